Context: an optimization exercise on an open-source flow, tuned for small area and a short achievable clock period. The choices shown serve that exercise and are no tape-out recipe. The RTL was checked by simulation tests, not by an equivalence proof against the original design. Order is by start time. A run may have started before the one above it ended, and the first run may already hold edits. Some runs may be left out. An edit can pass the tests and still lose a function that they never use. No driver is modelled on the clock port, so clocking that relies on it looks cheaper here than on a real chip. Power figures rest on the tool's default switching activity, not on a simulated workload.

==> design/flow/design.v <==
package ramio_pkg;
  localparam int addr_w = 32;
  localparam int data_w = 32;
  localparam int ram_words = 256;
  localparam int ram_idx_w = $clog2(ram_words);
  localparam logic [addr_w-1:0] addr_led      = 32'hffff_fffc;
  localparam logic [addr_w-1:0] addr_uart_out = 32'hffff_fff8;
  localparam logic [addr_w-1:0] addr_uart_in  = 32'hffff_fff4;
  localparam logic [2:0] rd_none = 3'b000;
  localparam logic [2:0] rd_byte = 3'b001;
  localparam logic [2:0] rd_half = 3'b010;
  localparam logic [2:0] rd_word = 3'b011;
  localparam int rd_signed_bit = 2;
  localparam logic [1:0] wr_none = 2'b00;
  localparam logic [1:0] wr_byte = 2'b01;
  localparam logic [1:0] wr_half = 2'b10;
  localparam logic [1:0] wr_word = 2'b11;
  localparam logic [data_w-1:0] uart_idle = '1;
  localparam int clks_per_bit = 16;
  localparam int baud_w = $clog2(clks_per_bit);
  typedef union packed {
    logic [31:0]       word;
    logic [3:0][7:0]   bytes;
    logic [1:0][15:0]  halves;
  } ram_word_u;
endpackage
`timescale 1ns/100ps
module bus_decode (
  input  logic                          enable,
  input  logic [2:0]                    read_type,
  input  logic [1:0]                    write_type,
  input  logic [ramio_pkg::addr_w-1:0]  address,
  input  logic [ramio_pkg::data_w-1:0]  data_in,
  output logic [ramio_pkg::data_w-1:0]  data_out,
  output logic                          data_out_ready,
  output logic                          ram_en,
  output logic [3:0]                    ram_we,
  output ramio_pkg::ram_word_u          ram_wdata,
  input  ramio_pkg::ram_word_u          ram_rdata,
  input  logic                          ram_ready,
  output logic                          uart_out_wr,
  output logic [7:0]                    uart_out_byte,
  output logic                          uart_in_rd,
  input  logic [ramio_pkg::data_w-1:0]  tx_word,
  input  logic [ramio_pkg::data_w-1:0]  rx_word
);
  logic is_uart_out;
  logic is_uart_in;
  logic is_led;
  logic is_io;
  logic rd_req;
  logic wr_req;
  logic [7:0]                   sel_byte;
  logic [15:0]                  sel_half;
  logic                         sign_ext;
  logic [ramio_pkg::data_w-1:0] ram_value;
  assign is_uart_out = address == ramio_pkg::addr_uart_out;
  assign is_uart_in  = address == ramio_pkg::addr_uart_in;
  assign is_led      = address == ramio_pkg::addr_led;
  assign is_io       = is_uart_out || is_uart_in || is_led;
  assign rd_req = read_type != ramio_pkg::rd_none;
  assign wr_req = write_type != ramio_pkg::wr_none;
  assign ram_en = enable && !is_io && (rd_req || wr_req);
  assign uart_out_wr   = enable && is_uart_out && wr_req;
  assign uart_out_byte = data_in[7:0];
  assign uart_in_rd    = enable && is_uart_in && rd_req;
  assign data_out_ready = is_io ? 1'b1 : ram_ready;
  always_comb begin
    ram_we    = '0;
    ram_wdata = '0;
    if (ram_en) begin
      case (write_type)
        ramio_pkg::wr_byte: begin
          ram_we[address[1:0]]          = 1'b1;
          ram_wdata.bytes[address[1:0]] = data_in[7:0];
        end
        ramio_pkg::wr_half: begin
          if (!address[0]) begin
            ram_we[{address[1], 1'b0} +: 2] = 2'b11;
            ram_wdata.halves[address[1]]    = data_in[15:0];
          end
        end
        ramio_pkg::wr_word: begin
          ram_we         = 4'b1111;
          ram_wdata.word = data_in;
        end
        default: ;
      endcase
    end
  end
  assign sel_byte = ram_rdata.bytes[address[1:0]];
  assign sel_half = ram_rdata.halves[address[1]];
  assign sign_ext = read_type[ramio_pkg::rd_signed_bit];
  always_comb begin
    case (read_type[1:0])
      ramio_pkg::rd_byte[1:0]: ram_value = {{24{sign_ext && sel_byte[7]}}, sel_byte};
      ramio_pkg::rd_half[1:0]: begin
        if (address[0]) begin
          ram_value = '0;
        end else begin
          ram_value = {{16{sign_ext && sel_half[15]}}, sel_half};
        end
      end
      ramio_pkg::rd_word[1:0]: ram_value = ram_rdata.word;
      default:                 ram_value = '0;
    endcase
  end
  always_comb begin
    data_out = '0;
    if (enable && rd_req) begin
      if (is_uart_out) begin
        data_out = tx_word;
      end else if (is_uart_in) begin
        data_out = rx_word;
      end else if (!is_led) begin
        data_out = ram_value;
      end
    end
  end
endmodule
`timescale 1ns/100ps
module word_ram (
  input  logic                          clk,
  input  logic                          rst_n,
  input  logic                          ram_en,
  input  logic [3:0]                    ram_we,
  input  logic [ramio_pkg::addr_w-1:0]  address,
  input  ramio_pkg::ram_word_u          ram_wdata,
  output ramio_pkg::ram_word_u          ram_rdata,
  output logic                          ram_ready
);
  logic [31:0] mem [ramio_pkg::ram_words];
  logic [ramio_pkg::ram_idx_w-1:0] idx;
  logic [ramio_pkg::ram_idx_w-1:0] rd_idx;
  logic                            rd_valid;
  logic                            rd_req;
  assign idx    = address[ramio_pkg::ram_idx_w+1:2];
  assign rd_req = ram_en && ram_we == 4'b0000;
  always_ff @(posedge clk) begin
    if (ram_en) begin
      for (int i = 0; i < 4; i++) begin
        if (ram_we[i]) mem[idx][8*i +: 8] <= ram_wdata.word[8*i +: 8];
      end
      ram_rdata <= mem[idx];
    end
    rd_idx <= idx;
  end
  always_ff @(posedge clk) begin
    if (!rst_n) begin
      rd_valid <= 1'b0;
    end else begin
      rd_valid <= rd_req;
    end
  end
  assign ram_ready = rd_valid && rd_req && rd_idx == idx;
endmodule
`timescale 1ns/100ps
module uart_regs (
  input  logic                          clk,
  input  logic                          rst_n,
  input  logic                          uart_out_wr,
  input  logic [7:0]                    uart_out_byte,
  input  logic                          uart_in_rd,
  output logic [ramio_pkg::data_w-1:0]  tx_word,
  output logic [ramio_pkg::data_w-1:0]  rx_word,
  output logic                          tx_go,
  output logic [7:0]                    tx_byte,
  input  logic                          tx_bsy,
  output logic                          rx_go,
  input  logic [7:0]                    rx_data,
  input  logic                          rx_ready,
  output logic                          rx_pending
);
  logic tx_go_new;
  always_ff @(posedge clk) begin
    if (!rst_n) begin
      tx_word   <= ramio_pkg::uart_idle;
      tx_go     <= 1'b0;
      tx_go_new <= 1'b0;
      rx_word   <= ramio_pkg::uart_idle;
      rx_go     <= 1'b1;
    end else begin
      tx_go_new <= 1'b0;
      if (uart_in_rd) begin
        rx_word <= ramio_pkg::uart_idle;
      end else if (rx_go && rx_ready) begin
        rx_word <= {24'h00_0000, rx_data};
        rx_go   <= 1'b0;
      end
      if (!rx_go) rx_go <= 1'b1;
      if (tx_go && !tx_bsy && !tx_go_new) begin
        tx_go   <= 1'b0;
        tx_word <= ramio_pkg::uart_idle;
      end
      if (uart_out_wr) begin
        tx_word   <= {24'h00_0000, uart_out_byte};
        tx_go     <= 1'b1;
        tx_go_new <= 1'b1;
      end
    end
  end
  assign tx_byte    = tx_word[7:0];
  assign rx_pending = rx_word != ramio_pkg::uart_idle;
endmodule
`timescale 1ns/100ps
module uart_tx (
  input  logic       clk,
  input  logic       rst_n,
  input  logic       tx_go,
  input  logic [7:0] tx_byte,
  output logic       tx_bsy,
  output logic       uart_tx
);
  logic [8:0]                   frame;
  logic [3:0]                   bit_cnt;
  logic [ramio_pkg::baud_w-1:0] baud_cnt;
  logic                         wait_ack;
  logic                         start;
  logic                         bit_end;
  assign start   = tx_go && !tx_bsy && !wait_ack;
  assign bit_end = tx_bsy && baud_cnt == ramio_pkg::baud_w'(ramio_pkg::clks_per_bit - 1);
  always_ff @(posedge clk) begin
    if (start) begin
      frame <= {1'b1, tx_byte};
    end else if (bit_end) begin
      frame <= {1'b1, frame[8:1]};
    end
  end
  always_ff @(posedge clk) begin
    if (!rst_n) begin
      uart_tx  <= 1'b1;
      tx_bsy   <= 1'b0;
      wait_ack <= 1'b0;
      bit_cnt  <= '0;
      baud_cnt <= '0;
    end else if (start) begin
      uart_tx  <= 1'b0;
      tx_bsy   <= 1'b1;
      bit_cnt  <= '0;
      baud_cnt <= '0;
    end else if (tx_bsy) begin
      baud_cnt <= bit_end ? '0 : baud_cnt + 1'b1;
      if (bit_end) begin
        if (bit_cnt == 4'd9) begin
          tx_bsy   <= 1'b0;
          wait_ack <= 1'b1;
        end else begin
          bit_cnt <= bit_cnt + 1'b1;
          uart_tx <= frame[0];
        end
      end
    end else if (wait_ack && !tx_go) begin
      wait_ack <= 1'b0;
    end
  end
endmodule
`timescale 1ns/100ps
module uart_rx (
  input  logic       clk,
  input  logic       rst_n,
  input  logic       rx_go,
  input  logic       uart_rx,
  output logic [7:0] rx_data,
  output logic       rx_ready
);
  logic [1:0]                   sync;
  logic                         line;
  logic                         busy;
  logic [3:0]                   bit_cnt;
  logic [ramio_pkg::baud_w-1:0] baud_cnt;
  logic [ramio_pkg::baud_w-1:0] bit_last;
  logic                         tick;
  assign line = sync[1];
  assign bit_last = (bit_cnt == 4'd0) ?
                    ramio_pkg::baud_w'(ramio_pkg::clks_per_bit / 2 - 1) :
                    ramio_pkg::baud_w'(ramio_pkg::clks_per_bit - 1);
  assign tick = busy && baud_cnt == bit_last;
  always_ff @(posedge clk) begin
    if (tick && bit_cnt != 4'd0 && bit_cnt != 4'd9) begin
      rx_data <= {line, rx_data[7:1]};
    end
  end
  always_ff @(posedge clk) begin
    if (!rst_n) begin
      sync     <= 2'b11;
      busy     <= 1'b0;
      rx_ready <= 1'b0;
      bit_cnt  <= '0;
      baud_cnt <= '0;
    end else begin
      sync <= {sync[0], uart_rx};
      if (!rx_go) rx_ready <= 1'b0;
      if (!busy) begin
        if (rx_go && !rx_ready && !line) begin
          busy     <= 1'b1;
          bit_cnt  <= '0;
          baud_cnt <= '0;
        end
      end else if (tick) begin
        baud_cnt <= '0;
        if (bit_cnt == 4'd0 && line) begin
          busy <= 1'b0;
        end else if (bit_cnt == 4'd9) begin
          busy     <= 1'b0;
          rx_ready <= 1'b1;
        end else begin
          bit_cnt <= bit_cnt + 1'b1;
        end
      end else begin
        baud_cnt <= baud_cnt + 1'b1;
      end
    end
  end
endmodule
`timescale 1ns/100ps
module ramio_top (
  input  logic                          clk,
  input  logic                          rst_n,
  input  logic                          enable,
  input  logic [2:0]                    read_type,
  input  logic [1:0]                    write_type,
  input  logic [ramio_pkg::addr_w-1:0]  address,
  input  logic [ramio_pkg::data_w-1:0]  data_in,
  output logic [ramio_pkg::data_w-1:0]  data_out,
  output logic                          data_out_ready,
  output logic                          uart_tx,
  input  logic                          uart_rx,
  output logic [3:0]                    led
);
  logic                 ram_en;
  logic [3:0]           ram_we;
  ramio_pkg::ram_word_u ram_wdata;
  ramio_pkg::ram_word_u ram_rdata;
  logic                 ram_ready;
  logic                         uart_out_wr;
  logic [7:0]                   uart_out_byte;
  logic                         uart_in_rd;
  logic [ramio_pkg::data_w-1:0] tx_word;
  logic [ramio_pkg::data_w-1:0] rx_word;
  logic       tx_go;
  logic [7:0] tx_byte;
  logic       tx_bsy;
  logic       rx_go;
  logic [7:0] rx_data;
  logic       rx_ready;
  logic       rx_pending;
  assign led[0] = uart_tx;
  assign led[1] = uart_rx;
  assign led[2] = 1'b1;
  assign led[3] = !rx_pending;
  bus_decode u_decode (
    .enable, .read_type, .write_type, .address, .data_in,
    .data_out, .data_out_ready,
    .ram_en, .ram_we, .ram_wdata, .ram_rdata, .ram_ready,
    .uart_out_wr, .uart_out_byte, .uart_in_rd, .tx_word, .rx_word
  );
  word_ram u_ram (
    .clk, .rst_n, .ram_en, .ram_we, .address, .ram_wdata, .ram_rdata, .ram_ready
  );
  uart_regs u_regs (
    .clk, .rst_n, .uart_out_wr, .uart_out_byte, .uart_in_rd, .tx_word, .rx_word,
    .tx_go, .tx_byte, .tx_bsy, .rx_go, .rx_data, .rx_ready, .rx_pending
  );
  uart_tx u_tx (
    .clk, .rst_n, .tx_go, .tx_byte, .tx_bsy, .uart_tx
  );
  uart_rx u_rx (
    .clk, .rst_n, .rx_go, .uart_rx, .rx_data, .rx_ready
  );
endmodule
==> design/flow/run.sh <==
#!/bin/bash
# synth_recipe.tcl (not shown) runs the flow's synth.tcl, then flattens the netlist and writes it again
# the make line also repeats each setting of config.mk as NAME=value (left out here)
make -C /OpenROAD-flow-scripts/flow DESIGN_CONFIG=/design/flow/config.mk WORK_HOME=/design/flow/orfs CLKGATE_MAP_FILE= SYNTH_SCRIPT=/design/flow/synth_recipe.tcl finish
==> design/flow/config.mk <==
export PLATFORM = sky130hd
export DESIGN_NAME = ramio_top
export DESIGN_NICKNAME = ramio_top
export VERILOG_FILES = /design/flow/design.v
export SDC_FILE = /design/flow/constraint.sdc
export NUM_CORES = 4
export LEC_CHECK = 0
export CAP_MARGIN = 20
export CORE_MARGIN = 2
export CORE_UTILIZATION = 30
export PLACE_DENSITY = 0.4
export SLEW_MARGIN = 20
export SYNTH_MEMORY_MAX_BITS = 16384
==> design/flow/constraint.sdc <==
create_clock -name core_clock -period 5.0 [get_ports {clk}]
set_input_delay 1.0000 -clock core_clock [delete_from_list [all_inputs] [get_ports {clk}]]
set_output_delay 1.0000 -clock core_clock [all_outputs]
set_load 0.01 [all_outputs]
==> results.toml, run 1 <==
[outcome]
outcome = "no timing/DRC/antenna violations"

[cells_and_area]
multiInputGateArea_um2 = 69700
mostFrequentLayoutCell = "edfxtp_1"
fin_area_um2 = 391000
final_cell_mix = "edfxtp_1, mux4_2, buf_4, nor2_1, clkbuf_16"
layout.cells.non_filler = 32580
final_layout_size_suffix_gt1_frac = 0.335
nets = 17666
area_growth_pct = 21.6
regArea_um2 = 248000
fill_cells = 98601

[sta]
skew_ns = 0.154
setup_ws_ns = 0.0838
finalSetupTns_ns = 0
hold_slack_ns = 0.286
rsz0062_at_grt = "false"
relSlewSlack = 0.113
hold_violations = 0
finalCritPeriodShare = 0.983
finalSetupViolations = 0
tightest_slew_ns = 1.32
drv_slew = 0
fmax_mhz = 203
layout_min_cycle_time_ns = 4.92

[global_route]
grt_pass1_vias = 171327
grtUsageTotal = 0.233
grt_max_degree = 99
grt_pass1_wl_um = 1690000
antenna_found_initial = 148
grt_overflow = 0

[placed_design]
dp_hpwl_um = 909000
port_buffers = 109
placedInstanceArea_um2 = 362000
post-place-ws_ns = -0.478
gp_congestion = 0.877
dp_cells = 30802

[synthesis]
synth_cell_types = 74
netlist_area_um2 = 322000
synth_fp_nets = 15025
synthFlopType = "edfxtp_1"
async_flop_share = 0
synth_warnings = 5
synth_seq_area_share = 0.772
ys_ff_latch = 8293
syn_avg_cell_area_um2 = 21.5
synthCells = 14940
synth-edff-count = 8240

[clocking]
clockBufferDepth = 5
cts_buffers = 903
cts-root-buf = "clkbuf_16"
cts_resized = 0
cts_htree_levels = 6
clkSlewWorstSetupHoldPaths_ns = 0.06
clk_latency_ns = 1.24
cts_tree = "done"
cts.sinks = 8293

[floorplan]
die_w_um = 1040
rows = 380
die_h_um = 1040
start_util = 0.301
core_um2 = 1070000
die_area_um2 = 1080000
pin_count = 111

[detailed_routing]
vias = 173327
wl_per_cell_um = 39.5
first_pass_iters = 8
routed_wl_um = 1290000
vias_per_cell = 5.32
drc = 0
first_iter_violations = 22263
drtAntennaViolNets = 0

[worst_hold_path]
hold_path_class = "input pin to flop"

[worst_setup_path]
crit_path_end_kind = "output pin"
setup.worst_path.class = "flop to output pin"
setup.worst_path.start_class = "flop"
arrival_ns = 3.92
required_ns = 4.00
path_max_fanout = 2

[power_and_ir_drop]
power.leakage_nw = 112
p_sw_frac = 0.234
ir_drop_mv = 0.345
pwr-share-seq = 0.501
intPower_mw = 118
switching_power_mw = 35.9
power_density_nw_per_um2 = 393
p_comb_frac = 0.063
power_frac_clock = 0.437

[job]
max_cap_violations = 0
==> path summary, 6_finish.rpt <==
path	endpoint	cells after the start	from	slack [ns]
min	u_ram.rd_idx[7]	2	address[9]	0.29
min reg2reg	u_rx.rx_data[5]	0	u_rx.rx_data[6]	0.38
max	data_out[2]	7	u_ram.ram_rdata[18]	0.08
max reg2reg	u_ram.ram_rdata[15]	5	u_ram.mem[231][15]	1.35
==> sequential cells by signal (all words and copies together), names as in the netlist <==
register,cells
u_rx.bit_cnt,4
u_ram.ram_rdata,32
u_regs.tx_word,9
u_rx.rx_data,8
u_regs.tx_go,1
u_tx.wait_ack,1
u_tx.frame,8
u_regs.rx_word,9
u_ram.rd_idx,8
u_tx.bit_cnt,4
u_ram.mem,8192
u_rx.rx_ready,1
u_rx.busy,1
u_ram.rd_valid,1
u_rx.sync,2
u_tx.baud_cnt,4
u_tx.uart_tx,1
u_tx.tx_bsy,1
u_regs.rx_go,1
u_regs.tx_go_new,1
u_rx.baud_cnt,4
==> timing repair <==
item,4_1_cts,5_1_grt
setup buffers,4,1
hold buffers,0,0
endpoints found under the setup margin,17,16
==> Yosys cell counts (8+ instances only) <==
cell type	n	area, µm²
a2111oi_0	11	96.3
inv_1	19	71.3
nor2_1	1161	4360
o211a_1	10	100
o221ai_1	15	131
a211oi_1	26	195
nand3_1	78	390
clkbuf_1	244	916
a21o_1	8	60.1
mux2_2	37	417
a21oi_1	131	656
buf_4	108	811
ha_1	12	150
o21ai_0	89	445
a32oi_1	69	604
buf_1	96	360
o211ai_1	16	120
nor4_1	24	150
a222oi_1	15	150
nand2b_1	28	175
xor2_1	10	87.6
a31oi_1	31	194
buf_2	408	2040
or2_2	9	56.3
buf_6	29	327
nand4_1	35	219
and2_1	11	68.8
edfxtp_1	8240	247000
nand2_1	682	2560
and3_1	38	238
a22o_1	37	324
o22ai_1	148	926
a221oi_1	33	289
or3_1	16	100
dfxtp_1	53	1060
nor3_1	40	200
mux4_2	2150	48400
a22oi_1	220	1650
mux2i_1	425	4250
nor2b_1	30	188
or4_1	11	82.6
==> power by group through the flow <==
stage          combinational (mW)  sequential (mW)  clock (mW)
4_1_cts                      9.67             77.0        68.4
3_5_place_dp                 9.62             78.5           0
5_1_grt                      9.87             77.0        71.0
2_1_floorplan                3.85             78.6           0
3_3_place_gp                 9.57             78.5           0
6_report                     9.63             77.0        67.1
==> cell type report <==
cell class / count / share of cell area
clock inverter: 588 / 0.0150
multi-input combinational: 5742 / 0.178
sequential: 8293 / 0.635
antenna: 99 / 0.000633
clock buffer: 1083 / 0.0599
timing repair buffer: 2621 / 0.0655
tap: 14134 / 0.0452
inverter: 20 / 0.000384
==> per-stage QoR <==
| stage | total power, mW | util |
|---|---|---|
| after floorplan | 82.4 | - |
| after global placement | 88.1 | 0.338 |
| after detailed placement | 88.1 | 0.338 |
| after CTS | 155 | 0.365 |
| after global routing | 158 | 0.366 |
| final | 154 | 0.366 |
==> cell families (layout without fill, tap and decap cells) <==
family,count (synthesis),count (layout),synth area share
XOR/XNOR,16,16,0.000435
multiplexers,2612,2612,0.165
buffers and inverters,905,4312,0.0141
AO/OA/AOI/OAI,915,915,0.0199
other,1,100,0.0000117
AND/OR/NAND/NOR,2186,2186,0.0279
flip-flops,8293,8293,0.772
adder cells (fa/ha/maj),12,12,0.000467
==> critical path: stages, from the launching register on <==
cell	delay, ns
edfxtp_1	0.78
mux2_2	0.46
a222oi_1	0.44
nor3_1	0.12
a21oi_1	0.16
nand2_1	0.07
o211a_1	0.14
clkdlybuf4s50_1	0.48
==> layer usage <==
metal | vias up | part of all wire | global-route usage
met5 | - | 0.000084 | 0
met4 | 14 | 0.040 | 0.0820
met3 | 1561 | 0.065 | 0.0363
met2 | 7063 | 0.47 | 0.371
met1 | 96709 | 0.43 | 0.325
li1 | 67980 | - | -
==> inputs of run 2 (changes only) <==
==> design/flow/design.v (replaced) <==
package ramio_pkg;
  localparam int addr_w = 32;
  localparam int data_w = 32;
  localparam int ram_words = 256;
  localparam int ram_idx_w = $clog2(ram_words);
  localparam logic [addr_w-1:0] addr_led      = 32'hffff_fffc;
  localparam logic [addr_w-1:0] addr_uart_out = 32'hffff_fff8;
  localparam logic [addr_w-1:0] addr_uart_in  = 32'hffff_fff4;
  localparam logic [2:0] rd_none = 3'b000;
  localparam logic [2:0] rd_byte = 3'b001;
  localparam logic [2:0] rd_half = 3'b010;
  localparam logic [2:0] rd_word = 3'b011;
  localparam int rd_signed_bit = 2;
  localparam logic [1:0] wr_none = 2'b00;
  localparam logic [1:0] wr_byte = 2'b01;
  localparam logic [1:0] wr_half = 2'b10;
  localparam logic [1:0] wr_word = 2'b11;
  localparam logic [data_w-1:0] uart_idle = '1;
  localparam int clks_per_bit = 16;
  localparam int baud_w = $clog2(clks_per_bit);
  typedef union packed {
    logic [31:0]       word;
    logic [3:0][7:0]   bytes;
    logic [1:0][15:0]  halves;
  } ram_word_u;
endpackage
`timescale 1ns/100ps
module bus_decode (
  input  logic                          enable,
  input  logic [2:0]                    read_type,
  input  logic [1:0]                    write_type,
  input  logic [ramio_pkg::addr_w-1:0]  address,
  input  logic [ramio_pkg::data_w-1:0]  data_in,
  output logic [ramio_pkg::data_w-1:0]  data_out,
  output logic                          data_out_ready,
  output logic [3:0]                    lane_we,
  output logic                          io_word,
  output logic                          rd_hold,
  output logic [ramio_pkg::data_w-1:0]  ram_wdata,
  input  logic [ramio_pkg::data_w-1:0]  ram_rdata,
  input  logic [ramio_pkg::ram_idx_w-1:0] rd_idx,
  input  logic                          rd_valid,
  output logic                          uart_out_wr,
  output logic [7:0]                    uart_out_byte,
  output logic                          uart_in_rd,
  input  logic [7:0]                    tx_byte,
  input  logic                          tx_idle,
  input  logic [7:0]                    rx_byte,
  input  logic                          rx_empty
);
  logic       hi_ones;
  logic       is_io;
  logic       rd_req;
  logic       wr_req;
  logic       ram_sel;
  logic       sx;
  logic [3:0] rd_b;
  logic       rd_h0;
  logic       rd_h1;
  logic       rd_w;
  logic       io_tx;
  logic       io_rx;
  logic       byte_sign;
  logic       upper_sign;
  logic       io_fill;
  assign hi_ones = &address[31:4];
  assign io_word = hi_ones && address[1:0] == 2'b00;
  assign is_io   = io_word && address[3:2] != 2'b00;
  assign rd_req = read_type != ramio_pkg::rd_none;
  assign wr_req = write_type != ramio_pkg::wr_none;
  assign uart_out_wr   = enable && is_io && address[3:2] == 2'b10 && wr_req;
  assign uart_out_byte = data_in[7:0];
  assign uart_in_rd    = enable && is_io && address[3:2] == 2'b01 && rd_req;
  assign rd_hold = enable && !is_io && (rd_req || wr_req) && lane_we == 4'b0000;
  assign data_out_ready = is_io || (rd_valid && rd_idx == address[ramio_pkg::ram_idx_w+1:2]);
  always_comb begin
    lane_we = '0;
    if (enable) begin
      case (write_type)
        ramio_pkg::wr_byte: lane_we[address[1:0]] = 1'b1;
        ramio_pkg::wr_half: if (!address[0]) lane_we[{address[1], 1'b0} +: 2] = 2'b11;
        ramio_pkg::wr_word: lane_we = 4'b1111;
        default: ;
      endcase
    end
  end
  always_comb begin
    case (write_type)
      ramio_pkg::wr_byte: ram_wdata = {4{data_in[7:0]}};
      ramio_pkg::wr_half: ram_wdata = {2{data_in[15:0]}};
      default:            ram_wdata = data_in;
    endcase
  end
  always_comb begin
    ram_sel = !is_io;
    sx      = read_type[ramio_pkg::rd_signed_bit];
    for (int l = 0; l < 4; l++) begin
      rd_b[l] = ram_sel && read_type[1:0] == 2'd1 && address[1:0] == 2'(l);
    end
    rd_h0 = ram_sel && read_type[1:0] == 2'd2 && address[1:0] == 2'd0;
    rd_h1 = ram_sel && read_type[1:0] == 2'd2 && address[1:0] == 2'd2;
    rd_w  = ram_sel && read_type[1:0] == 2'd3;
    io_tx = is_io && address[3:2] == 2'b10;
    io_rx = is_io && address[3:2] == 2'b01;
    byte_sign  = (ram_rdata[7]  && sx && rd_b[0]) || (ram_rdata[15] && sx && rd_b[1]) ||
                 (ram_rdata[23] && sx && rd_b[2]) || (ram_rdata[31] && sx && rd_b[3]);
    upper_sign = byte_sign || (ram_rdata[15] && sx && rd_h0) || (ram_rdata[31] && sx && rd_h1);
    io_fill    = (tx_idle && io_tx) || (rx_empty && io_rx);
    data_out[7:0]   = (ram_rdata[7:0]   & {8{rd_w || rd_h0 || rd_b[0]}}) |
                      (ram_rdata[15:8]  & {8{rd_b[1]}}) |
                      (ram_rdata[23:16] & {8{rd_h1 || rd_b[2]}}) |
                      (ram_rdata[31:24] & {8{rd_b[3]}}) |
                      (tx_byte & {8{io_tx}}) | (rx_byte & {8{io_rx}}) | {8{io_fill}};
    data_out[15:8]  = (ram_rdata[15:8]  & {8{rd_w || rd_h0}}) |
                      (ram_rdata[31:24] & {8{rd_h1}}) |
                      {8{byte_sign || io_fill}};
    data_out[31:16] = (ram_rdata[31:16] & {16{rd_w}}) |
                      {16{upper_sign || io_fill}};
  end
endmodule
`timescale 1ns/100ps
module word_ram (
  input  logic                          clk,
  input  logic                          rst_n,
  input  logic [3:0]                    lane_we,
  input  logic                          io_word,
  input  logic                          rd_hold,
  input  logic [ramio_pkg::addr_w-1:0]  address,
  input  logic [ramio_pkg::data_w-1:0]  ram_wdata,
  output logic [ramio_pkg::data_w-1:0]  ram_rdata,
  output logic [ramio_pkg::ram_idx_w-1:0] rd_idx,
  output logic                          rd_valid
);
  logic [31:0] mem [ramio_pkg::ram_words];
  logic [ramio_pkg::ram_idx_w-1:0] idx;
  assign idx = address[ramio_pkg::ram_idx_w+1:2];
  for (genvar w = 0; w < ramio_pkg::ram_words; w++) begin : g_word
    logic word_sel;
    if (w >= 253) begin : g_io
      assign word_sel = idx == w && !io_word;
    end else begin : g_ram
      assign word_sel = idx == w;
    end
    for (genvar l = 0; l < 4; l++) begin : g_lane
      always_ff @(posedge clk) begin
        if (word_sel && lane_we[l]) mem[w][8*l +: 8] <= ram_wdata[8*l +: 8];
      end
    end
  end
  logic [31:0] lv1 [64];
  logic [31:0] lv2 [16];
  logic [31:0] lv3 [4];
  logic [31:0] lv4;
  for (genvar g = 0; g < 64; g++) begin : g_lv1
    assign lv1[g] = address[3] ? (address[2] ? mem[4*g+3] : mem[4*g+2])
                               : (address[2] ? mem[4*g+1] : mem[4*g]);
  end
  for (genvar g = 0; g < 16; g++) begin : g_lv2
    assign lv2[g] = address[5] ? (address[4] ? lv1[4*g+3] : lv1[4*g+2])
                               : (address[4] ? lv1[4*g+1] : lv1[4*g]);
  end
  for (genvar g = 0; g < 4; g++) begin : g_lv3
    assign lv3[g] = address[7] ? (address[6] ? lv2[4*g+3] : lv2[4*g+2])
                               : (address[6] ? lv2[4*g+1] : lv2[4*g]);
  end
  assign lv4 = address[9] ? (address[8] ? lv3[3] : lv3[2])
                          : (address[8] ? lv3[1] : lv3[0]);
  always_ff @(posedge clk) begin
    ram_rdata <= lv4;
    rd_idx    <= idx;
  end
  always_ff @(posedge clk) begin
    if (!rst_n) begin
      rd_valid <= 1'b0;
    end else begin
      rd_valid <= rd_hold;
    end
  end
endmodule
`timescale 1ns/100ps
module uart_regs (
  input  logic       clk,
  input  logic       rst_n,
  input  logic       uart_out_wr,
  input  logic [7:0] uart_out_byte,
  input  logic       uart_in_rd,
  output logic [7:0] tx_byte,
  output logic       tx_idle,
  output logic [7:0] rx_byte,
  output logic       rx_empty,
  output logic       tx_go,
  input  logic       tx_bsy,
  output logic       rx_go,
  input  logic [7:0] rx_data,
  input  logic       rx_ready,
  output logic       rx_pending
);
  logic tx_go_new;
  always_ff @(posedge clk) begin
    if (uart_out_wr) tx_byte <= uart_out_byte;
    if (!uart_in_rd && rx_go && rx_ready) rx_byte <= rx_data;
  end
  always_ff @(posedge clk) begin
    if (!rst_n) begin
      tx_idle   <= 1'b1;
      tx_go     <= 1'b0;
      tx_go_new <= 1'b0;
      rx_empty  <= 1'b1;
      rx_go     <= 1'b1;
    end else begin
      tx_go_new <= 1'b0;
      if (uart_in_rd) begin
        rx_empty <= 1'b1;
      end else if (rx_go && rx_ready) begin
        rx_empty <= 1'b0;
        rx_go    <= 1'b0;
      end
      if (!rx_go) rx_go <= 1'b1;
      if (tx_go && !tx_bsy && !tx_go_new) begin
        tx_go   <= 1'b0;
        tx_idle <= 1'b1;
      end
      if (uart_out_wr) begin
        tx_idle   <= 1'b0;
        tx_go     <= 1'b1;
        tx_go_new <= 1'b1;
      end
    end
  end
  assign rx_pending = !rx_empty;
endmodule
`timescale 1ns/100ps
module uart_tx (
  input  logic       clk,
  input  logic       rst_n,
  input  logic       tx_go,
  input  logic [7:0] tx_byte,
  output logic       tx_bsy,
  output logic       uart_tx
);
  logic [8:0]                   frame;
  logic [3:0]                   bit_cnt;
  logic [ramio_pkg::baud_w-1:0] baud_cnt;
  logic                         wait_ack;
  logic                         start;
  logic                         bit_end;
  assign start   = tx_go && !tx_bsy && !wait_ack;
  assign bit_end = tx_bsy && baud_cnt == ramio_pkg::baud_w'(ramio_pkg::clks_per_bit - 1);
  always_ff @(posedge clk) begin
    if (start) begin
      frame <= {1'b1, tx_byte};
    end else if (bit_end) begin
      frame <= {1'b1, frame[8:1]};
    end
  end
  always_ff @(posedge clk) begin
    if (!rst_n) begin
      uart_tx  <= 1'b1;
      tx_bsy   <= 1'b0;
      wait_ack <= 1'b0;
      bit_cnt  <= '0;
      baud_cnt <= '0;
    end else if (start) begin
      uart_tx  <= 1'b0;
      tx_bsy   <= 1'b1;
      bit_cnt  <= '0;
      baud_cnt <= '0;
    end else if (tx_bsy) begin
      baud_cnt <= bit_end ? '0 : baud_cnt + 1'b1;
      if (bit_end) begin
        if (bit_cnt == 4'd9) begin
          tx_bsy   <= 1'b0;
          wait_ack <= 1'b1;
        end else begin
          bit_cnt <= bit_cnt + 1'b1;
          uart_tx <= frame[0];
        end
      end
    end else if (wait_ack && !tx_go) begin
      wait_ack <= 1'b0;
    end
  end
endmodule
`timescale 1ns/100ps
module uart_rx (
  input  logic       clk,
  input  logic       rst_n,
  input  logic       rx_go,
  input  logic       uart_rx,
  output logic [7:0] rx_data,
  output logic       rx_ready
);
  logic [1:0]                   sync;
  logic                         line;
  logic                         busy;
  logic [3:0]                   bit_cnt;
  logic [ramio_pkg::baud_w-1:0] baud_cnt;
  logic [ramio_pkg::baud_w-1:0] bit_last;
  logic                         tick;
  assign line = sync[1];
  assign bit_last = (bit_cnt == 4'd0) ?
                    ramio_pkg::baud_w'(ramio_pkg::clks_per_bit / 2 - 1) :
                    ramio_pkg::baud_w'(ramio_pkg::clks_per_bit - 1);
  assign tick = busy && baud_cnt == bit_last;
  always_ff @(posedge clk) begin
    if (tick && bit_cnt != 4'd0 && bit_cnt != 4'd9) begin
      rx_data <= {line, rx_data[7:1]};
    end
  end
  always_ff @(posedge clk) begin
    if (!rst_n) begin
      sync     <= 2'b11;
      busy     <= 1'b0;
      rx_ready <= 1'b0;
      bit_cnt  <= '0;
      baud_cnt <= '0;
    end else begin
      sync <= {sync[0], uart_rx};
      if (!rx_go) rx_ready <= 1'b0;
      if (!busy) begin
        if (rx_go && !rx_ready && !line) begin
          busy     <= 1'b1;
          bit_cnt  <= '0;
          baud_cnt <= '0;
        end
      end else if (tick) begin
        baud_cnt <= '0;
        if (bit_cnt == 4'd0 && line) begin
          busy <= 1'b0;
        end else if (bit_cnt == 4'd9) begin
          busy     <= 1'b0;
          rx_ready <= 1'b1;
        end else begin
          bit_cnt <= bit_cnt + 1'b1;
        end
      end else begin
        baud_cnt <= baud_cnt + 1'b1;
      end
    end
  end
endmodule
`timescale 1ns/100ps
module ramio_top (
  input  logic                          clk,
  input  logic                          rst_n,
  input  logic                          enable,
  input  logic [2:0]                    read_type,
  input  logic [1:0]                    write_type,
  input  logic [ramio_pkg::addr_w-1:0]  address,
  input  logic [ramio_pkg::data_w-1:0]  data_in,
  output logic [ramio_pkg::data_w-1:0]  data_out,
  output logic                          data_out_ready,
  output logic                          uart_tx,
  input  logic                          uart_rx,
  output logic [3:0]                    led
);
  logic [3:0]                   lane_we;
  logic                         io_word;
  logic                         rd_hold;
  logic [ramio_pkg::data_w-1:0] ram_wdata;
  logic [ramio_pkg::data_w-1:0] ram_rdata;
  logic [ramio_pkg::ram_idx_w-1:0] rd_idx;
  logic                         rd_valid;
  logic       uart_out_wr;
  logic [7:0] uart_out_byte;
  logic       uart_in_rd;
  logic [7:0] tx_byte;
  logic       tx_idle;
  logic [7:0] rx_byte;
  logic       rx_empty;
  logic       tx_go;
  logic       tx_bsy;
  logic       rx_go;
  logic [7:0] rx_data;
  logic       rx_ready;
  logic       rx_pending;
  assign led[0] = uart_tx;
  assign led[1] = uart_rx;
  assign led[2] = 1'b1;
  assign led[3] = !rx_pending;
  bus_decode u_decode (
    .enable, .read_type, .write_type, .address, .data_in,
    .data_out, .data_out_ready,
    .lane_we, .io_word, .rd_hold, .ram_wdata, .ram_rdata, .rd_idx, .rd_valid,
    .uart_out_wr, .uart_out_byte, .uart_in_rd,
    .tx_byte, .tx_idle, .rx_byte, .rx_empty
  );
  word_ram u_ram (
    .clk, .rst_n, .lane_we, .io_word, .rd_hold, .address, .ram_wdata,
    .ram_rdata, .rd_idx, .rd_valid
  );
  uart_regs u_regs (
    .clk, .rst_n, .uart_out_wr, .uart_out_byte, .uart_in_rd,
    .tx_byte, .tx_idle, .rx_byte, .rx_empty,
    .tx_go, .tx_bsy, .rx_go, .rx_data, .rx_ready, .rx_pending
  );
  uart_tx u_tx (
    .clk, .rst_n, .tx_go, .tx_byte, .tx_bsy, .uart_tx
  );
  uart_rx u_rx (
    .clk, .rst_n, .rx_go, .uart_rx, .rx_data, .rx_ready
  );
endmodule
--- a/design/flow/config.mk
+++ b/design/flow/config.mk
@@ -7,7 +7,11 @@
 export LEC_CHECK = 0
 export CAP_MARGIN = 20
 export CORE_MARGIN = 2
-export CORE_UTILIZATION = 30
-export PLACE_DENSITY = 0.4
+export CORE_UTILIZATION = 45
+export CTS_CLUSTER_DIAMETER = 100
+export CTS_CLUSTER_SIZE = 30
+export PLACE_DENSITY = 0.55
+export SETUP_SLACK_MARGIN = 1.5
 export SLEW_MARGIN = 20
+export SYNTH_HIERARCHICAL = 1
 export SYNTH_MEMORY_MAX_BITS = 16384
==> run 2 against run 1 <==
  * Via count fell by 11%
  * Maximum frequency is 15% higher
  * Worst hold slack improved by 0.064 ns
  * Global-route usage up 0.051 points
  * Critical path type unchanged
  * Worst setup slack better by 0.64 ns
  * Largest power group unchanged
  * Critical path depth up 3
  * Sequential share of layout area rose by 6.8 points
  * Register-to-register slack improved by 1.1 ns
  * Wire length down 34%
  * Die area is 34% lower
==> results.toml, run 2 <==
[placed_design]
port_buffers = 109
post-place-ws_ns = 0.00941
dp_hpwl_um = 519000
gp_congestion = 0.806

[synthesis]
async_flop_share = 0
yosysMostFrequentCell = "edfxtp_1"
synth_top_area_cell = "edfxtp_1"
synth_warnings = 15
synthCells = 14537
synth_common_cells = "edfxtp_1, mux4_2, nor2_1"
synth_top_area_frac = 0.778
ys_ff_latch = 8293
yosys-top-cells-area = "edfxtp_1, mux4_2, a22oi_1, nor2_1, a21oi_1"
synth_seq_area_share = 0.783
synth_fp_nets = 14621
synth-edff-count = 8224
synthFlopType = "edfxtp_1"
syn_avg_cell_area_um2 = 21.8
synth_cell_types = 71
netlist_area_um2 = 317000

[worst_setup_path]
crit_family = "buffers and inverters"
path_max_fanout = 9
crit_path_end_kind = "output pin"
r2r-end = "u_ram.ram_rdata[2]"
path_buf_inv = 6
regToRegStartpoint = "u_ram.mem[174][2]"
critical-path-slowest-cell = "mux4_2"
arrival_ns = 3.27
reg2reg_depth = 5
max_stage_delay_ns = 0.51
required_ns = 4.00
setup.worst_path.class = "flop to output pin"
r2r_setup_slack_ns = 2.44
crit_path_cell_trace = "buf_6, mux4_2, and3_4, a21boi_4, buf_12, buf_16, buf_12, buf_16, nand3_1, buf_2"
setup.worst_path.start_class = "flop"

[cells_and_area]
multiInputGateArea_um2 = 65500
nets = 15966
fill_cells = 56002
regMostFlops = "u_ram.mem"
mostFrequentLayoutCell = "edfxtp_1"
final_cell_mix = "edfxtp_1, mux4_2, buf_4, nor2_1, a22oi_1"
largest_register_ffs = 8192
regArea_um2 = 248000
final_layout_size_suffix_gt1_frac = 0.287
area_growth_pct = 11.3
reg_top3 = "u_ram.mem: 8192 flops, u_ram.ram_rdata: 32 flops"
final_util = 0.502

[floorplan]
pin_count = 111
die_area_um2 = 712000
start_util = 0.451
rows = 308
die_w_um = 844
core_um2 = 703000
die_h_um = 844

[clocking]
cts.sinks = 8293
clkSlewWorstSetupHoldPaths_ns = 0.11
clk_latency_ns = 1.07
cts_htree_levels = 5
cts-root-buf = "clkbuf_16"
cts_tree = "done"
cts_buffers = 318
cts-hold-fix-buffers = 0
clockBufferDepth = 4

[sta]
hold_violations = 0
hold_slack_ns = 0.350
rsz0062_at_grt = "true"
layout_min_cycle_time_ns = 4.27
skew_ns = 0.0453
fmax_mhz = 234
finalCritPeriodShare = 0.854
tightest_slew_ns = 1.19
relSlewSlack = 0.205
drv_slew = 0
setup_ws_ns = 0.729
finalSetupViolations = 0

[detailed_routing]
routed.top_layer = "met5"
wl_per_cell_um = 33.6
vias_per_cell = 6.08
drc = 0
vias = 153780
first_iter_violations = 18993
drtAntennaViolNets = 0
wl_met3_um = 61600
wl_met1_um = 364000
wl_met2_um = 404000
routed_wl_um = 850000
first_pass_iters = 6

[global_route]
grt_pass1_wl_um = 1190000
grt_max_degree = 185
grtUsageTotal = 0.233
grt_overflow = 0
antenna_found_initial = 47
grt_pass1_vias = 152881

[worst_hold_path]
worstHoldPathCells = 1
hp-start = "data_in[5]"
whs_endpoint = "u_ram.mem[238][5]"
hold_path_class = "input pin to flop"

[job]
max_cap_violations = 0

[outcome]
outcome = "no timing/DRC/antenna violations"

[power_and_ir_drop]
power_density_nw_per_um2 = 337
power.leakage_nw = 105
p_total_mw = 119
ir_drop_mv = 0.283
[run 2: cell types whose count changed in the layout (fill, tap and decap cells not counted), moves of 196 or more]
cell       delta
a21oi_1     +401
a22oi_1     +821
buf_12      -196
buf_4       -445
clkbuf_16   -574
clkinv_1    -226
mux2i_1     -401
nand2_1     -637
[run 2: worst max-delay path by stage]
stage / endpoint / cells past startpoint / startpoint
after floorplan: u_ram.mem[0][16] / 6 / write_type[0]
after global placement: data_out[7] / 9 / address[1]
after detailed placement: data_out[7] / 9 / address[1]
after CTS: data_out[30] / 10 / u_ram.ram_rdata[31]
after global routing: data_out[30] / 10 / u_ram.ram_rdata[31]
final: data_out[30] / 10 / u_ram.ram_rdata[15]
[run 2: cell families (layout without fill, tap and decap cells)]
family,after synthesis,in the layout,share of synthesized area
muxes,2068,2068,0.146
AOI/OAI and AO/OA,1781,1781,0.0385
adders and majority gates,11,11,0.000434
other,1,24,0.0000118
DFF,8293,8293,0.783
buffers and inverters,994,2441,0.0142
and+or+nand+nor,1378,1378,0.0178
xor gates and xnor gates,11,11,0.000304
[run 2: repair_timing]
action                                  4_1_cts  5_1_grt
endpoints found under the setup margin       34       35
pin swaps                                    18       11
resized for setup                           269       28
setup buffers                                26        9
gates cloned                                  4        0
[run 2: layer usage]
layer  global-route usage  vias up
met3               0.0337      657
met5                    0        -
met4               0.0471        8
li1                     -    63548
met1                0.349    84095
met2                0.371     5472
[run 2: per-stage QoR]
step / instances / TNS, ns / instance area (µm²)
after floorplan: 14537 / 0 / 318000
after global placement: 24823 / -0.00685 / 344000
after detailed placement: 24823 / 0 / 344000
after CTS: 25275 / 0 / 353000
after global routing: 25285 / 0 / 353000
final: 25307 / 0 / 353000
[run 2: Yosys stat by module, one instance, submodules excluded]
module | times used | flip-flops and latches | area, µm²
bus_decode | 1 | 0 | 1700
ramio_top | 1 | 0 | 30.0
uart_regs | 1 | 21 | 653
uart_rx | 1 | 20 | 892
uart_tx | 1 | 19 | 908
word_ram | 1 | 8233 | 313000
[run 2: power by group]
part           switching, mW  internal (mW)  leakage [nW]  total (mW)
clock                   20.5           12.4          4.33        33.0
sequential             0.298           77.4          71.1        77.7
combinational           5.71           2.67          29.3        8.39
[run 2: cell type report]
cell class / count / share of cell area
Tap cell: 9300 / 0.0330
Clock buffer: 396 / 0.0241
Multi-Input combinational cell: 5250 / 0.186
Timing Repair Buffer: 1998 / 0.0524
Sequential cell: 8293 / 0.703
Antenna cell: 23 / 0.000163
Clock inverter: 26 / 0.00112
Inverter: 21 / 0.000273
==> inputs of run 3 (changes only) <==
--- a/design/flow/design.v
+++ b/design/flow/design.v
@@ -48,31 +48,18 @@
   input  logic [7:0]                    rx_byte,
   input  logic                          rx_empty
 );
-  logic       hi_ones;
   logic       is_io;
   logic       rd_req;
   logic       wr_req;
-  logic       ram_sel;
-  logic       sx;
-  logic [3:0] rd_b;
-  logic       rd_h0;
-  logic       rd_h1;
-  logic       rd_w;
-  logic       io_tx;
-  logic       io_rx;
-  logic       byte_sign;
-  logic       upper_sign;
-  logic       io_fill;
-  assign hi_ones = &address[31:4];
-  assign io_word = hi_ones && address[1:0] == 2'b00;
-  assign is_io   = io_word && address[3:2] != 2'b00;
+  io_match u_match (
+    .address, .rd_idx, .rd_valid, .io_word, .is_io, .data_out_ready
+  );
   assign rd_req = read_type != ramio_pkg::rd_none;
   assign wr_req = write_type != ramio_pkg::wr_none;
   assign uart_out_wr   = enable && is_io && address[3:2] == 2'b10 && wr_req;
   assign uart_out_byte = data_in[7:0];
   assign uart_in_rd    = enable && is_io && address[3:2] == 2'b01 && rd_req;
   assign rd_hold = enable && !is_io && (rd_req || wr_req) && lane_we == 4'b0000;
-  assign data_out_ready = is_io || (rd_valid && rd_idx == address[ramio_pkg::ram_idx_w+1:2]);
   always_comb begin
     lane_we = '0;
     if (enable) begin
@@ -91,33 +78,104 @@
       default:            ram_wdata = data_in;
     endcase
   end
+  logic [3:0]  sel_lo;
+  logic [1:0]  sel_mid;
+  logic        sel_w;
+  logic [3:0]  sel_sb;
+  logic [3:0]  sel_su;
+  logic [31:0] ram_value;
+  logic [7:0]  io_low;
+  logic        io_fill;
+  rd_select u_sel (
+    .read_type, .addr_lo(address[1:0]),
+    .sel_lo, .sel_mid, .sel_w, .sel_sb, .sel_su
+  );
+  rd_lanes u_lanes (
+    .rdata(ram_rdata), .sel_lo, .sel_mid, .sel_w, .sel_sb, .sel_su,
+    .value(ram_value)
+  );
+  always_comb begin
+    case (address[3:2])
+      2'b01:   begin io_low = rx_byte | {8{rx_empty}}; io_fill = rx_empty; end
+      2'b10:   begin io_low = tx_byte | {8{tx_idle}};  io_fill = tx_idle;  end
+      default: begin io_low = '0;                      io_fill = 1'b0;     end
+    endcase
+  end
+  rd_final u_final (
+    .is_io, .io_low, .io_fill, .ram_value, .data_out
+  );
+endmodule
+module rd_select (
+  input  logic [2:0] read_type,
+  input  logic [1:0] addr_lo,
+  output logic [3:0] sel_lo,
+  output logic [1:0] sel_mid,
+  output logic       sel_w,
+  output logic [3:0] sel_sb,
+  output logic [3:0] sel_su
+);
+  logic       sx;
+  logic [3:0] rd_b;
+  logic       rd_h0;
+  logic       rd_h1;
   always_comb begin
-    ram_sel = !is_io;
-    sx      = read_type[ramio_pkg::rd_signed_bit];
+    sx = read_type[ramio_pkg::rd_signed_bit];
     for (int l = 0; l < 4; l++) begin
-      rd_b[l] = ram_sel && read_type[1:0] == 2'd1 && address[1:0] == 2'(l);
+      rd_b[l] = read_type[1:0] == 2'd1 && addr_lo == 2'(l);
     end
-    rd_h0 = ram_sel && read_type[1:0] == 2'd2 && address[1:0] == 2'd0;
-    rd_h1 = ram_sel && read_type[1:0] == 2'd2 && address[1:0] == 2'd2;
-    rd_w  = ram_sel && read_type[1:0] == 2'd3;
-    io_tx = is_io && address[3:2] == 2'b10;
-    io_rx = is_io && address[3:2] == 2'b01;
-    byte_sign  = (ram_rdata[7]  && sx && rd_b[0]) || (ram_rdata[15] && sx && rd_b[1]) ||
-                 (ram_rdata[23] && sx && rd_b[2]) || (ram_rdata[31] && sx && rd_b[3]);
-    upper_sign = byte_sign || (ram_rdata[15] && sx && rd_h0) || (ram_rdata[31] && sx && rd_h1);
-    io_fill    = (tx_idle && io_tx) || (rx_empty && io_rx);
-    data_out[7:0]   = (ram_rdata[7:0]   & {8{rd_w || rd_h0 || rd_b[0]}}) |
-                      (ram_rdata[15:8]  & {8{rd_b[1]}}) |
-                      (ram_rdata[23:16] & {8{rd_h1 || rd_b[2]}}) |
-                      (ram_rdata[31:24] & {8{rd_b[3]}}) |
-                      (tx_byte & {8{io_tx}}) | (rx_byte & {8{io_rx}}) | {8{io_fill}};
-    data_out[15:8]  = (ram_rdata[15:8]  & {8{rd_w || rd_h0}}) |
-                      (ram_rdata[31:24] & {8{rd_h1}}) |
-                      {8{byte_sign || io_fill}};
-    data_out[31:16] = (ram_rdata[31:16] & {16{rd_w}}) |
-                      {16{upper_sign || io_fill}};
+    rd_h0 = read_type[1:0] == 2'd2 && addr_lo == 2'd0;
+    rd_h1 = read_type[1:0] == 2'd2 && addr_lo == 2'd2;
+    sel_w = read_type[1:0] == 2'd3;
+    sel_lo = {rd_b[3], rd_b[2] || rd_h1, rd_b[1], rd_b[0] || rd_h0 || sel_w};
+    sel_mid = {rd_h1, rd_h0 || sel_w};
+    sel_sb = rd_b & {4{sx}};
+    sel_su = {rd_b[3] || rd_h1, rd_b[2], rd_b[1] || rd_h0, rd_b[0]} & {4{sx}};
   end
 endmodule
+module rd_lanes (
+  input  logic [31:0] rdata,
+  input  logic [3:0]  sel_lo,
+  input  logic [1:0]  sel_mid,
+  input  logic        sel_w,
+  input  logic [3:0]  sel_sb,
+  input  logic [3:0]  sel_su,
+  output logic [31:0] value
+);
+  logic [3:0] sgn;
+  assign sgn = {rdata[31], rdata[23], rdata[15], rdata[7]};
+  always_comb begin
+    for (int i = 0; i < 8; i++) begin
+      value[i] = (rdata[i] && sel_lo[0]) || (rdata[8+i] && sel_lo[1]) ||
+                 (rdata[16+i] && sel_lo[2]) || (rdata[24+i] && sel_lo[3]);
+      value[8+i] = (rdata[8+i] && sel_mid[0]) || (rdata[24+i] && sel_mid[1]) ||
+                   |(sgn & sel_sb);
+    end
+    for (int i = 16; i < 32; i++) begin
+      value[i] = (rdata[i] && sel_w) || |(sgn & sel_su);
+    end
+  end
+endmodule
+module rd_final (
+  input  logic        is_io,
+  input  logic [7:0]  io_low,
+  input  logic        io_fill,
+  input  logic [31:0] ram_value,
+  output logic [31:0] data_out
+);
+  assign data_out = is_io ? {{24{io_fill}}, io_low} : ram_value;
+endmodule
+module io_match (
+  input  logic [ramio_pkg::addr_w-1:0]    address,
+  input  logic [ramio_pkg::ram_idx_w-1:0] rd_idx,
+  input  logic                            rd_valid,
+  output logic                            io_word,
+  output logic                            is_io,
+  output logic                            data_out_ready
+);
+  assign io_word = &address[31:4] && address[1:0] == 2'b00;
+  assign is_io   = io_word && address[3:2] != 2'b00;
+  assign data_out_ready = is_io || (rd_valid && rd_idx == address[ramio_pkg::ram_idx_w+1:2]);
+endmodule
 `timescale 1ns/100ps
 module word_ram (
   input  logic                          clk,
@@ -134,12 +192,16 @@
   logic [31:0] mem [ramio_pkg::ram_words];
   logic [ramio_pkg::ram_idx_w-1:0] idx;
   assign idx = address[ramio_pkg::ram_idx_w+1:2];
+  logic [15:0] sel_lo;
+  logic [15:0] sel_hi;
+  assign sel_lo = 16'd1 << address[5:2];
+  assign sel_hi = 16'd1 << address[9:6];
   for (genvar w = 0; w < ramio_pkg::ram_words; w++) begin : g_word
     logic word_sel;
     if (w >= 253) begin : g_io
-      assign word_sel = idx == w && !io_word;
+      assign word_sel = sel_hi[w / 16] && sel_lo[w % 16] && !io_word;
     end else begin : g_ram
-      assign word_sel = idx == w;
+      assign word_sel = sel_hi[w / 16] && sel_lo[w % 16];
     end
     for (genvar l = 0; l < 4; l++) begin : g_lane
       always_ff @(posedge clk) begin
@@ -147,26 +209,22 @@
       end
     end
   end
-  logic [31:0] lv1 [64];
-  logic [31:0] lv2 [16];
-  logic [31:0] lv3 [4];
-  logic [31:0] lv4;
-  for (genvar g = 0; g < 64; g++) begin : g_lv1
-    assign lv1[g] = address[3] ? (address[2] ? mem[4*g+3] : mem[4*g+2])
-                               : (address[2] ? mem[4*g+1] : mem[4*g]);
-  end
-  for (genvar g = 0; g < 16; g++) begin : g_lv2
-    assign lv2[g] = address[5] ? (address[4] ? lv1[4*g+3] : lv1[4*g+2])
-                               : (address[4] ? lv1[4*g+1] : lv1[4*g]);
-  end
-  for (genvar g = 0; g < 4; g++) begin : g_lv3
-    assign lv3[g] = address[7] ? (address[6] ? lv2[4*g+3] : lv2[4*g+2])
-                               : (address[6] ? lv2[4*g+1] : lv2[4*g]);
+  logic [31:0] grp [16];
+  logic [31:0] lv2;
+  always_comb begin
+    for (int g = 0; g < 16; g++) begin
+      grp[g] = '0;
+      for (int k = 0; k < 16; k++) begin
+        grp[g] = grp[g] | (mem[16*g+k] & {32{sel_lo[k]}});
+      end
+    end
+    lv2 = '0;
+    for (int g = 0; g < 16; g++) begin
+      lv2 = lv2 | (grp[g] & {32{sel_hi[g]}});
+    end
   end
-  assign lv4 = address[9] ? (address[8] ? lv3[3] : lv3[2])
-                          : (address[8] ? lv3[1] : lv3[0]);
   always_ff @(posedge clk) begin
-    ram_rdata <= lv4;
+    ram_rdata <= lv2;
     rd_idx    <= idx;
   end
   always_ff @(posedge clk) begin
==> design/flow/flow/run.sh (new file) <==
#!/bin/bash
set -uo pipefail
PINS="address[0] address[1] address[2] address[3] address[4] address[5] address[6] address[7] address[8] address[9] address[10] address[11] address[12] address[13] address[14] address[15] address[16] address[17] address[18] address[19] address[20] address[21] address[22] address[23] address[24] address[25] address[26] address[27] address[28] address[29] address[30] address[31] data_out[0] data_out[1] data_out[2] data_out[3] data_out[4] data_out[5] data_out[6] data_out[7] data_out[8] data_out[9] data_out[10] data_out[11] data_out[12] data_out[13] data_out[14] data_out[15] data_out[16] data_out[17] data_out[18] data_out[19] data_out[20] data_out[21] data_out[22] data_out[23] data_out[24] data_out[25] data_out[26] data_out[27] data_out[28] data_out[29] data_out[30] data_out[31] data_out_ready enable read_type[0] read_type[1] read_type[2]"
bash standard.sh MATCH_CELL_FOOTPRINT=0 \
  "BUFFER_PORTS_ARGS=-buffer_cell sky130_fd_sc_hd__buf_4" \
  "PLACE_PINS_ARGS=-group_pins {$PINS}" \
  finish > flow_standard.log 2>&1
==> design/flow/standard.sh (new file) <==
#!/bin/bash
# synth_recipe.tcl (not shown) runs the flow's synth.tcl, then flattens the netlist and writes it again
# the make line also repeats each setting of config.mk as NAME=value (left out here)
make -C /OpenROAD-flow-scripts/flow DESIGN_CONFIG=/design/flow/config.mk WORK_HOME=/design/flow/orfs CLKGATE_MAP_FILE= SYNTH_SCRIPT=/design/flow/synth_recipe.tcl "${@:-finish}"
--- a/design/flow/config.mk
+++ b/design/flow/config.mk
@@ -8,8 +8,8 @@
 export CAP_MARGIN = 20
 export CORE_MARGIN = 2
 export CORE_UTILIZATION = 45
-export CTS_CLUSTER_DIAMETER = 100
-export CTS_CLUSTER_SIZE = 30
+export CTS_CLUSTER_DIAMETER = 80
+export CTS_CLUSTER_SIZE = 20
 export PLACE_DENSITY = 0.55
 export SETUP_SLACK_MARGIN = 1.5
 export SLEW_MARGIN = 20
removed: design/flow/run.sh
==> run 3 against run 2 <==
  * First-iteration DRC count up 34%
  * Global-route usage up 2.9 points
  * Worst hold slack worse by 0.23 ns
  * Sequential share of layout area up 2.2 points
  * Synthesized cell count up 19%
  * Worst setup slack better by 0.57 ns
  * Clock power up 21%
  * Critical path depth down 2
  * Largest cell class unchanged
  * Largest power group unchanged
==> results.toml, run 3 <==
[detailed_routing]
wl_per_cell_um = 34.3
vias_per_cell = 6.37
drtAntennaViolNets = 0
first_iter_violations = 25456
first_pass_iters = 10
vias = 173819
drc = 0
routed_wl_um = 938000

[sta]
fmax_mhz = 270
hold_violations = 0
tightest_slew_ns = 1.23
finalSetupTns_ns = 0
rsz0062_at_grt = "true"
relSlewSlack = 0.180
finalSetupViolations = 0
skew_ns = 0.0490
finalCritPeriodShare = 0.740
layout_min_cycle_time_ns = 3.70
drv_slew = 0

[clocking]
cts_buffers = 465
cts_htree_levels = 5
cts_tree = "done"
cts.sinks = 8293
clkSlewWorstSetupHoldPaths_ns = 0.08
clk_latency_ns = 1.11
cts-root-buf = "clkbuf_16"
clockBufferDepth = 4

[global_route]
grtUsageTotal = 0.262
grt_overflow = 0
grt_pass1_vias = 166296
grt_use_met2 = 0.416
grt_pass1_wl_um = 1300000
busiest_layer = "met2"
antenna_found_initial = 58
use_met1 = 0.384
grt_max_degree = 202
grtUsageMet3 = 0.0386

[synthesis]
netlist_area_um2 = 307000
synthFlopType = "edfxtp_1"
synthCells = 17339
yosysMostFrequentCell = "edfxtp_1"
async_flop_share = 0
synth_top_area_cell = "edfxtp_1"
synth_seq_area_share = 0.810
synth_common_cells = "edfxtp_1, a22oi_1, nor2_1"
synth_warnings = 15
yosys-top-cells-area = "edfxtp_1, a22oi_1, nor2_1, a22o_1, a222oi_1"
synth-edff-count = 8224
synth_fp_nets = 17425
synth_top_area_frac = 0.805
ys_ff_latch = 8293
synth_cell_types = 100
syn_avg_cell_area_um2 = 17.7

[cells_and_area]
area_growth_pct = 11.6
regMostFlops = "u_ram.mem"
final_cell_mix = "edfxtp_1, a22oi_1, buf_4, nor2_1, clkbuf_16"
final_layout_size_suffix_gt1_frac = 0.141
reg_top3 = "u_ram.mem: 8192 flops, u_ram.ram_rdata: 32 flops"
largest_register_ffs = 8192
mostFrequentLayoutCell = "edfxtp_1"
layout.cells.non_filler = 27308
final_util = 0.503
nets = 18178

[placed_design]
port_buffers = 109
gp_congestion = 0.846
dp_cells = 26574
dp_hpwl_um = 593000

[floorplan]
die_area_um2 = 688000
die_w_um = 830
rows = 303
pin_count = 111
die_h_um = 830
start_util = 0.451
core_um2 = 680000

[worst_setup_path]
arrival_ns = 2.70
setup.worst_path.class = "input pin to output pin"
setup.worst_path.start_class = "input pin"
crit_path_end_kind = "output pin"
required_ns = 4.00
path_max_fanout = 5

[outcome]
outcome = "no timing/DRC/antenna violations"

[power_and_ir_drop]
p_comb_frac = 0.061
p_sw_frac = 0.225
power.leakage_nw = 103
power_frac_clock = 0.317
switching_power_mw = 28.2
ir_drop_mv = 0.311
power_density_nw_per_um2 = 366
intPower_mw = 97.1
pwr-share-seq = 0.621

[worst_hold_path]
hold_path_class = "input pin to flop"

[job]
max_cap_violations = 0
[run 3: layout make-up]
| type | instances | area, µm² |
|---|---|---|
| Fill cell | 55558 | 338000 |
| Sequential cell | 8293 | 248000 |
| Multi-Input combinational cell | 7756 | 54100 |
| Timing Repair Buffer | 1553 | 15500 |
| Clock buffer | 594 | 12300 |
| Tap cell | 8997 | 11300 |
| Clock inverter | 66 | 772 |
| Inverter | 23 | 98.8 |
| Antenna cell | 26 | 65.1 |
[run 3: layer usage]
layer / share of wire / vias to the layer above
met5: 0.000063 / -
met4: 0.029 / 8
met3: 0.090 / 1112
met2: 0.47 / 8535
met1: 0.42 / 91311
li1: - / 72853
[run 3: timing repair]
action / in CTS / in global routing
setup buffers: 37 / 0
gates cloned: 9 / 2
resized for setup: 112 / 35
hold buffers: 0 / 0
endpoints found under the setup margin: 58 / 58
pin swaps: 12 / 8
[run 3: critical path, cell delays in order]
cell      delay (ns)
buf_12          0.10
nand4b_1        0.17
nor4_2          0.35
o2111a_2        0.30
buf_6           0.15
buf_12          0.13
mux2_2          0.34
buf_4           0.14
[run 3: modules after synthesis, one instance, submodules excluded]
module | flops+latches | area (µm²) | times used | cells inside
io_match | 0 | 184 | 1 | 24
rd_lanes | 0 | 567 | 1 | 86
rd_select | 0 | 145 | 1 | 25
uart_regs | 21 | 653 | 1 | 33
bus_decode | 0 | 863 | 1 | 134
rd_final | 0 | 554 | 1 | 38
uart_rx | 20 | 892 | 1 | 78
uart_tx | 19 | 908 | 1 | 76
ramio_top | 0 | 30.0 | 1 | 5
word_ram | 8233 | 302000 | 1 | 16840
[run 3: path summary, 6_finish.rpt]
path,from,endpoint,slack [ns],cells past startpoint
max,address[1],data_out[29],1.30,8
min,address[7],u_ram.rd_idx[5],0.12,1
max reg2reg,u_ram.mem[74][29],u_ram.ram_rdata[29],1.83,6
min reg2reg,u_rx.rx_data[0],u_regs.rx_byte[0],0.43,0
[run 3: stage by stage]
stage | power [mW] | worst slack [ns] | instance area [µm²] | hold slack [ns]
floorplan | 82.7 | 0.404 | 307000 | 0.386
detailed placement | 86.9 | -0.241 | 328000 | 0.395
global placement | 86.8 | -0.845 | 328000 | 0.402
finish | 125 | 1.30 | 342000 | 0.117
CTS | 126 | 1.33 | 342000 | 0.0310
global route | 128 | 1.22 | 342000 | 0.0870
[run 3: power by group through the flow]
stage	clock, mW	sequential (mW)	combinational (mW)
6_report	39.8	77.8	7.69
5_1_grt	42.4	77.8	8.04
4_1_cts	40.2	77.8	7.64
3_5_place_dp	0	79.3	7.54
3_3_place_gp	0	79.3	7.44
2_1_floorplan	0	79.3	3.41
[run 3: cells by family (layout without fill, tap and decap cells)]
group                      count (synthesis)  in the layout  share of synthesized area
AOI/OAI and AO/OA                       4641           4641                      0.116
muxes                                    432            432                     0.0156
buffers and inverters                   1290           2236                     0.0179
other                                      1             27                  0.0000122
and+or+nand+nor                         2658           2658                     0.0403
adders and majority gates                 14             14                   0.000563
DFF                                     8293           8293                      0.810
xor gates and xnor gates                  10             10                   0.000286
==> inputs of run 4 (changes only) <==
--- a/design/flow/design.v
+++ b/design/flow/design.v
@@ -49,10 +49,11 @@
   input  logic                          rx_empty
 );
   logic       is_io;
+  logic       nio;
   logic       rd_req;
   logic       wr_req;
   io_match u_match (
-    .address, .rd_idx, .rd_valid, .io_word, .is_io, .data_out_ready
+    .address, .rd_idx, .rd_valid, .io_word, .is_io, .nio, .data_out_ready
   );
   assign rd_req = read_type != ramio_pkg::rd_none;
   assign wr_req = write_type != ramio_pkg::wr_none;
@@ -78,103 +79,144 @@
       default:            ram_wdata = data_in;
     endcase
   end
-  logic [3:0]  sel_lo;
-  logic [1:0]  sel_mid;
-  logic        sel_w;
-  logic [3:0]  sel_sb;
-  logic [3:0]  sel_su;
-  logic [31:0] ram_value;
-  logic [7:0]  io_low;
-  logic        io_fill;
+  logic [15:0] sel_ram;
+  logic [1:0]  sel_io;
+  logic [15:0] gsel_ram;
+  logic [1:0]  gsel_io;
   rd_select u_sel (
-    .read_type, .addr_lo(address[1:0]),
-    .sel_lo, .sel_mid, .sel_w, .sel_sb, .sel_su
+    .read_type, .addr(address[3:0]), .sel_ram, .sel_io
   );
-  rd_lanes u_lanes (
-    .rdata(ram_rdata), .sel_lo, .sel_mid, .sel_w, .sel_sb, .sel_su,
-    .value(ram_value)
+  sel_gate u_gate (
+    .nio, .is_io, .sel_ram, .sel_io, .gsel_ram, .gsel_io
   );
-  always_comb begin
-    case (address[3:2])
-      2'b01:   begin io_low = rx_byte | {8{rx_empty}}; io_fill = rx_empty; end
-      2'b10:   begin io_low = tx_byte | {8{tx_idle}};  io_fill = tx_idle;  end
-      default: begin io_low = '0;                      io_fill = 1'b0;     end
-    endcase
-  end
-  rd_final u_final (
-    .is_io, .io_low, .io_fill, .ram_value, .data_out
+  rd_out u_out (
+    .rdata(ram_rdata), .tx_byte, .tx_idle, .rx_byte, .rx_empty,
+    .gsel_ram, .gsel_io, .data_out
   );
 endmodule
 module rd_select (
-  input  logic [2:0] read_type,
-  input  logic [1:0] addr_lo,
-  output logic [3:0] sel_lo,
-  output logic [1:0] sel_mid,
-  output logic       sel_w,
-  output logic [3:0] sel_sb,
-  output logic [3:0] sel_su
+  input  logic [2:0]  read_type,
+  input  logic [3:0]  addr,
+  output logic [15:0] sel_ram,
+  output logic [1:0]  sel_io
 );
   logic       sx;
   logic [3:0] rd_b;
   logic       rd_h0;
   logic       rd_h1;
+  logic       rd_w;
   always_comb begin
     sx = read_type[ramio_pkg::rd_signed_bit];
     for (int l = 0; l < 4; l++) begin
-      rd_b[l] = read_type[1:0] == 2'd1 && addr_lo == 2'(l);
+      rd_b[l] = read_type[1:0] == 2'd1 && addr[1:0] == 2'(l);
     end
-    rd_h0 = read_type[1:0] == 2'd2 && addr_lo == 2'd0;
-    rd_h1 = read_type[1:0] == 2'd2 && addr_lo == 2'd2;
-    sel_w = read_type[1:0] == 2'd3;
-    sel_lo = {rd_b[3], rd_b[2] || rd_h1, rd_b[1], rd_b[0] || rd_h0 || sel_w};
-    sel_mid = {rd_h1, rd_h0 || sel_w};
-    sel_sb = rd_b & {4{sx}};
-    sel_su = {rd_b[3] || rd_h1, rd_b[2], rd_b[1] || rd_h0, rd_b[0]} & {4{sx}};
+    rd_h0 = read_type[1:0] == 2'd2 && addr[1:0] == 2'd0;
+    rd_h1 = read_type[1:0] == 2'd2 && addr[1:0] == 2'd2;
+    rd_w  = read_type[1:0] == 2'd3;
+    sel_ram[3:0]   = {rd_b[3], rd_b[2] || rd_h1, rd_b[1], rd_b[0] || rd_h0 || rd_w};
+    sel_ram[5:4]   = {rd_h1, rd_h0 || rd_w};
+    sel_ram[6]     = rd_w;
+    sel_ram[10:7]  = rd_b & {4{sx}};
+    sel_ram[14:11] = {rd_b[3] || rd_h1, rd_b[2], rd_b[1] || rd_h0, rd_b[0]} & {4{sx}};
+    sel_ram[15]    = 1'b0;
+    sel_io         = {addr[3:2] == 2'b01, addr[3:2] == 2'b10};
   end
 endmodule
-module rd_lanes (
+module sel_gate (
+  input  logic        nio,
+  input  logic        is_io,
+  input  logic [15:0] sel_ram,
+  input  logic [1:0]  sel_io,
+  output logic [15:0] gsel_ram,
+  output logic [1:0]  gsel_io
+);
+  assign gsel_ram = sel_ram & {16{nio}};
+  assign gsel_io  = sel_io & {2{is_io}};
+endmodule
+module rd_out (
   input  logic [31:0] rdata,
-  input  logic [3:0]  sel_lo,
-  input  logic [1:0]  sel_mid,
-  input  logic        sel_w,
-  input  logic [3:0]  sel_sb,
-  input  logic [3:0]  sel_su,
-  output logic [31:0] value
+  input  logic [7:0]  tx_byte,
+  input  logic        tx_idle,
+  input  logic [7:0]  rx_byte,
+  input  logic        rx_empty,
+  input  logic [15:0] gsel_ram,
+  input  logic [1:0]  gsel_io,
+  output logic [31:0] data_out
 );
   logic [3:0] sgn;
-  assign sgn = {rdata[31], rdata[23], rdata[15], rdata[7]};
+  logic       fill_mid;
+  logic       fill_hi;
+  logic       fill_io;
   always_comb begin
+    sgn      = {rdata[31], rdata[23], rdata[15], rdata[7]};
+    fill_io  = (tx_idle && gsel_io[0]) || (rx_empty && gsel_io[1]);
+    fill_mid = |(sgn & gsel_ram[10:7]) || fill_io;
+    fill_hi  = |(sgn & gsel_ram[14:11]) || fill_io;
     for (int i = 0; i < 8; i++) begin
-      value[i] = (rdata[i] && sel_lo[0]) || (rdata[8+i] && sel_lo[1]) ||
-                 (rdata[16+i] && sel_lo[2]) || (rdata[24+i] && sel_lo[3]);
-      value[8+i] = (rdata[8+i] && sel_mid[0]) || (rdata[24+i] && sel_mid[1]) ||
-                   |(sgn & sel_sb);
+      data_out[i] = (rdata[i] && gsel_ram[0]) || (rdata[8+i] && gsel_ram[1]) ||
+                    (rdata[16+i] && gsel_ram[2]) || (rdata[24+i] && gsel_ram[3]) ||
+                    (tx_byte[i] && gsel_io[0]) || (rx_byte[i] && gsel_io[1]) || fill_io;
+      data_out[8+i] = (rdata[8+i] && gsel_ram[4]) || (rdata[24+i] && gsel_ram[5]) || fill_mid;
     end
     for (int i = 16; i < 32; i++) begin
-      value[i] = (rdata[i] && sel_w) || |(sgn & sel_su);
+      data_out[i] = (rdata[i] && gsel_ram[6]) || fill_hi;
     end
   end
 endmodule
-module rd_final (
-  input  logic        is_io,
-  input  logic [7:0]  io_low,
-  input  logic        io_fill,
-  input  logic [31:0] ram_value,
-  output logic [31:0] data_out
-);
-  assign data_out = is_io ? {{24{io_fill}}, io_low} : ram_value;
-endmodule
 module io_match (
   input  logic [ramio_pkg::addr_w-1:0]    address,
   input  logic [ramio_pkg::ram_idx_w-1:0] rd_idx,
   input  logic                            rd_valid,
   output logic                            io_word,
   output logic                            is_io,
+  output logic                            nio,
   output logic                            data_out_ready
 );
+  logic [6:0] nib_n;
+  logic       lo_zero;
+  logic [3:0] part;
+  logic [7:0] same;
+  logic [2:0] diff;
+  for (genvar k = 0; k < 7; k++) begin : g_nib
+    gate_nand4 u_n (.a(address[4*k+4]), .b(address[4*k+5]), .c(address[4*k+6]),
+                    .d(address[4*k+7]), .y(nib_n[k]));
+  end
+  gate_nor2 u_lz (.a(address[3]), .b(address[2]), .y(lo_zero));
+  gate_nor2 u_p0 (.a(nib_n[0]), .b(nib_n[1]), .y(part[0]));
+  gate_nor2 u_p1 (.a(nib_n[2]), .b(nib_n[3]), .y(part[1]));
+  gate_nor3 u_p2 (.a(nib_n[4]), .b(nib_n[5]), .c(lo_zero), .y(part[2]));
+  gate_nor3 u_p3 (.a(nib_n[6]), .b(address[1]), .c(address[0]), .y(part[3]));
+  gate_nand4 u_nio (.a(part[0]), .b(part[1]), .c(part[2]), .d(part[3]), .y(nio));
+  gate_inv u_io (.a(nio), .y(is_io));
+  for (genvar i = 0; i < 8; i++) begin : g_same
+    gate_xnor2 u_x (.a(rd_idx[i]), .b(address[i+2]), .y(same[i]));
+  end
+  gate_nand3 u_d0 (.a(same[0]), .b(same[1]), .c(same[2]), .y(diff[0]));
+  gate_nand3 u_d1 (.a(same[3]), .b(same[4]), .c(same[5]), .y(diff[1]));
+  gate_nand3 u_d2 (.a(same[6]), .b(same[7]), .c(rd_valid), .y(diff[2]));
+  gate_o31ai u_rdy (.a1(diff[0]), .a2(diff[1]), .a3(diff[2]), .b1(nio), .y(data_out_ready));
   assign io_word = &address[31:4] && address[1:0] == 2'b00;
-  assign is_io   = io_word && address[3:2] != 2'b00;
-  assign data_out_ready = is_io || (rd_valid && rd_idx == address[ramio_pkg::ram_idx_w+1:2]);
+endmodule
+module gate_nand4 (input logic a, b, c, d, output logic y);
+  assign y = !(a && b && c && d);
+endmodule
+module gate_nand3 (input logic a, b, c, output logic y);
+  assign y = !(a && b && c);
+endmodule
+module gate_nor2 (input logic a, b, output logic y);
+  assign y = !(a || b);
+endmodule
+module gate_nor3 (input logic a, b, c, output logic y);
+  assign y = !(a || b || c);
+endmodule
+module gate_xnor2 (input logic a, b, output logic y);
+  assign y = a == b;
+endmodule
+module gate_inv (input logic a, output logic y);
+  assign y = !a;
+endmodule
+module gate_o31ai (input logic a1, a2, a3, b1, output logic y);
+  assign y = !((a1 || a2 || a3) && b1);
 endmodule
 `timescale 1ns/100ps
 module word_ram (
==> run 4 against run 3 <==
  * Global-route usage increased by 0.22 points
  * Critical path depth increased by 5
  * Combinational power decreased by 0.7%
  * Count of clock-buffer cells in the layout increased by 29
  * Cell area about the same
  * Power increased by 0.71%
  * Sequential power about the same
  * Flip-flop and latch count unchanged
  * Core utilization about the same
  * Critical endpoint is now u_ram.ram_rdata[14]
==> results.toml, run 4 <==
[outcome]
outcome = "no timing/DRC/antenna violations"

[worst_hold_path]
worstHoldPathCells = 2
hp-start = "uart_rx"
whs_endpoint = "u_rx.sync[0]"
hold_path_class = "input pin to flop"

[cells_and_area]
fill_cells = 55386
final_cell_mix = "edfxtp_1, a22oi_1, buf_4, nor2_1, clkbuf_16"
reg_top3 = "u_ram.mem: 8192 flops, u_ram.ram_rdata: 32 flops"
regArea_um2 = 248000
final_layout_size_suffix_gt1_frac = 0.141
regMostFlops = "u_ram.mem"
area_growth_pct = 11.8
layout.cells.non_filler = 27348
final_util = 0.504
multiInputGateArea_um2 = 53900
nets = 18176
mostFrequentLayoutCell = "edfxtp_1"
largest_register_ffs = 8192

[worst_setup_path]
r2r-end = "u_ram.ram_rdata[28]"
r2r_setup_slack_ns = 1.76
required_ns = 5.98
arrival_ns = 4.73
path_max_fanout = 24
reg2reg_depth = 7
max_stage_delay_ns = 0.50
setup.worst_path.start_class = "input pin"
crit_path_cell_trace = "buf_16, buf_16, buf_4, buf_4, nor3b_2, buf_4, a22oi_1, nand3_1, nor3_1, o2111ai_1, nor3_2, buf_4, or4b_1"
setup.worst_path.class = "input pin to flop"
regToRegStartpoint = "u_ram.mem[2][28]"
cpMostUsedCell = "buf_4"
critical-path-slowest-cell = "nor3_2"
crit_path_end_kind = "flop"

[synthesis]
syn_avg_cell_area_um2 = 17.7
synth_warnings = 15
netlist_area_um2 = 306000
synthCells = 17334
synth_fp_nets = 17419

[clocking]
clockBufferDepth = 4
clkSlewWorstSetupHoldPaths_ns = 0.09
cts_htree_levels = 5
cts_buffers = 471
cts-root-buf = "clkbuf_16"
cts.sinks = 8293
cts_tree = "done"
cts-hold-fix-buffers = 0
clk_latency_ns = 1.13

[placed_design]
post-place-ws_ns = -0.301
gp_congestion = 0.861
dp_cells = 26550
dp_hpwl_um = 600000
port_buffers = 109

[global_route]
grt_pass1_vias = 166036
grt_overflow = 0
grt_pass1_wl_um = 1310000
antenna_found_initial = 46
grt_max_degree = 190
grtUsageTotal = 0.264

[sta]
skew_ns = 0.0669
hold_violations = 0
drv_slew = 0
rsz0062_at_grt = "true"
fmax_mhz = 267
finalSetupViolations = 0
finalCritPeriodShare = 0.750
layout_min_cycle_time_ns = 3.75
relSlewSlack = 0.136
setup_ws_ns = 1.25
tightest_slew_ns = 1.30
finalSetupTns_ns = 0

[floorplan]
die_area_um2 = 688000
start_util = 0.451
rows = 303
pin_count = 111
core_um2 = 680000
die_h_um = 829
die_w_um = 829

[power_and_ir_drop]
power_density_nw_per_um2 = 368
power.leakage_nw = 103
ir_drop_mv = 0.331

[detailed_routing]
routed_wl_um = 944000
drc = 0
wl_per_cell_um = 34.5
vias_per_cell = 6.35
vias = 173775
drtAntennaViolNets = 0
first_iter_violations = 25773
first_pass_iters = 10

[job]
max_cap_violations = 0
run 4: critical path, delay by kind of cell:
| kind | cells | cell delay, ns |
|---|---|---|
| AO/OA/AOI/OAI | 2 | 0.60 |
| AND/OR/NAND/NOR | 5 | 1.72 |
| buffers and inverters | 6 | 1.34 |
run 4: power by group:
group          switching, mW  total (mW)  internal, mW
clock                   22.4        40.7          18.3
sequential             0.397        77.8          77.4
combinational           5.67        7.64          1.97
run 4: what timing repair did:
item                                    CTS  global route
resized for setup                        90            42
pin swaps                                16            16
cloned                                   10             4
endpoints found under the hold margin     0             0
endpoints found under the setup margin   59            48
setup buffers                            34            17
run 4: worst max-delay path by stage:
stage                           to  cells after the start     startpoint
2_1_floorplan     u_ram.mem[0][17]                      6  write_type[0]
3_3_place_gp    u_ram.ram_rdata[0]                     11     address[3]
3_5_place_dp    u_ram.ram_rdata[0]                     11     address[3]
4_1_cts               data_out[28]                     12     address[3]
5_1_grt               data_out[22]                     11    address[25]
6_report       u_ram.ram_rdata[14]                     13     address[3]
run 4: metrics by stage:
stage / hold WS, ns / total power, mW / cell area [µm²]
finish: 0.0991 / 126 / 343000
global route: 0.0634 / 129 / 342000
CTS: 0.00800 / 126 / 342000
detailed placement: 0.402 / 86.8 / 327000
floorplan: 0.386 / 82.6 / 307000
global placement: 0.395 / 86.7 / 327000
run 4: per-layer routing:
metal | wire [µm] | vias to the layer above | GRT usage
li1 | - | 72876 | -
met1 | 393000 | 91416 | 0.389
met2 | 436000 | 8399 | 0.415
met3 | 86700 | 1072 | 0.0438
met4 | 27100 | 12 | 0.0652
met5 | 126 | - | 0.000758
run 4: layout make-up:
type                    count  area share
multi-input cells        7754       0.157
well taps                8997      0.0329
flip-flops and latches   8293       0.725
clock buffers             623      0.0366
repair buffers           1549      0.0445
diodes                     16    0.000117
inverters                  22    0.000300
clock inverters            94     0.00326
==> inputs of run 5 (changes only) <==
==> design/flow/flow/run.sh (replaced) <==
#!/bin/bash
set -uo pipefail
HOOK="$(pwd)/flow/fanout.tcl"
PINS="address[0] address[1] address[2] address[3] address[4] address[5] address[6] address[7] address[8] address[9] address[10] address[11] address[12] address[13] address[14] address[15] address[16] address[17] address[18] address[19] address[20] address[21] address[22] address[23] address[24] address[25] address[26] address[27] address[28] address[29] address[30] address[31] data_out[0] data_out[1] data_out[2] data_out[3] data_out[4] data_out[5] data_out[6] data_out[7] data_out[8] data_out[9] data_out[10] data_out[11] data_out[12] data_out[13] data_out[14] data_out[15] data_out[16] data_out[17] data_out[18] data_out[19] data_out[20] data_out[21] data_out[22] data_out[23] data_out[24] data_out[25] data_out[26] data_out[27] data_out[28] data_out[29] data_out[30] data_out[31] data_out_ready enable read_type[0] read_type[1] read_type[2]"
bash standard.sh MATCH_CELL_FOOTPRINT=0 \
  "BUFFER_PORTS_ARGS=-buffer_cell sky130_fd_sc_hd__buf_4" \
  "PLACE_PINS_ARGS=-group_pins {$PINS}" \
  "PRE_GLOBAL_PLACE_TCL=$HOOK" "PRE_RESIZE_TCL=$HOOK" \
  "PRE_CTS_TCL=$HOOK" "PRE_GLOBAL_ROUTE_TCL=$HOOK" \
  finish > flow_standard.log 2>&1
==> design/flow/flow/fanout.tcl (new file) <==
# Cap the fanout that buffering leaves on a net, so that no signal net is
# routed as one tree to well over a hundred pins.
set_max_fanout 48 [current_design]
==> run 5 against run 4 <==
  * Largest power group unchanged
  * Non-clock buffer count rose by 282
  * Synthesized cell count is the same
  * Via count increased by 1.5%
  * Clock skew grew 0.0048 ns
  * Still clean
  * Sequential power barely moved
==> results.toml, run 5 <==
[floorplan]
die_w_um = 829
die_area_um2 = 688000
pin_count = 111
rows = 303
core_um2 = 680000
die_h_um = 829
start_util = 0.451

[power_and_ir_drop]
power_frac_clock = 0.322
p_sw_frac = 0.227
ir_drop_mv = 0.366
power.leakage_nw = 104
p_comb_frac = 0.064
power_density_nw_per_um2 = 367
intPower_mw = 97.8
switching_power_mw = 28.7
pwr-share-seq = 0.615

[worst_setup_path]
required_ns = 5.95
path_buf_inv = 6
cp_num_cells = 13
critical-path-slowest-cell = "nor4_2"
setup.worst_path.start_class = "input pin"
max_stage_delay_ns = 0.65
path_max_fanout = 20
crit_family = "buffers and inverters"
cpMostUsedCell = "buf_4"
reg2reg_depth = 8
arrival_ns = 4.76
crit_path_end_kind = "flop"
crit_path_cell_trace = "buf_16, buf_4, buf_12, buf_4, buf_4, and3b_1, buf_4, a22oi_1, a21oi_1, nor4_2, o221ai_1, a2111oi_0, nand4_1"
setup.worst_path.class = "input pin to flop"

[sta]
layout_min_cycle_time_ns = 3.80
fmax_mhz = 263
setup_ws_ns = 1.20
skew_ns = 0.0716
relSlewSlack = 0.177
tightest_slew_ns = 1.23
finalSetupViolations = 0
finalCritPeriodShare = 0.761
rsz0062_at_grt = "true"
finalSetupTns_ns = 0
hold_violations = 0
drv_slew = 0

[detailed_routing]
routed_wl_um = 961000
first_pass_iters = 10
drc = 0
vias_per_cell = 6.38
drtAntennaViolNets = 0
first_iter_violations = 25725
wl_per_cell_um = 34.8
vias = 176331

[cells_and_area]
nets = 18459
fin_area_um2 = 345000
largest_register_ffs = 8192
reg_top3 = "u_ram.mem: 8192 flops, u_ram.ram_rdata: 32 flops"
final_util = 0.507
final_layout_size_suffix_gt1_frac = 0.158
regMostFlops = "u_ram.mem"
final_cell_mix = "edfxtp_1, a22oi_1, buf_4, nor2_1, clkbuf_16"
multiInputGateArea_um2 = 54100
area_growth_pct = 12.5
fill_cells = 55192
regArea_um2 = 248000
mostFrequentLayoutCell = "edfxtp_1"

[global_route]
grt_pass1_vias = 168408
grt_overflow = 0
grtUsageTotal = 0.269
grt_max_degree = 49
antenna_found_initial = 58
grt_pass1_wl_um = 1330000

[clocking]
cts.sinks = 8293
cts_buffers = 471
cts_tree = "done"
clkSlewWorstSetupHoldPaths_ns = 0.08
clk_latency_ns = 1.11

[placed_design]
gp_congestion = 0.862
dp_hpwl_um = 625000
post-place-ws_ns = -0.136
placedInstanceArea_um2 = 329000
port_buffers = 109

[synthesis]
syn_avg_cell_area_um2 = 17.7
synthCells = 17334
synth_warnings = 15
netlist_area_um2 = 306000
synth_fp_nets = 17419

[worst_hold_path]
worstHoldPathCells = 2
hold_path_class = "input pin to flop"

[outcome]
outcome = "no timing/DRC/antenna violations"

[job]
max_cap_violations = 0
-- run 5: area by class of cell --
| type | instances | share of cell area |
|---|---|---|
| Antenna cell | 10 | 0.0000726 |
| Inverter | 22 | 0.000290 |
| Clock buffer | 626 | 0.0366 |
| Clock inverter | 86 | 0.00299 |
| Timing Repair Buffer | 1831 | 0.0502 |
| Multi-Input combinational cell | 7755 | 0.157 |
| Tap cell | 8997 | 0.0326 |
| Sequential cell | 8293 | 0.720 |
-- run 5: power by group through the flow --
stage | registers, mW | clock network [mW] | logic [mW]
finish | 77.7 | 40.7 | 8.05
global route | 77.7 | 43.3 | 8.37
CTS | 77.7 | 41.1 | 7.85
detailed placement | 79.3 | 0 | 7.76
global placement | 79.3 | 0 | 7.67
floorplan | 79.3 | 0 | 3.35
-- run 5: repair_timing --
item / 4_1_cts / 5_1_grt
hold buffers: 2 / 0
gates cloned: 8 / 5
gates resized for setup: 94 / 196
endpoints found under the hold margin: 2 / 0
setup endpoints to repair: 67 / 112
setup buffers: 37 / 39
pin swaps: 24 / 83
-- run 5: per-stage QoR --
stage	hold WS, ns	power, mW	cells
final	0.135	126	27620
after global routing	0.0884	129	27611
after CTS	0.0228	127	27565
after detailed placement	0.400	87.1	26806
after global placement	0.409	87.0	26804
after floorplan	0.386	82.6	17334
-- run 5: final timing paths --
check                   startpoint                   to  slack, ns
setup / recovery        address[3]  u_ram.ram_rdata[30]       1.20
hold / removal             uart_rx         u_rx.sync[0]       0.13
setup reg to reg  u_ram.mem[10][4]   u_ram.ram_rdata[4]       1.81
hold reg to reg       u_rx.sync[0]         u_rx.sync[1]       0.43
-- run 5: worst reg2reg max path, cell delays in order (launching register included) --
cell	delay, ns
edfxtp_1	0.36
mux2_2	0.28
a22oi_1	0.23
nand4_1	0.18
a211oi_1	0.40
buf_4	0.22
o2111ai_2	0.16
a2111o_2	0.63
or4b_1	0.56
-- run 5: per-layer routing --
layer	vias up	wire length [µm]	track usage
met5	-	115	0
met4	16	27600	0.0662
met3	1140	90600	0.0440
met2	8944	442000	0.419
met1	92751	400000	0.397
li1	73480	-	-
==> inputs of run 6 (changes only) <==
--- a/design/flow/design.v
+++ b/design/flow/design.v
@@ -79,90 +79,92 @@
       default:            ram_wdata = data_in;
     endcase
   end
-  logic [15:0] sel_ram;
-  logic [1:0]  sel_io;
-  logic [15:0] gsel_ram;
-  logic [1:0]  gsel_io;
+  logic [3:0]  sel_lo;
+  logic [1:0]  sel_mid;
+  logic        sel_w;
+  logic [3:0]  sel_sb;
+  logic [3:0]  sel_su;
+  logic [31:0] ram_value;
+  logic [7:0]  io_low;
+  logic        io_fill;
   rd_select u_sel (
-    .read_type, .addr(address[3:0]), .sel_ram, .sel_io
+    .read_type, .addr_lo(address[1:0]),
+    .sel_lo, .sel_mid, .sel_w, .sel_sb, .sel_su
   );
-  sel_gate u_gate (
-    .nio, .is_io, .sel_ram, .sel_io, .gsel_ram, .gsel_io
+  rd_lanes u_lanes (
+    .rdata(ram_rdata), .sel_lo, .sel_mid, .sel_w, .sel_sb, .sel_su,
+    .value(ram_value)
   );
-  rd_out u_out (
-    .rdata(ram_rdata), .tx_byte, .tx_idle, .rx_byte, .rx_empty,
-    .gsel_ram, .gsel_io, .data_out
+  always_comb begin
+    case (address[3:2])
+      2'b01:   begin io_low = rx_byte | {8{rx_empty}}; io_fill = rx_empty; end
+      2'b10:   begin io_low = tx_byte | {8{tx_idle}};  io_fill = tx_idle;  end
+      default: begin io_low = '0;                      io_fill = 1'b0;     end
+    endcase
+  end
+  rd_final u_final (
+    .is_io, .io_low, .io_fill, .ram_value, .data_out
   );
 endmodule
 module rd_select (
-  input  logic [2:0]  read_type,
-  input  logic [3:0]  addr,
-  output logic [15:0] sel_ram,
-  output logic [1:0]  sel_io
+  input  logic [2:0] read_type,
+  input  logic [1:0] addr_lo,
+  output logic [3:0] sel_lo,
+  output logic [1:0] sel_mid,
+  output logic       sel_w,
+  output logic [3:0] sel_sb,
+  output logic [3:0] sel_su
 );
   logic       sx;
   logic [3:0] rd_b;
   logic       rd_h0;
   logic       rd_h1;
-  logic       rd_w;
   always_comb begin
     sx = read_type[ramio_pkg::rd_signed_bit];
     for (int l = 0; l < 4; l++) begin
-      rd_b[l] = read_type[1:0] == 2'd1 && addr[1:0] == 2'(l);
+      rd_b[l] = read_type[1:0] == 2'd1 && addr_lo == 2'(l);
     end
-    rd_h0 = read_type[1:0] == 2'd2 && addr[1:0] == 2'd0;
-    rd_h1 = read_type[1:0] == 2'd2 && addr[1:0] == 2'd2;
-    rd_w  = read_type[1:0] == 2'd3;
-    sel_ram[3:0]   = {rd_b[3], rd_b[2] || rd_h1, rd_b[1], rd_b[0] || rd_h0 || rd_w};
-    sel_ram[5:4]   = {rd_h1, rd_h0 || rd_w};
-    sel_ram[6]     = rd_w;
-    sel_ram[10:7]  = rd_b & {4{sx}};
-    sel_ram[14:11] = {rd_b[3] || rd_h1, rd_b[2], rd_b[1] || rd_h0, rd_b[0]} & {4{sx}};
-    sel_ram[15]    = 1'b0;
-    sel_io         = {addr[3:2] == 2'b01, addr[3:2] == 2'b10};
+    rd_h0 = read_type[1:0] == 2'd2 && addr_lo == 2'd0;
+    rd_h1 = read_type[1:0] == 2'd2 && addr_lo == 2'd2;
+    sel_w = read_type[1:0] == 2'd3;
+    sel_lo = {rd_b[3], rd_b[2] || rd_h1, rd_b[1], rd_b[0] || rd_h0 || sel_w};
+    sel_mid = {rd_h1, rd_h0 || sel_w};
+    sel_sb = rd_b & {4{sx}};
+    sel_su = {rd_b[3] || rd_h1, rd_b[2], rd_b[1] || rd_h0, rd_b[0]} & {4{sx}};
   end
 endmodule
-module sel_gate (
-  input  logic        nio,
-  input  logic        is_io,
-  input  logic [15:0] sel_ram,
-  input  logic [1:0]  sel_io,
-  output logic [15:0] gsel_ram,
-  output logic [1:0]  gsel_io
-);
-  assign gsel_ram = sel_ram & {16{nio}};
-  assign gsel_io  = sel_io & {2{is_io}};
-endmodule
-module rd_out (
+module rd_lanes (
   input  logic [31:0] rdata,
-  input  logic [7:0]  tx_byte,
-  input  logic        tx_idle,
-  input  logic [7:0]  rx_byte,
-  input  logic        rx_empty,
-  input  logic [15:0] gsel_ram,
-  input  logic [1:0]  gsel_io,
-  output logic [31:0] data_out
+  input  logic [3:0]  sel_lo,
+  input  logic [1:0]  sel_mid,
+  input  logic        sel_w,
+  input  logic [3:0]  sel_sb,
+  input  logic [3:0]  sel_su,
+  output logic [31:0] value
 );
   logic [3:0] sgn;
-  logic       fill_mid;
-  logic       fill_hi;
-  logic       fill_io;
+  assign sgn = {rdata[31], rdata[23], rdata[15], rdata[7]};
   always_comb begin
-    sgn      = {rdata[31], rdata[23], rdata[15], rdata[7]};
-    fill_io  = (tx_idle && gsel_io[0]) || (rx_empty && gsel_io[1]);
-    fill_mid = |(sgn & gsel_ram[10:7]) || fill_io;
-    fill_hi  = |(sgn & gsel_ram[14:11]) || fill_io;
     for (int i = 0; i < 8; i++) begin
-      data_out[i] = (rdata[i] && gsel_ram[0]) || (rdata[8+i] && gsel_ram[1]) ||
-                    (rdata[16+i] && gsel_ram[2]) || (rdata[24+i] && gsel_ram[3]) ||
-                    (tx_byte[i] && gsel_io[0]) || (rx_byte[i] && gsel_io[1]) || fill_io;
-      data_out[8+i] = (rdata[8+i] && gsel_ram[4]) || (rdata[24+i] && gsel_ram[5]) || fill_mid;
+      value[i] = (rdata[i] && sel_lo[0]) || (rdata[8+i] && sel_lo[1]) ||
+                 (rdata[16+i] && sel_lo[2]) || (rdata[24+i] && sel_lo[3]);
+      value[8+i] = (rdata[8+i] && sel_mid[0]) || (rdata[24+i] && sel_mid[1]) ||
+                   |(sgn & sel_sb);
     end
     for (int i = 16; i < 32; i++) begin
-      data_out[i] = (rdata[i] && gsel_ram[6]) || fill_hi;
+      value[i] = (rdata[i] && sel_w) || |(sgn & sel_su);
     end
   end
 endmodule
+module rd_final (
+  input  logic        is_io,
+  input  logic [7:0]  io_low,
+  input  logic        io_fill,
+  input  logic [31:0] ram_value,
+  output logic [31:0] data_out
+);
+  assign data_out = is_io ? {{24{io_fill}}, io_low} : ram_value;
+endmodule
 module io_match (
   input  logic [ramio_pkg::addr_w-1:0]    address,
   input  logic [ramio_pkg::ram_idx_w-1:0] rd_idx,
==> run 6 against run 5 <==
  * Combinational power shrank 1%
  * Sequential share of layout area shrank 0.46 points
  * Critical path depth shrank 1
  * Sequential power is essentially flat
  * Global-route usage grew 0.10 points
  * Core utilization grew 0.30 points
  * Die area grew 0.12%
  * First-iteration DRC count grew 0.56%
  * Wire length is essentially flat
  * Highest routed layer unchanged
==> results.toml, run 6 <==
[detailed_routing]
drc = 0
vias_per_cell = 6.36
first_pass_iters = 8
routed_wl_um = 960000
drtAntennaViolNets = 0
wl_per_cell_um = 34.4
vias = 177544
first_iter_violations = 25870

[synthesis]
synthCells = 17352
synth_top_area_frac = 0.805
synth_seq_area_share = 0.809
synthMuxAreaShare = 0.0156
netlist_area_um2 = 307000
yosysMostFrequentCell = "edfxtp_1"
synth_cell_types = 98
synth_common_cells = "edfxtp_1, a22oi_1, nor2_1"
async_flop_share = 0
synth_xor_xnor_area_share = 0.000285
synth_top_area_cell = "edfxtp_1"
yosys.area_share.simple = 0.0405
yosys-top-cells-area = "edfxtp_1, a22oi_1, nor2_1, a22o_1, a222oi_1"
ys_ff_latch = 8293
synthFlopType = "edfxtp_1"
synth-edff-count = 8224
synth-compound-area-share = 0.116
synth_fp_nets = 17438
synth_comb_area_leader = "compound AO/OA/AOI/OAI gates"
synthAdderAreaFrac = 0.000563
synth_warnings = 15
syn_avg_cell_area_um2 = 17.7

[sta]
relSlewSlack = 0.210
tightest_slew_ns = 1.18
skew_ns = 0.0621
fmax_mhz = 277
finalCritPeriodShare = 0.723
rsz0062_at_grt = "true"
drv_slew = 0
finalSetupViolations = 0
layout_min_cycle_time_ns = 3.61
setup_ws_ns = 1.39
hold_violations = 0
hold_slack_ns = 0.113

[clocking]
cts-hold-fix-buffers = 0
cts.sinks = 8293
clkSlewWorstSetupHoldPaths_ns = 0.09
cts_buffers = 471
clk_latency_ns = 1.12
cts_tree = "done"

[worst_setup_path]
arrival_ns = 4.59
setup.worst_path.start_class = "input pin"
crit_family = "simple AND/OR/NAND/NOR gates"
required_ns = 5.98
crit_path_end_kind = "flop"
path_buf_inv = 5
setup.worst_path.class = "input pin to flop"
critical-path-slowest-cell = "or4b_1"
crit_path_cell_trace = "buf_16, buf_12, buf_4, and4b_1, buf_12, buf_4, a22oi_1, nand4_1, o21ai_0, o2111ai_1, nor3_1, or4b_1"
max_stage_delay_ns = 0.51
path_max_fanout = 42

[placed_design]
port_buffers = 109
dp_hpwl_um = 626000
gp_congestion = 0.849
post-place-ws_ns = -0.396

[cells_and_area]
final_layout_size_suffix_gt1_frac = 0.167
regMostFlops = "u_ram.mem"
final_util = 0.510
area_growth_pct = 13.1
nets = 18735
final_cell_mix = "edfxtp_1, a22oi_1, buf_4, nor2_1, clkbuf_16"
largest_register_ffs = 8192
reg_top3 = "u_ram.mem: 8192 flops, u_ram.ram_rdata: 32 flops"
mostFrequentLayoutCell = "edfxtp_1"

[outcome]
outcome = "no timing/DRC/antenna violations"

[power_and_ir_drop]
power.leakage_nw = 106
power_density_nw_per_um2 = 365
p_total_mw = 127
ir_drop_mv = 0.334

[worst_hold_path]
hold_path_class = "input pin to flop"

[floorplan]
die_area_um2 = 688000
die_h_um = 830
core_um2 = 680000
die_w_um = 830
rows = 303
pin_count = 111
start_util = 0.451

[global_route]
antenna_found_initial = 61
grt_pass1_vias = 168932
grt_pass1_wl_um = 1330000
grt_overflow = 0
grt_max_degree = 49
grtUsageTotal = 0.270

[job]
max_cap_violations = 0
run 6: cells by family after synthesis:
| group | count (synthesis) |
|---|---|
| other cells | 1 |
| fa+ha+maj | 14 |
| buf+inv | 1291 |
| mux | 432 |
| xor+xnor | 10 |
| compound gates | 4640 |
| simple gates | 2671 |
| flops | 8293 |
run 6: layout make-up:
| cell class | count | area, µm² |
|---|---|---|
| fillers | 55319 | 333000 |
| clock buffers | 628 | 12700 |
| well taps | 8997 | 11300 |
| flip-flops and latches | 8293 | 248000 |
| diodes | 25 | 62.6 |
| multi-input cells | 7768 | 54000 |
| repair buffers | 2091 | 19400 |
| inverters | 24 | 105 |
| clock inverters | 95 | 1200 |
run 6: routing by layer:
layer / track usage / vias to the layer above / wire length [µm]
li1: - / 74113 / -
met1: 0.399 / 93301 / 399000
met2: 0.423 / 8945 / 444000
met3: 0.0404 / 1173 / 87400
met4: 0.0698 / 12 / 29300
met5: 0 / - / 94
run 6: power by group:
group	total [mW]	internal (mW)	leakage, nW	switching [mW]
Clock	41.1	18.8	6.72	22.3
Combinational	7.95	2.21	28.0	5.74
Sequential	77.8	77.4	71.1	0.393
Total	127	98.4	106	28.4
run 6: what timing repair did:
action	CTS	global route
resized for setup	116	64
cloned	13	0
endpoints found under the setup margin	67	62
setup buffers	17	3
pin swaps	8	11
run 6: path summary, 6_finish.rpt:
| kind | start | to | slack, ns | depth (start not counted) |
|---|---|---|---|---|
| hold / removal | uart_rx | u_rx.sync[0] | 0.11 | 2 |
| hold reg to reg | u_rx.rx_data[0] | u_regs.rx_byte[0] | 0.42 | 0 |
| setup / recovery | address[5] | u_ram.ram_rdata[19] | 1.39 | 12 |
| setup reg to reg | u_ram.mem[78][11] | u_ram.ram_rdata[11] | 1.93 | 9 |
run 6: metrics by stage:
stage,std cells,instance area (µm²),setup TNS [ns]
after floorplan,17352,307000,0
after global placement,27140,332000,-1.40
after detailed placement,27140,332000,-1.36
after CTS,27893,347000,0
after global routing,27899,347000,0
final,27921,347000,0
run 6: per-module statistics from Yosys (local to each module, per instance), excerpt:
module / times used / cell area (µm²) / flops+latches
io_match: 1 / 72.6 / 0
ramio_top: 1 / 30.0 / 0
uart_regs: 1 / 653 / 21
gate_nand3: 3 / 5.00 / 0
bus_decode: 1 / 863 / 0
uart_tx: 1 / 908 / 19
word_ram: 1 / 302000 / 8233
uart_rx: 1 / 892 / 20
gate_nand4: 8 / 6.26 / 0
gate_nor2: 3 / 3.75 / 0
rd_lanes: 1 / 567 / 0
rd_final: 1 / 554 / 0
gate_nor3: 2 / 10.0 / 0
gate_inv: 1 / 3.75 / 0
gate_xnor2: 8 / 8.76 / 0
rd_select: 1 / 145 / 0

what the ideal ports hide:
The flow's constraints put no driver on any port. The routed layouts listed below were extracted and timed again, unchanged, in two steps. Step 1 sets driving cells, clkbuf_16 on the clock port and buf_2 on the other inputs (assumed; they add their load-dependent delay and slew). Step 2 times the ports against the registers' clock, not the clock port: input delays grow and output delays shrink by t, the midpoint of the rising clock arrivals with the driver on. Slacks: ideal ports / drivers / drivers and shift; pairs: ideal ports / drivers.
run | shift t [ns] | setup WS [ns] | hold WS [ns]
run 1 | 1.316 | 0.084 / -0.072 / -0.428 | 0.286 / 0.157 / 0.377
run 2 | 1.168 | 0.729 / 0.598 / 0.479 | 0.350 / 0.241 / 0.432
run 3 | 1.212 | 1.302 / 0.974 / -0.025 | 0.117 / 0.024 / 0.429
run 4 | 1.217 | 1.252 / 0.972 / -0.221 | 0.099 / -0.003 / 0.426
run 5 | 1.208 | 1.196 / 0.940 / -0.200 | 0.135 / 0.034 / 0.433
run 6 | 1.221 | 1.387 / 1.005 / -0.100 | 0.113 / 0.006 / 0.424
Met with ideal ports but missed after step 2: setup timing in 5 of these runs. For run 6, which loses most, drivers alone change the setup slack by -0.382 ns; drivers and shift together by -1.487 ns.
